From an optimization exercise on the open Yosys and OpenROAD flow, aimed at small area and a short achievable clock period; shortcuts taken in it are not production practice. Where RTL was checked, it was by simulation tests only, not by an equivalence proof against the original. Order is by start time. A run may have started before the one above it ended, and the first run may already hold edits. The series may have gaps, and a smaller design here may also do less where the tests do not look. For run 2, only the layout was checked, not whether the RTL still works.

**flow/design.v**
```verilog
package pack_pkg;
    localparam int CHANNELS   = 4;
    localparam int CH_W       = 2;
    localparam int DATA_W     = 32;
    localparam int DROP_CNT_W = 16;
    localparam int PKT_WORDS_MAX = 8;
    localparam int LEN_W         = 4;
    localparam int SPKT_WORDS_MAX = 16;
    localparam int SPKT_LEN_W     = 5;
    localparam logic [SPKT_LEN_W-1:0] SPKT_FULL = SPKT_LEN_W'(SPKT_WORDS_MAX);
    localparam int LANE_DEPTH = 32;
    localparam int DESC_DEPTH = 4;
    localparam int TIMEOUT_CLK = 24;
    localparam int TIMEOUT_W   = $clog2(TIMEOUT_CLK + 1);
    localparam logic [TIMEOUT_W-1:0] TIMEOUT_LAST = TIMEOUT_W'(TIMEOUT_CLK - 1);
    localparam int IN_WORD_W   = 2 + CH_W + LEN_W + DATA_W;
    localparam int LANE_WORD_W = 2 + DATA_W;
    localparam int DESC_W      = 2 * SPKT_LEN_W;
    localparam int META_W      = CH_W + 2 * SPKT_LEN_W;
    typedef struct packed {
        logic              sof;
        logic              eof;
        logic [CH_W-1:0]   channel;
        logic [LEN_W-1:0]  len;
        logic [DATA_W-1:0] data;
    } in_word_t;
    typedef struct packed {
        logic              sof;
        logic              eof;
        logic [DATA_W-1:0] data;
    } lane_word_t;
    typedef struct packed {
        logic [SPKT_LEN_W-1:0] words;
        logic [SPKT_LEN_W-1:0] pkts;
    } spkt_desc_t;
    typedef struct packed {
        logic [CH_W-1:0]       channel;
        logic [SPKT_LEN_W-1:0] words;
        logic [SPKT_LEN_W-1:0] pkts;
    } out_meta_t;
endpackage
`timescale 1ns/1ps
module pack_fifo #(
    parameter int WIDTH = 8,
    parameter int DEPTH = 4
) (
    input  logic                         clk,
    input  logic                         arst_n,
    input  logic                         wr,
    input  logic [WIDTH-1:0]             wr_data,
    input  logic                         rd,
    output logic [WIDTH-1:0]             rd_data,
    output logic                         empty,
    output logic [$clog2(DEPTH+1)-1:0]   free
);
    localparam int AW = $clog2(DEPTH);
    localparam int CW = $clog2(DEPTH + 1);
    localparam logic [AW-1:0] LAST_IDX  = AW'(DEPTH - 1);
    localparam logic [CW-1:0] FULL_FREE = CW'(DEPTH);
    logic [WIDTH-1:0] mem [DEPTH];
    logic [AW-1:0]    wr_ptr;
    logic [AW-1:0]    rd_ptr;
    assign rd_data = mem[rd_ptr];
    assign empty   = (free == FULL_FREE);
    always_ff @(posedge clk) begin
        if (wr) begin
            mem[wr_ptr] <= wr_data;
        end
    end
    always_ff @(posedge clk or negedge arst_n) begin
        if (!arst_n) begin
            wr_ptr <= '0;
            rd_ptr <= '0;
            free   <= FULL_FREE;
        end else begin
            if (wr) begin
                wr_ptr <= (wr_ptr == LAST_IDX) ? '0 : wr_ptr + 1'b1;
            end
            if (rd) begin
                rd_ptr <= (rd_ptr == LAST_IDX) ? '0 : rd_ptr + 1'b1;
            end
            case ({wr, rd})
                2'b10:   free <= free - 1'b1;
                2'b01:   free <= free + 1'b1;
                default: free <= free;
            endcase
        end
    end
endmodule
`timescale 1ns/1ps
module pack_dispatch (
    input  logic                                clk,
    input  logic                                arst_n,
    input  logic                                in_vld,
    input  pack_pkg::in_word_t                  in_word,
    output logic [pack_pkg::CHANNELS-1:0]       lane_vld,
    output pack_pkg::lane_word_t                lane_word,
    output logic [pack_pkg::LEN_W-1:0]          lane_len,
    output logic [pack_pkg::DROP_CNT_W-1:0]     drop_cnt
);
    logic                      len_ok;
    logic                      acc_q;
    logic                      acc_now;
    logic [pack_pkg::CH_W-1:0] ch_q;
    logic [pack_pkg::CH_W-1:0] ch_now;
    logic [pack_pkg::CHANNELS-1:0] route;
    assign len_ok = (in_word.len != '0) &&
                    (in_word.len <= pack_pkg::LEN_W'(pack_pkg::PKT_WORDS_MAX));
    assign acc_now = in_word.sof ? len_ok : acc_q;
    assign ch_now  = in_word.sof ? in_word.channel : ch_q;
    always_comb begin
        route         = '0;
        route[ch_now] = in_vld && acc_now;
    end
    always_ff @(posedge clk or negedge arst_n) begin
        if (!arst_n) begin
            acc_q    <= 1'b0;
            ch_q     <= '0;
            lane_vld <= '0;
            drop_cnt <= '0;
        end else begin
            lane_vld <= route;
            if (in_vld) begin
                acc_q  <= acc_now;
                ch_q   <= ch_now;
            end
            if (in_vld && in_word.sof && !len_ok) begin
                drop_cnt <= drop_cnt + 1'b1;
            end
        end
    end
    always_ff @(posedge clk) begin
        lane_word <= {in_word.sof, in_word.eof, in_word.data};
        lane_len  <= in_word.len;
    end
endmodule
`timescale 1ns/1ps
module pack_lane (
    input  logic                           clk,
    input  logic                           arst_n,
    input  logic                           word_vld,
    input  pack_pkg::lane_word_t           word,
    input  logic [pack_pkg::LEN_W-1:0]     pkt_len,
    input  logic                           word_pop,
    output pack_pkg::lane_word_t           word_head,
    output logic                           desc_rdy,
    input  logic                           desc_pop,
    output pack_pkg::spkt_desc_t           desc_head
);
    logic [$clog2(pack_pkg::LANE_DEPTH+1)-1:0] word_free;
    logic [$clog2(pack_pkg::DESC_DEPTH+1)-1:0] desc_free;
    logic                                      desc_empty;
    logic [pack_pkg::SPKT_LEN_W-1:0] spkt_words;
    logic [pack_pkg::SPKT_LEN_W-1:0] spkt_pkts;
    logic [pack_pkg::TIMEOUT_W-1:0]  idle_cnt;
    logic                            in_pkt;
    logic                            drop_pkt;
    logic                            fits;
    logic                            word_room;
    logic                            desc_room;
    logic                            will_close;
    logic                            wr_word;
    logic                            close_sof;
    logic                            close_eof;
    logic                            close_tmo;
    logic                            desc_wr;
    pack_pkg::spkt_desc_t            desc_wdata;
    logic [pack_pkg::SPKT_LEN_W-1:0] words_base;
    logic [pack_pkg::SPKT_LEN_W-1:0] pkts_base;
    logic [pack_pkg::SPKT_LEN_W-1:0] words_next;
    logic [pack_pkg::SPKT_LEN_W-1:0] pkts_next;
    logic [pack_pkg::SPKT_LEN_W:0]   words_sum;
    assign desc_room = (desc_free != '0);
    assign words_sum = {1'b0, spkt_words} + (pack_pkg::SPKT_LEN_W+1)'(pkt_len);
    assign will_close = (words_sum >= (pack_pkg::SPKT_LEN_W+1)'(pack_pkg::SPKT_WORDS_MAX));
    assign word_room = ($bits(word_free))'(pkt_len) <= word_free;
    assign fits      = word_room && (desc_room || !will_close);
    assign wr_word   = word_vld && (word.sof ? fits : !drop_pkt);
    assign close_sof = word_vld && word.sof && fits &&
                       (words_sum > (pack_pkg::SPKT_LEN_W+1)'(pack_pkg::SPKT_WORDS_MAX));
    assign words_base = close_sof ? '0 : spkt_words;
    assign pkts_base  = close_sof ? '0 : spkt_pkts;
    assign words_next = words_base + {{(pack_pkg::SPKT_LEN_W-1){1'b0}}, wr_word};
    assign pkts_next  = pkts_base + {{(pack_pkg::SPKT_LEN_W-1){1'b0}}, wr_word && word.eof};
    assign close_eof = wr_word && word.eof && (words_next == pack_pkg::SPKT_FULL);
    assign close_tmo = !word_vld && !in_pkt && (spkt_words != '0) &&
                       (idle_cnt == pack_pkg::TIMEOUT_LAST) && desc_room;
    assign desc_wr    = close_sof || close_eof || close_tmo;
    assign desc_wdata = close_eof ? {pack_pkg::SPKT_FULL, pkts_next}
                                  : {spkt_words, spkt_pkts};
    assign desc_rdy   = !desc_empty;
    always_ff @(posedge clk or negedge arst_n) begin
        if (!arst_n) begin
            spkt_words <= '0;
            spkt_pkts  <= '0;
            idle_cnt   <= '0;
            in_pkt     <= 1'b0;
            drop_pkt   <= 1'b0;
        end else begin
            if (word_vld) begin
                in_pkt <= !word.eof;
                if (word.sof) begin
                    drop_pkt <= !fits;
                end
            end
            if (close_eof || close_tmo) begin
                spkt_words <= '0;
                spkt_pkts  <= '0;
            end else begin
                spkt_words <= words_next;
                spkt_pkts  <= pkts_next;
            end
            if (word_vld || close_tmo || in_pkt || spkt_words == '0) begin
                idle_cnt <= '0;
            end else if (idle_cnt != pack_pkg::TIMEOUT_LAST) begin
                idle_cnt <= idle_cnt + 1'b1;
            end
        end
    end
    pack_fifo #(
        .WIDTH (pack_pkg::LANE_WORD_W),
        .DEPTH (pack_pkg::LANE_DEPTH)
    ) word_fifo (
        .clk     (clk),
        .arst_n  (arst_n),
        .wr      (wr_word),
        .wr_data (word),
        .rd      (word_pop),
        .rd_data (word_head),
        .empty   (),
        .free    (word_free)
    );
    pack_fifo #(
        .WIDTH (pack_pkg::DESC_W),
        .DEPTH (pack_pkg::DESC_DEPTH)
    ) desc_fifo (
        .clk     (clk),
        .arst_n  (arst_n),
        .wr      (desc_wr),
        .wr_data (desc_wdata),
        .rd      (desc_pop),
        .rd_data (desc_head),
        .empty   (desc_empty),
        .free    (desc_free)
    );
endmodule
`timescale 1ns/1ps
module pack_drain (
    input  logic                                                 clk,
    input  logic                                                 arst_n,
    input  logic [pack_pkg::CHANNELS-1:0]                        desc_rdy,
    input  logic [pack_pkg::CHANNELS*pack_pkg::DESC_W-1:0]       desc_heads,
    output logic [pack_pkg::CHANNELS-1:0]                        desc_pop,
    output logic [pack_pkg::CHANNELS-1:0]                        word_pop,
    input  logic [pack_pkg::CHANNELS*pack_pkg::LANE_WORD_W-1:0]  word_heads,
    output logic                                                 out_vld,
    output logic                                                 out_sof,
    output logic                                                 out_eof,
    output logic [pack_pkg::DATA_W-1:0]                          out_data,
    output pack_pkg::out_meta_t                                  out_meta
);
    localparam logic ST_IDLE = 1'b0;
    localparam logic ST_SEND = 1'b1;
    logic                            state;
    logic [pack_pkg::CH_W-1:0]       rr_ptr;
    logic [pack_pkg::CH_W-1:0]       cur_ch;
    logic [pack_pkg::CH_W-1:0]       pick;
    logic                            found;
    logic [pack_pkg::SPKT_LEN_W-1:0] remaining;
    logic                            first;
    pack_pkg::spkt_desc_t            desc_q;
    pack_pkg::spkt_desc_t            pick_desc;
    pack_pkg::lane_word_t            cur_word;
    always_comb begin
        logic [pack_pkg::CH_W-1:0] idx;
        found = 1'b0;
        pick  = rr_ptr;
        for (int i = pack_pkg::CHANNELS - 1; i >= 0; i--) begin
            idx = rr_ptr + pack_pkg::CH_W'(i);
            if (desc_rdy[idx]) begin
                found = 1'b1;
                pick  = idx;
            end
        end
    end
    always_comb begin
        desc_pop = '0;
        word_pop = '0;
        if (state == ST_IDLE) begin
            desc_pop[pick] = found;
        end else begin
            word_pop[cur_ch] = 1'b1;
        end
    end
    assign pick_desc = desc_heads[pick*pack_pkg::DESC_W +: pack_pkg::DESC_W];
    assign cur_word  = word_heads[cur_ch*pack_pkg::LANE_WORD_W +: pack_pkg::LANE_WORD_W];
    always_ff @(posedge clk or negedge arst_n) begin
        if (!arst_n) begin
            state     <= ST_IDLE;
            rr_ptr    <= '0;
            cur_ch    <= '0;
            remaining <= '0;
            first     <= 1'b0;
            out_vld   <= 1'b0;
            out_sof   <= 1'b0;
            out_eof   <= 1'b0;
        end else begin
            out_vld <= (state == ST_SEND);
            out_sof <= (state == ST_SEND) && first;
            out_eof <= (state == ST_SEND) && (remaining == 1);
            if (state == ST_IDLE) begin
                if (found) begin
                    state     <= ST_SEND;
                    cur_ch    <= pick;
                    rr_ptr    <= pick + 1'b1;
                    remaining <= pick_desc.words;
                    first     <= 1'b1;
                end
            end else begin
                first     <= 1'b0;
                remaining <= remaining - 1'b1;
                if (remaining == 1) begin
                    state <= ST_IDLE;
                end
            end
        end
    end
    always_ff @(posedge clk) begin
        if (state == ST_IDLE && found) begin
            desc_q <= pick_desc;
        end
        if (state == ST_SEND) begin
            out_data <= cur_word.data;
        end
        if (state == ST_SEND && first) begin
            out_meta <= {cur_ch, desc_q.words, desc_q.pkts};
        end
    end
endmodule
`timescale 1ns/1ps
module frame_packer (
    input  logic                              clk,
    input  logic                              arst_n,
    input  logic                              in_vld,
    input  logic [39:0]                       in_word,
    output logic                              out_vld,
    output logic                              out_sof,
    output logic                              out_eof,
    output logic [31:0]                       out_data,
    output logic [11:0]                       out_meta,
    output logic [15:0]                       drop_cnt
);
    logic [pack_pkg::CHANNELS-1:0]  lane_vld;
    pack_pkg::lane_word_t           lane_word;
    logic [pack_pkg::LEN_W-1:0]     lane_len;
    logic [pack_pkg::CHANNELS-1:0]  desc_rdy;
    logic [pack_pkg::CHANNELS-1:0]  desc_pop;
    logic [pack_pkg::CHANNELS-1:0]  word_pop;
    logic [pack_pkg::CHANNELS*pack_pkg::DESC_W-1:0]      desc_heads;
    logic [pack_pkg::CHANNELS*pack_pkg::LANE_WORD_W-1:0] word_heads;
    pack_dispatch dispatch0 (
        .clk       (clk),
        .arst_n    (arst_n),
        .in_vld    (in_vld),
        .in_word   (in_word),
        .lane_vld  (lane_vld),
        .lane_word (lane_word),
        .lane_len  (lane_len),
        .drop_cnt  (drop_cnt)
    );
    for (genvar g = 0; g < pack_pkg::CHANNELS; g++) begin : g_lane
        pack_lane lane (
            .clk       (clk),
            .arst_n    (arst_n),
            .word_vld  (lane_vld[g]),
            .word      (lane_word),
            .pkt_len   (lane_len),
            .word_pop  (word_pop[g]),
            .word_head (word_heads[g*pack_pkg::LANE_WORD_W +: pack_pkg::LANE_WORD_W]),
            .desc_rdy  (desc_rdy[g]),
            .desc_pop  (desc_pop[g]),
            .desc_head (desc_heads[g*pack_pkg::DESC_W +: pack_pkg::DESC_W])
        );
    end
    pack_drain drain0 (
        .clk        (clk),
        .arst_n     (arst_n),
        .desc_rdy   (desc_rdy),
        .desc_heads (desc_heads),
        .desc_pop   (desc_pop),
        .word_pop   (word_pop),
        .word_heads (word_heads),
        .out_vld    (out_vld),
        .out_sof    (out_sof),
        .out_eof    (out_eof),
        .out_data   (out_data),
        .out_meta   (out_meta)
    );
endmodule
```
**flow/run.sh**
```bash
#!/bin/bash
# synth_recipe.tcl (not shown) runs the flow's synth.tcl, then flattens the netlist and writes it again
# the make line also repeats each setting of config.mk as NAME=value (left out here)
make -C /OpenROAD-flow-scripts/flow DESIGN_CONFIG=/design/flow/config.mk WORK_HOME=/design/flow/orfs CLKGATE_MAP_FILE= SYNTH_SCRIPT=/design/flow/synth_recipe.tcl finish
```
**flow/config.mk**
```make
export PLATFORM = sky130hd
export DESIGN_NAME = frame_packer
export DESIGN_NICKNAME = frame_packer
export VERILOG_FILES = /design/flow/design.v
export SDC_FILE = /design/flow/constraint.sdc
export NUM_CORES = 4
export LEC_CHECK = 0
export CAP_MARGIN = 20
export CORE_MARGIN = 2
export CORE_UTILIZATION = 40
export SLEW_MARGIN = 20
```
**flow/constraint.sdc**
```tcl
create_clock -name core_clock -period 5.0 [get_ports {clk}]
set_input_delay 1.0000 -clock core_clock [delete_from_list [all_inputs] [get_ports {clk}]]
set_output_delay 1.0000 -clock core_clock [all_outputs]
set_load 0.01 [all_outputs]
```
==> results of run 1 <==
==> state kept, by name, indices dropped and copies added (netlist names), 4 cells and up <==
signal,flops
dispatch0.lane_len,4
g_lane.lane.word_fifo.free,24
g_lane.lane.drop_pkt,4
drain0.desc_q,10
g_lane.lane.desc_fifo.wr_ptr,8
drain0.remaining,5
drain0.out_meta,12
dispatch0.lane_vld,4
g_lane.lane.desc_fifo.rd_ptr,8
g_lane.lane.word_fifo.wr_ptr,20
g_lane.lane.spkt_words,20
drain0.out_data,32
dispatch0.lane_word,34
dispatch0.drop_cnt,16
g_lane.lane.word_fifo.rd_ptr,20
g_lane.lane.spkt_pkts,20
g_lane.lane.in_pkt,4
g_lane.lane.desc_fifo.mem,160
g_lane.lane.desc_fifo.free,12
g_lane.lane.word_fifo.mem,4096
g_lane.lane.idle_cnt,20
==> worst paths after layout <==
| kind | slack (ns) | startpoint | cells after the start | endpoint |
|---|---|---|---|---|
| min in group core_clock | 0.41 | drain0.desc_q[8] | 0 | drain0.out_meta[8] |
| min | 0.05 | arst_n | 1 | g_lane[2].lane.desc_fifo.rd_ptr[0] |
| min reg2reg | 0.41 | drain0.desc_q[8] | 0 | drain0.out_meta[8] |
| max | 0.16 | dispatch0.lane_len[0] | 23 | g_lane[1].lane.desc_fifo.free[2] |
| max reg2reg | 0.16 | dispatch0.lane_len[0] | 23 | g_lane[1].lane.desc_fifo.free[2] |
| max in group asynchronous | 3.76 | arst_n | 2 | g_lane[0].lane.word_fifo.rd_ptr[1] |
==> cells in the final DEF (no fill, tap or decap), drive strengths merged, types with 44 or more instances in the layout <==
cell type | synthesis | final
edfxtp | 4310 | 4310
o21ai | 72 | 72
inv | 70 | 82
nand2 | 110 | 110
xor2 | 51 | 51
clkinv | 0 | 193
dfrtp | 189 | 189
nor2b | 53 | 53
mux2 | 54 | 54
buf | 199 | 446
a22oi | 61 | 61
ha | 129 | 129
a21oi | 69 | 69
mux4 | 1243 | 1243
o22ai | 44 | 44
mux2i | 194 | 194
clkbuf | 175 | 555
clkdlybuf4s50 | 0 | 104
nor2 | 264 | 264
nand3 | 78 | 78
bufinv | 0 | 50
==> cells by family after synthesis <==
family | count (synthesis)
compound gates | 358
xor+xnor | 91
fa+ha+maj | 142
buf+inv | 444
flops | 4545
mux | 1491
simple gates | 786
==> cell type report <==
| type | count | area share, % |
|---|---|---|
| diodes | 16 | 0.0196 |
| clock buffers | 555 | 5.78 |
| clock inverters | 279 | 1.51 |
| inverters | 70 | 0.129 |
| multi-input cells | 2868 | 20.0 |
| flip-flops and latches | 4545 | 66.3 |
| well taps | 5904 | 3.62 |
| repair buffers | 550 | 2.63 |
==> worst max-delay path, delay by kind of cell, from the launching register on <==
kind	cells	cell delay (ns)
XOR/XNOR	2	0.36
buffers and inverters	3	0.26
AO/OA/AOI/OAI	4	1.01
AND/OR/NAND/NOR	8	1.07
flip-flops	1	0.31
adder cells (fa/ha/maj)	6	1.75
==> per-stage QoR <==
stage | hold slack [ns] | setup TNS (ns) | instances | setup WS, ns | util, %
2_1_floorplan | 0.400 | 0 | 7857 | 0.00709 | -
4_1_cts | 0.0557 | 0 | 14765 | 0.0139 | 46.2
5_1_grt | 0.0751 | -0.277 | 14772 | -0.0631 | 46.3
3_3_place_gp | 0.405 | -0.0963 | 13928 | -0.0682 | 42.8
3_5_place_dp | 0.405 | -0.284 | 13928 | -0.168 | 42.8
6_report | 0.0511 | 0 | 14787 | 0.158 | 46.3
==> per-layer routing <==
layer	global-route usage (%)	vias up	wire length (um)	part of all wire (%)
met5	0	-	26	0.0056
met4	6.66	4	16800	3.6
met3	3.36	666	35600	7.7
met2	33.0	3678	223000	48
met1	28.9	46377	188000	41
li1	-	34448	-	-
==> what timing repair did <==
item	4_1_cts	5_1_grt
resized for setup	3	31
endpoints found under the setup margin	3	19
setup buffers	3	2
pin swaps	3	10
==> out/summary.txt, run 1 <==
GRT overflow -> 0
Antenna-violating nets left -> 0
Worst Path Required -> 5.89 ns
Tot GR Track Use -> 20.6%
Largest family of logic cells by synthesized area -> multiplexers
Port buffer count -> 105
Core Area -> 441000 um2
Seq cells post-synth -> 4545
Slew HR -> 23.0%
Multi-input gate area -> 40800 um2
Initial core utilization -> 40.1%
GPL Wtd Cong -> 0.848
Initial antenna violation count -> 31
Die Area -> 447000 um2
Synth top area share -> 73.2%
CP max stage delay -> 0.42 ns
Vias in the first global route -> 86324
Critical path arrival -> 5.73 ns
Worst path slowest cell -> fa_1
Final slew viol count -> 0
Post-synthesis cell type count -> 89
Xor/xnor share of the synthesized area -> 0.451%
Clk root buf -> clkbuf_16
Dpl hpwl -> 279000 um
Worst-path clk slew -> 0.06 ns
First-pass GRT wire length -> 656000 um
Max FO, Critical Path -> 5
Max cap viols -> 0
Height of the die -> 669 um
Complex-gate fraction of the synthesized area -> 1.34%
Ys flop type -> edfxtp_1
Syn_nets -> 8041
Vias -> 85173
# IOs -> 106
Skew final -> 0.0973 ns
Most frequent cells after synthesis -> edfxtp_1, mux4_2, nor2_1
Synth area leaders -> edfxtp_1, mux4_2, dfrtp_1, mux2i_1, ha_1
H-tree depth -> 5
Crit path cell chain -> buf_4 -> ha_1 -> fa_2 -> nor4bb_1 -> and2_1 -> a311o_1 -> a31oi_1 -> nand2b_4 -> inv_2 -> ha_1 -> ha_1 -> and2_1 -> a21oi_1 -> nor3b_1 -> o2111ai_2 -> nor2_4 -> nor2_4 -> ha_2 -> inv_1 -> fa_1 -> xor2_1 -> nor2_1 -> xor2_1
Vias/cell -> 5.76
EDFF count, synth -> 4310
Fillers -> 36021
Critical path capture point type -> register
Residual DRC -> 0
Seq. cell area -> 135000 um2
Most used cell, CP -> ha_1
Die X -> 669 um
Final Cell Area -> 204000 um2
Area growth, synth to finish -> 15.5%
Final hold viol count -> 0
Share of synthesized flip-flops with an asynchronous set or reset -> 4.33%
Yosys top cell by area -> edfxtp_1
Placed cell area -> 189000 um2
Clock Latency Late Sink -> 1.01 ns
HP Class -> primary input to asynchronous set/reset pin
DR WL/cell -> 31.3 um
Post-synthesis average cell area -> 22.5 um2
Adder-Cell Fraction of Synth Area -> 1.06%
Initial drt markers -> 10426
Final min period -> 4.84 ns
CTS Sinks -> 4545
CTS Hold Bufs -> 0
Register area share after synthesis -> 76.5%
Cts bufs inserted -> 448
Nets -> 8667
Setup violators final -> 0
Simple-gate share of the synthesized area -> 2.29%
Mapped Cells -> 7857
Pin count of the biggest net entering global routing -> 112
CTS max path bufs -> 4
Mux cell area share after synthesis -> 17.3%
Share of layout cells above drive strength 1 -> 30.1%
Iteration count of the initial detailed-routing pass -> 6
Synth Warn # -> 5
Routed WL -> 463000 um
Most frequent cell after synthesis -> edfxtp_1
Crit path launch type -> register
WS Path Type -> register to register
RSZ-0062 raised after global routing -> true
TritonCTS clock tree -> built
Least-Margin Pin Slew -> 1.16 ns
Status -> no timing/DRC/antenna violations
Row count -> 244
Fmax -> 207 MHz
Synthesized area -> 177000 um2
Period Utilization, post-route -> 96.8%
Power of run 1 is not shown: the default activity estimate is doubtful for this run.
==> run 2: changes to the inputs <==
==> flow/design.v (replaced) <==
package pack_pkg;
    localparam int CHANNELS    = 4;
    localparam int CH_W        = 2;
    localparam int DATA_W      = 32;
    localparam int DROP_CNT_W  = 16;
    localparam int PKT_WORDS_MAX = 8;
    localparam int LEN_W         = 4;
    localparam int LANE_DEPTH  = 32;
    localparam int LANE_AW     = 5;
    localparam int DESC_DEPTH  = 4;
    localparam int TIMEOUT_CLK = 24;
    localparam logic [4:0] TIMEOUT_LAST = 5'(TIMEOUT_CLK - 1);
    localparam int DESC_W      = 8;
endpackage
`timescale 1ns/1ps
module pack_fifo #(
    parameter int WIDTH = 8,
    parameter int DEPTH = 4
) (
    input  logic             clk,
    input  logic [DEPTH-1:0] wr_sel,
    input  logic [WIDTH-1:0] wr_data,
    input  logic [DEPTH-1:0] rd_sel,
    output logic [WIDTH-1:0] rd_data
);
    logic [WIDTH-1:0] mem [DEPTH];
    always_ff @(posedge clk) begin
        for (int i = 0; i < DEPTH; i++) begin
            if (wr_sel[i]) begin
                mem[i] <= wr_data;
            end
        end
    end
    always_comb begin
        rd_data = '0;
        for (int i = 0; i < DEPTH; i++) begin
            rd_data = rd_data | (mem[i] & {WIDTH{rd_sel[i]}});
        end
    end
endmodule
`timescale 1ns/1ps
module pack_dispatch (
    input  logic                                clk,
    input  logic                                arst_n,
    input  logic                                in_vld,
    input  logic [39:0]                         in_word,
    output logic [pack_pkg::CHANNELS-1:0]       lane_vld,
    output logic                                lane_sof,
    output logic                                lane_eof,
    output logic [pack_pkg::DATA_W-1:0]         lane_data,
    output logic [pack_pkg::PKT_WORDS_MAX-1:0]  lane_len1h,
    output logic [pack_pkg::DROP_CNT_W-1:0]     drop_cnt
);
    logic       sof;
    logic [1:0] channel;
    logic [3:0] len;
    logic       len_ok;
    logic       acc_q;
    logic       acc_now;
    logic [1:0] ch_q;
    logic [1:0] ch_now;
    logic [pack_pkg::CHANNELS-1:0] route;
    logic [pack_pkg::PKT_WORDS_MAX-1:0] len1h;
    assign sof     = in_word[39];
    assign channel = in_word[37:36];
    assign len     = in_word[35:32];
    assign len_ok  = (len != 4'd0) && !(len[3] && (len[2:0] != 3'd0));
    assign acc_now = sof ? len_ok : acc_q;
    assign ch_now  = sof ? channel : ch_q;
    always_comb begin
        route         = '0;
        route[ch_now] = in_vld && acc_now;
        for (int k = 0; k < pack_pkg::PKT_WORDS_MAX; k++) begin
            len1h[k] = (len == 4'(k + 1));
        end
    end
    always_ff @(posedge clk or negedge arst_n) begin
        if (!arst_n) begin
            acc_q    <= 1'b0;
            ch_q     <= '0;
            lane_vld <= '0;
            drop_cnt <= '0;
        end else begin
            lane_vld <= route;
            if (in_vld) begin
                acc_q <= acc_now;
                ch_q  <= ch_now;
            end
            if (in_vld && sof && !len_ok) begin
                drop_cnt <= drop_cnt + 1'b1;
            end
        end
    end
    always_ff @(posedge clk) begin
        lane_sof   <= sof;
        lane_eof   <= in_word[38];
        lane_data  <= in_word[31:0];
        lane_len1h <= len1h;
    end
endmodule
`timescale 1ns/1ps
module pack_lane (
    input  logic                                clk,
    input  logic                                arst_n,
    input  logic                                word_vld,
    input  logic                                word_sof,
    input  logic                                word_eof,
    input  logic [pack_pkg::DATA_W-1:0]         word_data,
    input  logic [pack_pkg::PKT_WORDS_MAX-1:0]  len1h,
    input  logic                                word_pop,
    input  logic [pack_pkg::LANE_DEPTH-1:0]     rd_sel,
    output logic [pack_pkg::DATA_W-1:0]         rd_word,
    output logic [pack_pkg::LANE_AW-1:0]        rd_ptr,
    output logic                                desc_rdy,
    input  logic                                desc_pop,
    output logic [pack_pkg::DESC_W-1:0]         desc_head
);
    logic [pack_pkg::LANE_AW-1:0] wr_ptr;
    logic [5:0]                   word_free;
    logic [9:1]                   free_ge;     
    logic [1:0]                   dwr_ptr;
    logic [1:0]                   drd_ptr;
    logic [4:1]                   desc_ge;     
    logic [3:0]                   spkt_words;
    logic [15:8]                  words_ge;    
    logic [3:0]                   spkt_pkts;
    logic [4:0]                   idle_cnt;
    logic                         in_pkt;
    logic                         drop_pkt;
    logic [pack_pkg::PKT_WORDS_MAX-1:0] close_ge;
    logic [pack_pkg::PKT_WORDS_MAX-1:0] over_ge;
    logic       free_ge10;
    logic       words_ge7;
    logic       word_room;
    logic       desc_room;
    logic       will_close;
    logic       over;
    logic       fits;
    logic       wr_word;
    logic       close_sof;
    logic       close_eof;
    logic       close_tmo;
    logic       desc_wr;
    logic       eof_full;
    logic [3:0] words_base;
    logic [3:0] pkts_base;
    logic [pack_pkg::DESC_W-1:0] desc_wdata;
    logic [pack_pkg::LANE_DEPTH-1:0] wr_sel;
    logic [pack_pkg::DESC_DEPTH-1:0] dwr_sel;
    logic [pack_pkg::DESC_DEPTH-1:0] drd_sel;
    always_comb begin
        for (int i = 0; i < pack_pkg::PKT_WORDS_MAX; i++) begin
            close_ge[i] = words_ge[15 - i];                         
            over_ge[i]  = (i == 0) ? 1'b0 : words_ge[16 - i];       
        end
    end
    assign word_room  = |(len1h & free_ge[8:1]);
    assign will_close = |(len1h & close_ge);
    assign over       = |(len1h & over_ge);
    assign desc_room  = !desc_ge[4];
    assign free_ge10  = (word_free >= 6'd10);
    assign words_ge7  = (spkt_words >= 4'd7);
    assign fits      = word_room && (desc_room || !will_close);
    assign wr_word   = word_vld && (word_sof ? fits : !drop_pkt);
    assign close_sof = word_vld && word_sof && fits && over;
    assign words_base = close_sof ? 4'd0 : spkt_words;
    assign pkts_base  = close_sof ? 4'd0 : spkt_pkts;
    assign close_eof = wr_word && word_eof && !close_sof && words_ge[15];
    assign close_tmo = !word_vld && !in_pkt && (spkt_words != 4'd0) &&
                       (idle_cnt == pack_pkg::TIMEOUT_LAST) && desc_room;
    assign desc_wr   = close_sof || close_eof || close_tmo;
    assign eof_full   = word_vld && word_eof && words_ge[15];
    assign desc_wdata = eof_full ? {4'd15, spkt_pkts}
                                 : {spkt_words - 4'd1, spkt_pkts - 4'd1};
    assign desc_rdy = desc_ge[1];
    always_ff @(posedge clk or negedge arst_n) begin
        if (!arst_n) begin
            wr_ptr     <= '0;
            rd_ptr     <= '0;
            word_free  <= 6'd32;
            free_ge    <= '1;
            dwr_ptr    <= '0;
            drd_ptr    <= '0;
            desc_ge    <= '0;
            spkt_words <= '0;
            words_ge   <= '0;
            spkt_pkts  <= '0;
            idle_cnt   <= '0;
            in_pkt     <= 1'b0;
            drop_pkt   <= 1'b0;
        end else begin
            if (word_vld) begin
                in_pkt <= !word_eof;
                if (word_sof) begin
                    drop_pkt <= !fits;
                end
            end
            if (close_eof || close_tmo) begin
                spkt_words <= '0;
                spkt_pkts  <= '0;
                words_ge   <= '0;
            end else begin
                spkt_words <= words_base + {3'd0, wr_word};
                spkt_pkts  <= pkts_base + {3'd0, wr_word && word_eof};
                if (close_sof) begin
                    words_ge <= '0;
                end else if (wr_word) begin
                    words_ge <= {words_ge[14:8], words_ge7};
                end
            end
            if (word_vld || close_tmo || in_pkt || spkt_words == 4'd0) begin
                idle_cnt <= '0;
            end else if (idle_cnt != pack_pkg::TIMEOUT_LAST) begin
                idle_cnt <= idle_cnt + 1'b1;
            end
            if (wr_word) begin
                wr_ptr <= wr_ptr + 1'b1;
            end
            if (word_pop) begin
                rd_ptr <= rd_ptr + 1'b1;
            end
            case ({wr_word, word_pop})
                2'b10: begin
                    word_free <= word_free - 1'b1;
                    free_ge   <= {free_ge10, free_ge[9:2]};
                end
                2'b01: begin
                    word_free <= word_free + 1'b1;
                    free_ge   <= {free_ge[8:1], 1'b1};
                end
                default: ;
            endcase
            if (desc_wr) begin
                dwr_ptr <= dwr_ptr + 1'b1;
            end
            if (desc_pop) begin
                drd_ptr <= drd_ptr + 1'b1;
            end
            case ({desc_wr, desc_pop})
                2'b10:   desc_ge <= {desc_ge[3:1], 1'b1};
                2'b01:   desc_ge <= {1'b0, desc_ge[4:2]};
                default: ;
            endcase
        end
    end
    always_comb begin
        for (int i = 0; i < pack_pkg::LANE_DEPTH; i++) begin
            wr_sel[i] = free_ge[1] && (wr_ptr == pack_pkg::LANE_AW'(i));
        end
        for (int i = 0; i < pack_pkg::DESC_DEPTH; i++) begin
            dwr_sel[i] = desc_room && (dwr_ptr == 2'(i));
            drd_sel[i] = (drd_ptr == 2'(i));
        end
    end
    pack_fifo #(
        .WIDTH (pack_pkg::DATA_W),
        .DEPTH (pack_pkg::LANE_DEPTH)
    ) word_mem (
        .clk     (clk),
        .wr_sel  (wr_sel),
        .wr_data (word_data),
        .rd_sel  (rd_sel),
        .rd_data (rd_word)
    );
    pack_fifo #(
        .WIDTH (pack_pkg::DESC_W),
        .DEPTH (pack_pkg::DESC_DEPTH)
    ) desc_mem (
        .clk     (clk),
        .wr_sel  (dwr_sel),
        .wr_data (desc_wdata),
        .rd_sel  (drd_sel),
        .rd_data (desc_head)
    );
endmodule
`timescale 1ns/1ps
module pack_drain (
    input  logic                                                 clk,
    input  logic                                                 arst_n,
    input  logic [pack_pkg::CHANNELS-1:0]                        desc_rdy,
    input  logic [pack_pkg::CHANNELS*pack_pkg::DESC_W-1:0]       desc_heads,
    input  logic [pack_pkg::CHANNELS*pack_pkg::LANE_AW-1:0]      rd_ptrs,
    output logic [pack_pkg::CHANNELS-1:0]                        desc_pop,
    output logic [pack_pkg::CHANNELS-1:0]                        word_pop,
    output logic [pack_pkg::LANE_DEPTH-1:0]                      rd_sel,
    input  logic [pack_pkg::CHANNELS*pack_pkg::DATA_W-1:0]       rd_words,
    output logic                                                 out_vld,
    output logic                                                 out_sof,
    output logic                                                 out_eof,
    output logic [pack_pkg::DATA_W-1:0]                          out_data,
    output logic [11:0]                                          out_meta
);
    logic                                 sending;
    logic [pack_pkg::CHANNELS-1:0]        rr_1h;       
    logic [pack_pkg::CHANNELS-1:0]        pick_1h;
    logic [1:0]                           pick;
    logic                                 found;
    logic [3:0]                           remaining;
    logic                                 first;
    logic [pack_pkg::CHANNELS-1:0]        lane_sel;    
    logic [pack_pkg::DESC_W-1:0]          pick_desc;
    logic [pack_pkg::LANE_DEPTH-1:0]      pick_sel;
    logic [pack_pkg::DATA_W-1:0]          cur_word;
    always_comb begin
        for (int l = 0; l < pack_pkg::CHANNELS; l++) begin
            pick_1h[l] = 1'b0;
            for (int s = 0; s < pack_pkg::CHANNELS; s++) begin
                logic none_before;
                none_before = 1'b1;
                for (int d = 0; d < pack_pkg::CHANNELS; d++) begin
                    if (d < ((l - s + pack_pkg::CHANNELS) % pack_pkg::CHANNELS)) begin
                        none_before = none_before && !desc_rdy[(s + d) % pack_pkg::CHANNELS];
                    end
                end
                pick_1h[l] = pick_1h[l] || (rr_1h[s] && desc_rdy[l] && none_before);
            end
        end
        found = |desc_rdy;
        pick  = {pick_1h[3] | pick_1h[2], pick_1h[3] | pick_1h[1]};
    end
    assign desc_pop = sending ? '0 : pick_1h;
    assign word_pop = sending ? lane_sel : '0;
    always_comb begin
        pick_desc = '0;
        pick_sel  = '0;
        cur_word  = '0;
        for (int l = 0; l < pack_pkg::CHANNELS; l++) begin
            pick_desc = pick_desc |
                        (desc_heads[l*pack_pkg::DESC_W +: pack_pkg::DESC_W] & {pack_pkg::DESC_W{pick_1h[l]}});
            for (int i = 0; i < pack_pkg::LANE_DEPTH; i++) begin
                pick_sel[i] = pick_sel[i] ||
                              (pick_1h[l] && rd_ptrs[l*pack_pkg::LANE_AW +: pack_pkg::LANE_AW] == pack_pkg::LANE_AW'(i));
            end
            cur_word = cur_word |
                       (rd_words[l*pack_pkg::DATA_W +: pack_pkg::DATA_W] & {pack_pkg::DATA_W{lane_sel[l]}});
        end
    end
    always_ff @(posedge clk or negedge arst_n) begin
        if (!arst_n) begin
            sending   <= 1'b0;
            rr_1h     <= 4'b0001;
            remaining <= '0;
            first     <= 1'b0;
            out_vld   <= 1'b0;
            out_sof   <= 1'b0;
            out_eof   <= 1'b0;
        end else begin
            out_vld <= sending;
            out_sof <= sending && first;
            out_eof <= sending && (remaining == 4'd0);
            if (!sending) begin
                if (found) begin
                    sending   <= 1'b1;
                    rr_1h     <= {pick_1h[2:0], pick_1h[3]};
                    remaining <= pick_desc[7:4];
                    first     <= 1'b1;
                end
            end else begin
                first     <= 1'b0;
                remaining <= remaining - 1'b1;
                if (remaining == 4'd0) begin
                    sending <= 1'b0;
                end
            end
        end
    end
    always_ff @(posedge clk) begin
        if (!sending) begin
            if (found) begin
                rd_sel   <= pick_sel;
                lane_sel <= pick_1h;
                out_meta <= {pick, 5'(pick_desc[7:4]) + 5'd1, 5'(pick_desc[3:0]) + 5'd1};
            end
        end else begin
            rd_sel <= {rd_sel[pack_pkg::LANE_DEPTH-2:0], rd_sel[pack_pkg::LANE_DEPTH-1]};
        end
        out_data <= cur_word;
    end
endmodule
`timescale 1ns/1ps
module frame_packer (
    input  logic                              clk,
    input  logic                              arst_n,
    input  logic                              in_vld,
    input  logic [39:0]                       in_word,
    output logic                              out_vld,
    output logic                              out_sof,
    output logic                              out_eof,
    output logic [31:0]                       out_data,
    output logic [11:0]                       out_meta,
    output logic [15:0]                       drop_cnt
);
    logic [pack_pkg::CHANNELS-1:0]       lane_vld;
    logic                                lane_sof;
    logic                                lane_eof;
    logic [pack_pkg::DATA_W-1:0]         lane_data;
    logic [pack_pkg::PKT_WORDS_MAX-1:0]  lane_len1h;
    logic [pack_pkg::CHANNELS-1:0]       desc_rdy;
    logic [pack_pkg::CHANNELS-1:0]       desc_pop;
    logic [pack_pkg::CHANNELS-1:0]       word_pop;
    logic [pack_pkg::LANE_DEPTH-1:0]     rd_sel;
    logic [pack_pkg::CHANNELS*pack_pkg::DESC_W-1:0]  desc_heads;
    logic [pack_pkg::CHANNELS*pack_pkg::LANE_AW-1:0] rd_ptrs;
    logic [pack_pkg::CHANNELS*pack_pkg::DATA_W-1:0]  rd_words;
    pack_dispatch dispatch0 (
        .clk        (clk),
        .arst_n     (arst_n),
        .in_vld     (in_vld),
        .in_word    (in_word),
        .lane_vld   (lane_vld),
        .lane_sof   (lane_sof),
        .lane_eof   (lane_eof),
        .lane_data  (lane_data),
        .lane_len1h (lane_len1h),
        .drop_cnt   (drop_cnt)
    );
    for (genvar g = 0; g < pack_pkg::CHANNELS; g++) begin : g_lane
        pack_lane lane (
            .clk       (clk),
            .arst_n    (arst_n),
            .word_vld  (lane_vld[g]),
            .word_sof  (lane_sof),
            .word_eof  (lane_eof),
            .word_data (lane_data),
            .len1h     (lane_len1h),
            .word_pop  (word_pop[g]),
            .rd_sel    (rd_sel),
            .rd_word   (rd_words[g*pack_pkg::DATA_W +: pack_pkg::DATA_W]),
            .rd_ptr    (rd_ptrs[g*pack_pkg::LANE_AW +: pack_pkg::LANE_AW]),
            .desc_rdy  (desc_rdy[g]),
            .desc_pop  (desc_pop[g]),
            .desc_head (desc_heads[g*pack_pkg::DESC_W +: pack_pkg::DESC_W])
        );
    end
    pack_drain drain0 (
        .clk        (clk),
        .arst_n     (arst_n),
        .desc_rdy   (desc_rdy),
        .desc_heads (desc_heads),
        .rd_ptrs    (rd_ptrs),
        .desc_pop   (desc_pop),
        .word_pop   (word_pop),
        .rd_sel     (rd_sel),
        .rd_words   (rd_words),
        .out_vld    (out_vld),
        .out_sof    (out_sof),
        .out_eof    (out_eof),
        .out_data   (out_data),
        .out_meta   (out_meta)
    );
endmodule
--- a/flow/config.mk
+++ b/flow/config.mk
@@ -8,4 +8,7 @@
 export CAP_MARGIN = 20
 export CORE_MARGIN = 2
-export CORE_UTILIZATION = 40
+export CORE_UTILIZATION = 55
+export CTS_CLUSTER_DIAMETER = 100
+export CTS_CLUSTER_SIZE = 30
+export SETUP_SLACK_MARGIN = 2.0
 export SLEW_MARGIN = 20
==> run 2 against run 1 <==
Against the previous run: core utilization increased by 15 points; critical path depth decreased by 19; synthesized cell count increased by 22%; critical path type unchanged; highest routed layer unchanged.
==> out/summary.txt, run 2 <==
Status -> no timing/DRC/antenna violations
GPL Wtd Cong -> 0.872 (+2.8%)
Hold WS -> 0.0492 ns (-0.00188 ns)
Initial antenna violation count -> 39 (+26%)
Fmax -> 319 MHz (+55%)
Multi-input gate area -> 32600 um2 (-20%)
Crit path launch type -> register
Most frequent cell after synthesis -> edfxtp_1
Max cap viols -> 0 (unchanged)
Port buffer count -> 105 (unchanged)
CTS Hold Bufs -> 0 (unchanged)
Initial drt markers -> 19376 (+86%)
Die X -> 559 um (-16%)
Final slew viol count -> 0 (unchanged)
Final min period -> 3.13 ns (-1.71 ns)
Syn_nets -> 9756 (+21%)
Period Utilization, post-route -> 62.7% (-34 points)
Dpl hpwl -> 337000 um (+21%)
Critical path capture point type -> register
Core Area -> 306000 um2 (-31%)
Least-Margin Pin Slew -> 1.24 ns (+0.0861 ns)
Non-filler instance count after layout -> 14053 (-5.0%)
Register area share after synthesis -> 80.4% (+3.9 points)
Biggest regs -> g_lane.lane.word_mem.mem (4096), g_lane.lane.desc_mem.mem (128), g_lane.lane.free_ge (36)
CP max stage delay -> 0.94 ns (+0.52 ns)
Post-synthesis average cell area -> 17.7 um2 (-21%)
Biggest register -> g_lane.lane.word_mem.mem
RSZ-0062 raised after global routing -> true
Share of layout cells above drive strength 1 -> 11.7% (-18 points)
Die Area -> 313000 um2 (-30%)
WS Path Type -> register to register
Worst Path Required -> 5.58 ns (-0.31 ns)
Fillers -> 22307 (-38%)
Max FO, Critical Path -> 17 (+12)
H-tree depth -> 4 (-1)
Seq cells post-synth -> 4606 (+1.3%)
HP Class -> primary input to asynchronous set/reset pin
Most common cell after layout, fill and taps aside -> edfxtp_1
Sum Neg Setup Slack -> 0 ns (unchanged)
Most frequent cells in the layout -> edfxtp_1, a22oi_1, nand4_1
Max FFs per register -> 4096 (unchanged)
Vias/cell -> 7.40 (+28%)
Final hold viol count -> 0 (unchanged)
Synth area leaders -> edfxtp_1, a22oi_1, dfrtp_1, nand4_1, clkbuf_1
Setup violators final -> 0 (unchanged)
Nets -> 9993 (+15%)
DR WL/cell -> 43.4 um (+38%)
Initial core utilization -> 55.3% (+15 points)
Cts bufs inserted -> 179 (-60%)
Synth Warn # -> 7 (+2)
Clock Latency Late Sink -> 0.97 ns (-0.04 ns)
CTS max path bufs -> 4 (unchanged)
Antenna-violating nets left -> 0 (unchanged)
Synthesized area -> 170000 um2 (-4.1%)
Crit path cell chain -> buf_4 -> nand2_1 -> nor2_4 -> buf_4
Row count -> 203 (-17%)
Top cell family by delay on the critical path -> simple AND/OR/NAND/NOR gates
GRT overflow -> 0 (unchanged)
Tot GR Track Use -> 38.2% (+18 points)
Height of the die -> 559 um (-16%)
Routed WL -> 609000 um (+32%)
Worst path bufs/invs -> 2 (-1)
Seq. cell area -> 137000 um2 (+0.90%)
Pin count of the biggest net entering global routing -> 129 (+15%)
Worst-path clk slew -> 0.12 ns (+0.06 ns)
EDFF count, synth -> 4272 (-0.88%)
Most used cell, CP -> buf_4
Dpl cells -> 13620 (-2.2%)
Vias in the first global route -> 97256 (+13%)
TritonCTS clock tree -> built
Ys flop type -> edfxtp_1
CTS Sinks -> 4606 (+1.3%)
Clk root buf -> clkbuf_16
Share of synthesized flip-flops with an asynchronous set or reset -> 5.64% (+1.3 points)
Worst path slowest cell -> nor2_4
Area growth, synth to finish -> 9.91%
Mapped Cells -> 9567 (+22%)
Residual DRC -> 0 (unchanged)
Synth top area share -> 75.7% (+2.4 points)
Slew HR -> 17.0% (-5.9 points)
Post-synthesis cell type count -> 92 (+3.4%)
Most frequent cells after synthesis -> edfxtp_1, a22oi_1, nand4_1
Vias -> 104000 (+22%)
First-pass GRT wire length -> 820000 um (+25%)
Iteration count of the initial detailed-routing pass -> 14 (+8)
# IOs -> 106 (unchanged)
Critical path arrival -> 3.71 ns (-2.02 ns)
Skew final -> 0.0845 ns (-0.0127 ns)
Yosys top cell by area -> edfxtp_1
==> run 2: cell types whose count changed after synthesis, moves of 38 or more <==
cell	before	now
o41ai_1	1	128
nand2_1	109	194
xnor2_1	40	81
mux2i_1	194	71
o22ai_1	44	0
buf_2	121	22
mux2_2	53	9
nor2_1	260	222
nand4_1	29	563
edfxtp_1	4310	4272
a22oi_1	61	2143
clkbuf_1	175	521
mux4_2	1243	0
==> run 2: cell families after synthesis <==
| group | count (synthesis) | share of synthesized area [%] |
|---|---|---|
| adder cells (fa/ha/maj) | 146 | 1.10 |
| XOR/XNOR | 112 | 0.579 |
| AND/OR/NAND/NOR | 1326 | 4.26 |
| multiplexers | 82 | 0.492 |
| buffers and inverters | 683 | 1.58 |
| AO/OA/AOI/OAI | 2612 | 11.6 |
| flip-flops | 4606 | 80.4 |
==> run 2: what timing repair did <==
action	in CTS	in global routing
resized for setup	85	36
endpoints found under the setup margin	280	386
gates cloned	0	1
setup buffers	38	61
pin swaps	13	31
==> run 2: cell type report <==
| class | count | area share, % |
|---|---|---|
| Sequential cell | 4606 | 73.3 |
| Multi-Input combinational cell | 4279 | 17.5 |
| Timing Repair Buffer | 640 | 3.39 |
| Tap cell | 4100 | 2.75 |
| Clock buffer | 294 | 2.73 |
| Inverter | 98 | 0.205 |
| Clock inverter | 15 | 0.101 |
| Antenna cell | 21 | 0.0282 |
==> run 2: final timing paths <==
kind / start / end / slack, ns / depth (start not counted)
min: arst_n / g_lane[1].lane.dwr_ptr[1] / 0.05 / 1
max in group asynchronous: arst_n / g_lane[0].lane.free_ge[8] / 3.82 / 2
max reg2reg: g_lane[2].lane.free_ge[1] / g_lane[2].lane.word_mem.mem[24][25] / 1.87 / 4
min in group core_clock: in_word[16] / dispatch0.lane_data[16] / 0.45 / 1
max: g_lane[2].lane.free_ge[1] / g_lane[2].lane.word_mem.mem[24][25] / 1.87 / 4
min reg2reg: dispatch0.drop_cnt[15] / dispatch0.drop_cnt[15] / 0.48 / 1
==> run 2: worst register-to-register path, stage by stage, from the launching register on <==
cell     delay, ns
dfstp_2       0.69
buf_4         0.18
nand2_1       0.41
nor2_4        0.95
buf_4         0.55
==> run 2: metal layers <==
| metal | vias to the layer above | part of all wire (%) | routed length [um] | global-route usage (%) |
|---|---|---|---|---|
| met3 | 1290 | 13 | 81900 | 7.79 |
| met5 | - | 0.031 | 188 | 0 |
| met1 | 54330 | 36 | 219000 | 53.7 |
| met2 | 8411 | 46 | 278000 | 59.2 |
| li1 | 39943 | - | - | - |
| met4 | 26 | 4.9 | 30200 | 15.2 |
==> run 2: through the flow <==
stage	util [%]	worst slack (ns)	cell area (um2)
2_1_floorplan	-	1.53	170000
3_3_place_gp	58.4	0.00446	179000
3_5_place_dp	58.6	1.20	180000
4_1_cts	60.6	1.95	186000
5_1_grt	60.8	1.94	186000
6_report	60.8	1.87	186000
Power of run 2 is not shown: the default activity estimate is doubtful for this run.
==> run 3: changes to the inputs <==
--- a/flow/design.v
+++ b/flow/design.v
@@ -117,6 +117,6 @@
 );
     logic [pack_pkg::LANE_AW-1:0] wr_ptr;
-    logic [5:0]                   word_free;
-    logic [9:1]                   free_ge;     
+    logic [5:0]                   word_used;
+    logic [9:1]                   free_lt;     
     logic [1:0]                   dwr_ptr;
     logic [1:0]                   drd_ptr;
@@ -130,6 +130,8 @@
     logic [pack_pkg::PKT_WORDS_MAX-1:0] close_ge;
     logic [pack_pkg::PKT_WORDS_MAX-1:0] over_ge;
-    logic       free_ge10;
+    logic       free_lt10;
     logic       words_ge7;
+    logic [3:0] words_next;
+    logic [3:0] pkts_next;
     logic       word_room;
     logic       desc_room;
@@ -143,6 +145,4 @@
     logic       desc_wr;
     logic       eof_full;
-    logic [3:0] words_base;
-    logic [3:0] pkts_base;
     logic [pack_pkg::DESC_W-1:0] desc_wdata;
     logic [pack_pkg::LANE_DEPTH-1:0] wr_sel;
@@ -155,15 +155,22 @@
         end
     end
-    assign word_room  = |(len1h & free_ge[8:1]);
+    assign word_room  = |(len1h & ~free_lt[8:1]);
     assign will_close = |(len1h & close_ge);
     assign over       = |(len1h & over_ge);
     assign desc_room  = !desc_ge[4];
-    assign free_ge10  = (word_free >= 6'd10);
+    assign free_lt10  = (word_used >= 6'd23);
     assign words_ge7  = (spkt_words >= 4'd7);
     assign fits      = word_room && (desc_room || !will_close);
     assign wr_word   = word_vld && (word_sof ? fits : !drop_pkt);
     assign close_sof = word_vld && word_sof && fits && over;
-    assign words_base = close_sof ? 4'd0 : spkt_words;
-    assign pkts_base  = close_sof ? 4'd0 : spkt_pkts;
+    always_comb begin
+        if (close_sof) begin
+            words_next = 4'd1;
+            pkts_next  = {3'd0, word_eof};
+        end else begin
+            words_next = wr_word ? spkt_words + 4'd1 : spkt_words;
+            pkts_next  = (wr_word && word_eof) ? spkt_pkts + 4'd1 : spkt_pkts;
+        end
+    end
     assign close_eof = wr_word && word_eof && !close_sof && words_ge[15];
     assign close_tmo = !word_vld && !in_pkt && (spkt_words != 4'd0) &&
@@ -178,6 +185,6 @@
             wr_ptr     <= '0;
             rd_ptr     <= '0;
-            word_free  <= 6'd32;
-            free_ge    <= '1;
+            word_used  <= '0;
+            free_lt    <= '0;
             dwr_ptr    <= '0;
             drd_ptr    <= '0;
@@ -201,6 +208,6 @@
                 words_ge   <= '0;
             end else begin
-                spkt_words <= words_base + {3'd0, wr_word};
-                spkt_pkts  <= pkts_base + {3'd0, wr_word && word_eof};
+                spkt_words <= words_next;
+                spkt_pkts  <= pkts_next;
                 if (close_sof) begin
                     words_ge <= '0;
@@ -222,10 +229,10 @@
             case ({wr_word, word_pop})
                 2'b10: begin
-                    word_free <= word_free - 1'b1;
-                    free_ge   <= {free_ge10, free_ge[9:2]};
+                    word_used <= word_used + 1'b1;
+                    free_lt   <= {free_lt10, free_lt[9:2]};
                 end
                 2'b01: begin
-                    word_free <= word_free + 1'b1;
-                    free_ge   <= {free_ge[8:1], 1'b1};
+                    word_used <= word_used - 1'b1;
+                    free_lt   <= {free_lt[8:1], 1'b0};
                 end
                 default: ;
@@ -246,5 +253,5 @@
     always_comb begin
         for (int i = 0; i < pack_pkg::LANE_DEPTH; i++) begin
-            wr_sel[i] = free_ge[1] && (wr_ptr == pack_pkg::LANE_AW'(i));
+            wr_sel[i] = !free_lt[1] && (wr_ptr == pack_pkg::LANE_AW'(i));
         end
         for (int i = 0; i < pack_pkg::DESC_DEPTH; i++) begin
@@ -293,4 +300,5 @@
     logic                                 sending;
     logic [pack_pkg::CHANNELS-1:0]        rr_1h;       
+    logic [pack_pkg::CHANNELS-1:0]        rr_q;        
     logic [pack_pkg::CHANNELS-1:0]        pick_1h;
     logic [1:0]                           pick;
@@ -302,4 +310,5 @@
     logic [pack_pkg::LANE_DEPTH-1:0]      pick_sel;
     logic [pack_pkg::DATA_W-1:0]          cur_word;
+    assign rr_1h = rr_q ^ 4'b0001;
     always_comb begin
         for (int l = 0; l < pack_pkg::CHANNELS; l++) begin
@@ -339,5 +348,5 @@
         if (!arst_n) begin
             sending   <= 1'b0;
-            rr_1h     <= 4'b0001;
+            rr_q      <= '0;
             remaining <= '0;
             first     <= 1'b0;
@@ -352,5 +361,5 @@
                 if (found) begin
                     sending   <= 1'b1;
-                    rr_1h     <= {pick_1h[2:0], pick_1h[3]};
+                    rr_q      <= {pick_1h[2:0], pick_1h[3]} ^ 4'b0001;
                     remaining <= pick_desc[7:4];
                     first     <= 1'b1;
--- a/flow/config.mk
+++ b/flow/config.mk
@@ -8,7 +8,7 @@
 export CAP_MARGIN = 20
 export CORE_MARGIN = 2
-export CORE_UTILIZATION = 55
-export CTS_CLUSTER_DIAMETER = 100
-export CTS_CLUSTER_SIZE = 30
-export SETUP_SLACK_MARGIN = 2.0
+export CORE_UTILIZATION = 50
+export CTS_CLUSTER_DIAMETER = 80
+export CTS_CLUSTER_SIZE = 24
+export SETUP_SLACK_MARGIN = 2.5
 export SLEW_MARGIN = 20
==> run 3 against run 2 <==
Against the previous run: die area rose by 9.8%; final area grew 6.6%; via count increased by 6.8%; largest cell class unchanged; highest routed layer unchanged.
==> out/summary.txt, run 3 <==
Status -> no timing/DRC/antenna violations
Worst-path clk slew -> 0.10 ns (-0.02 ns)
Least-Margin Pin Slew -> 1.30 ns (+0.0545 ns)
Period Utilization, post-route -> 58.0% (-4.6 points)
Residual DRC -> 0 (unchanged)
Initial core utilization -> 50.3% (-5.1 points)
Origin of the critical flop-to-flop path -> dispatch0.lane_len1h[7]
TritonCTS clock tree -> built
# IOs -> 106 (unchanged)
Seq. cell area -> 137000 um2 (about the same)
Critical path arrival -> 3.75 ns (+0.04 ns)
Fin util -> 59.0% (-1.8 points)
Core Area -> 337000 um2 (+10%)
Most frequent cell after synthesis -> edfxtp_1
Final min period -> 2.90 ns (-0.232 ns)
Nets -> 10690 (+7.0%)
Most frequent cells after synthesis -> edfxtp_1, a22oi_1, nand4_1
Synthesized area -> 169000 um2 (about the same)
Slew HR -> 13.6% (-3.4 points)
Crit path cell chain -> buf_6 -> a22oi_2 -> nand4_1 -> a221o_1 -> buf_6 -> nand2_4 -> buf_12 -> inv_16 -> ha_4 -> buf_4 -> ha_1 -> nor4_2 -> a31oi_1 -> o311ai_2 -> xor2_1
Final hold viol count -> 0 (unchanged)
GPL Wtd Cong -> 0.884 (+1.4%)
Routed WL -> 679000 um (+11%)
Biggest regs -> g_lane.lane.word_mem.mem (4096), g_lane.lane.desc_mem.mem (128), g_lane.lane.free_lt (36)
Die Area -> 343000 um2 (+9.8%)
Height of the die -> 586 um (+4.8%)
Vias/cell -> 7.28 (-1.6%)
Sum Neg Setup Slack -> 0 ns (unchanged)
Ys flop type -> edfxtp_1
Worst Setup SP -> dispatch0.lane_len1h[7]
Mapped Cells -> 9624 (+0.60%)
EDFF count, synth -> 4272 (unchanged)
R2R setup slack -> 2.10 ns (+0.23 ns)
Skew final -> 0.0719 ns (-0.0126 ns)
Most frequent cells in the layout -> edfxtp_1, a22oi_1, buf_4
RSZ-0062 raised after global routing -> true
Fmax -> 345 MHz (+8.0%)
Synth Warn # -> 7 (unchanged)
Non-filler instance count after layout -> 15262 (+8.6%)
GRT overflow -> 0 (unchanged)
Setup violators final -> 0 (unchanged)
Iteration count of the initial detailed-routing pass -> 7 (-7)
HP Class -> primary input to asynchronous set/reset pin
Clk root buf -> clkbuf_16
CTS max path bufs -> 4 (unchanged)
Critical path capture point type -> register
Clock Latency Late Sink -> 1.00 ns (+0.03 ns)
Max FO, Critical Path -> 5 (-12)
Vias in the first global route -> 101469 (+4.3%)
Worst Path Required -> 5.85 ns (+0.27 ns)
Yosys top cell by area -> edfxtp_1
Pin count of the biggest net entering global routing -> 98 (-24%)
First-pass GRT wire length -> 879000 um (+7.2%)
Most common cell after layout, fill and taps aside -> edfxtp_1
R2R depth -> 15 (+11)
Initial antenna violation count -> 59 (+51%)
Share of layout cells above drive strength 1 -> 20.2% (+8.5 points)
Seq cells post-synth -> 4606 (unchanged)
Row count -> 213 (+4.9%)
Tot GR Track Use -> 37.9% (-0.29 points)
Reg2Reg Capture Point -> g_lane[3].lane.word_used[5]
Crit path launch type -> register
Biggest register -> g_lane.lane.word_mem.mem
Worst path slowest cell -> dfxtp_4
Antenna-violating nets left -> 0 (unchanged)
Max cap viols -> 0 (unchanged)
WS Path Type -> register to register
Synth top area share -> 75.7% (about the same)
Post-synthesis cell type count -> 82 (-11%)
Fillers -> 24799 (+11%)
CP max stage delay -> 0.37 ns (-0.57 ns)
Pre-CTS setup slack -> 1.02 ns (-0.180 ns)
Area growth, synth to finish -> 17.3%
Max FFs per register -> 4096 (unchanged)
H-tree depth -> 4 (unchanged)
Worst Setup EP -> g_lane[3].lane.word_used[5]
Port buffer count -> 105 (unchanged)
Share of synthesized flip-flops with an asynchronous set or reset -> 5.64% (unchanged)
Multi-input gate area -> 34500 um2 (+5.9%)
Syn_nets -> 9801 (+0.46%)
Vias -> 111104 (+6.8%)
Register area share after synthesis -> 80.5% (about the same)
Most used cell, CP -> buf_6
Initial drt markers -> 21979 (+13%)
DR WL/cell -> 44.5 um (+2.5%)
Synth area leaders -> edfxtp_1, a22oi_1, dfrtp_1, nand4_1, clkbuf_1
Final slew viol count -> 0 (unchanged)
CTS Sinks -> 4606 (unchanged)
Die X -> 586 um (+4.8%)
Cts bufs inserted -> 224 (+25%)
Dpl cells -> 14149 (+3.9%)
Dpl hpwl -> 339000 um (+0.42%)
Final WS setup -> 2.10 ns (+0.232 ns)
Post-synthesis average cell area -> 17.6 um2 (-0.69%)
run 3: per-layer routing:
layer | global-route usage [%] | routed length, um
met3 | 10.5 | 108000
met5 | 0 | 236
met1 | 50.7 | 228000
met4 | 19.9 | 46000
met2 | 57.0 | 297000
run 3: final cells by class:
cell class,instances,area share [%]
Antenna cell,44,0.0554
Clock buffer,382,3.20
Inverter,124,0.275
Timing Repair Buffer,1233,7.30
Sequential cell,4606,68.7
Tap cell,4515,2.84
Multi-Input combinational cell,4324,17.4
Clock inverter,34,0.219
run 3: timing repair:
item	4_1_cts	5_1_grt
hold buffers	0	0
setup buffers	411	157
gates cloned	49	31
gates resized for setup	839	384
setup endpoints to repair	2651	1328
pin swaps	217	218
run 3: worst min path at each step:
| stage | end | slack (ns) | cells past startpoint |
|---|---|---|---|
| 6_report | g_lane[3].lane.wr_ptr[3] | 0.02 | 1 |
| 2_1_floorplan | drain0.out_vld | 0.35 | 0 |
| 5_1_grt | g_lane[3].lane.wr_ptr[1] | 0.05 | 1 |
| 3_3_place_gp | g_lane[1].lane.word_used[5] | 0.46 | 1 |
| 4_1_cts | g_lane[3].lane.wr_ptr[1] | 0.004 | 1 |
| 3_5_place_dp | g_lane[1].lane.word_used[5] | 0.46 | 1 |
run 3: critical path, delay by kind of cell (launching register included):
family	cells	cell delay, ns
AOI/OAI and AO/OA	4	0.89
buffers and inverters	5	0.57
adders and majority gates	2	0.53
DFF	1	0.37
and+or+nand+nor	3	0.24
xor gates and xnor gates	1	0.16
run 3: per-stage QoR:
stage,hold slack [ns],instance area [um2]
global route,0.0457,199000
detailed placement,0.460,181000
global placement,0.461,180000
finish,0.0221,199000
CTS,0.00357,195000
floorplan,0.352,170000
run 3: cells by family (layout without fill, tap and decap cells):
| kind of cell | after synthesis | in the layout | synth area share, % |
|---|---|---|---|
| buf+inv | 700 | 1773 | 1.62 |
| mux | 52 | 52 | 0.315 |
| fa+ha+maj | 134 | 134 | 1.01 |
| simple gates | 1371 | 1377 | 4.35 |
| flops | 4606 | 4606 | 80.5 |
| xor+xnor | 102 | 102 | 0.527 |
| other cells | 0 | 44 | 0 |
| compound gates | 2659 | 2659 | 11.7 |
Power of run 3 is not shown: the default activity estimate is doubtful for this run.
==> run 4: changes to the inputs <==
--- a/flow/design.v
+++ b/flow/design.v
@@ -117,5 +117,4 @@
 );
     logic [pack_pkg::LANE_AW-1:0] wr_ptr;
-    logic [5:0]                   word_used;
     logic [9:1]                   free_lt;     
     logic [1:0]                   dwr_ptr;
@@ -131,4 +130,5 @@
     logic [pack_pkg::PKT_WORDS_MAX-1:0] over_ge;
     logic       free_lt10;
+    logic [pack_pkg::LANE_AW-1:0] used_mod;
     logic       words_ge7;
     logic [3:0] words_next;
@@ -159,5 +159,6 @@
     assign over       = |(len1h & over_ge);
     assign desc_room  = !desc_ge[4];
-    assign free_lt10  = (word_used >= 6'd23);
+    assign used_mod   = wr_ptr - rd_ptr;
+    assign free_lt10  = free_lt[1] || (used_mod >= pack_pkg::LANE_AW'(23));
     assign words_ge7  = (spkt_words >= 4'd7);
     assign fits      = word_room && (desc_room || !will_close);
@@ -185,5 +186,4 @@
             wr_ptr     <= '0;
             rd_ptr     <= '0;
-            word_used  <= '0;
             free_lt    <= '0;
             dwr_ptr    <= '0;
@@ -228,12 +228,6 @@
             end
             case ({wr_word, word_pop})
-                2'b10: begin
-                    word_used <= word_used + 1'b1;
-                    free_lt   <= {free_lt10, free_lt[9:2]};
-                end
-                2'b01: begin
-                    word_used <= word_used - 1'b1;
-                    free_lt   <= {free_lt[8:1], 1'b0};
-                end
+                2'b10:   free_lt <= {free_lt10, free_lt[9:2]};
+                2'b01:   free_lt <= {free_lt[8:1], 1'b0};
                 default: ;
             endcase
@@ -307,4 +301,6 @@
     logic                                 first;
     logic [pack_pkg::CHANNELS-1:0]        lane_sel;    
+    logic [1:0]                           cur_ch;
+    logic [pack_pkg::DESC_W-1:0]          desc_q;      
     logic [pack_pkg::DESC_W-1:0]          pick_desc;
     logic [pack_pkg::LANE_DEPTH-1:0]      pick_sel;
@@ -376,12 +372,14 @@
     always_ff @(posedge clk) begin
         if (!sending) begin
-            if (found) begin
-                rd_sel   <= pick_sel;
-                lane_sel <= pick_1h;
-                out_meta <= {pick, 5'(pick_desc[7:4]) + 5'd1, 5'(pick_desc[3:0]) + 5'd1};
-            end
+            rd_sel <= pick_sel;
         end else begin
             rd_sel <= {rd_sel[pack_pkg::LANE_DEPTH-2:0], rd_sel[pack_pkg::LANE_DEPTH-1]};
         end
+        if (!sending && found) begin
+            lane_sel <= pick_1h;
+            cur_ch   <= pick;
+            desc_q   <= pick_desc;
+        end
+        out_meta <= {cur_ch, 5'(desc_q[7:4]) + 5'd1, 5'(desc_q[3:0]) + 5'd1};
         out_data <= cur_word;
     end
==> flow/flow/run.sh (new file) <==
#!/bin/bash
set -o pipefail
export BUFFER_PORTS_ARGS="-buffer_cell sky130_fd_sc_hd__buf_4"
bash standard.sh > standard.log 2>&1
rc=$?
cp standard.sh standard.sh.txt 2>/dev/null
exit $rc
==> flow/standard.sh (new file) <==
#!/bin/bash
# synth_recipe.tcl (not shown) runs the flow's synth.tcl, then flattens the netlist and writes it again
# the make line also repeats each setting of config.mk as NAME=value (left out here)
make -C /OpenROAD-flow-scripts/flow DESIGN_CONFIG=/design/flow/config.mk WORK_HOME=/design/flow/orfs CLKGATE_MAP_FILE= SYNTH_SCRIPT=/design/flow/synth_recipe.tcl "${@:-finish}"
--- a/flow/config.mk
+++ b/flow/config.mk
@@ -11,4 +11,4 @@
 export CTS_CLUSTER_DIAMETER = 80
 export CTS_CLUSTER_SIZE = 24
-export SETUP_SLACK_MARGIN = 2.5
+export SETUP_SLACK_MARGIN = 2.6
 export SLEW_MARGIN = 20
removed: flow/run.sh
==> run 4 against run 3 <==
Against the previous run: still clean; synthesized area shrank 0.56%; core utilization shrank 0.29 points; synthesized cell count is essentially flat; setup slack gained 0.13 ns.
==> out/summary.txt, run 4 <==
Least-Margin Pin Slew -> 1.33 ns (+0.0375 ns)
Seq cells post-synth -> 4592 (-0.30%)
HP Class -> primary input to asynchronous set/reset pin
Synthesized area -> 168000 um2 (-0.56%)
Cts bufs inserted -> 219 (-2.2%)
TritonCTS clock tree -> built
CP max stage delay -> 1.10 ns (+0.73 ns)
Worst path slowest cell -> o41ai_4
Slew HR -> 10.8% (-2.8 points)
Yosys top cell by area -> edfxtp_1
Synth area leaders -> edfxtp_1, a22oi_1, dfrtp_1, nand4_1, dfxtp_1
GRT overflow -> 0 (unchanged)
Fmax -> 361 MHz (+4.8%)
CTS max path bufs -> 4 (unchanged)
Share of synthesized flip-flops with an asynchronous set or reset -> 5.14% (-0.51 points)
Max FFs per register -> 4096 (unchanged)
Status -> no timing/DRC/antenna violations
Antenna-violating nets left -> 0 (unchanged)
Post-synthesis average cell area -> 17.5 um2 (-0.46%)
Sum Neg Setup Slack -> 0 ns (unchanged)
# IOs -> 106 (unchanged)
Crit path launch type -> register
Worst Path Required -> 5.77 ns (-0.08 ns)
Residual DRC -> 0 (unchanged)
Mapped Cells -> 9615 (-0.094%)
Most frequent cells in the layout -> edfxtp_1, a22oi_1, buf_4
Worst-path clk slew -> 0.10 ns (about the same)
Clk root buf -> clkbuf_16
Vias/cell -> 7.31 (+0.40%)
Top cell family by delay on the critical path -> compound AO/OA/AOI/OAI gates
Nets -> 10694 (+0.037%)
Syn_nets -> 9792 (-0.092%)
Crit path cell chain -> buf_12 -> buf_8 -> a22oi_1 -> nand4_1 -> o41ai_4 -> nand4_1
Core Area -> 336000 um2 (-0.24%)
DR WL/cell -> 45.3 um (+1.9%)
CTS Hold Bufs -> 0 (unchanged)
Ys flop type -> edfxtp_1
Vias -> 111334 (+0.21%)
Setup violators final -> 0 (unchanged)
Share of layout cells above drive strength 1 -> 20.5% (+0.27 points)
Final min period -> 2.77 ns (-0.132 ns)
Iteration count of the initial detailed-routing pass -> 8 (+1)
Period Utilization, post-route -> 55.4% (-2.6 points)
CTS Sinks -> 4592 (-0.30%)
Synth top area share -> 75.6% (-0.18 points)
Initial core utilization -> 50.1% (-0.16 points)
Vias in the first global route -> 101670 (+0.20%)
Port buffer count -> 105 (unchanged)
Most frequent cell after synthesis -> edfxtp_1
Biggest regs -> g_lane.lane.word_mem.mem (4096), g_lane.lane.desc_mem.mem (128), g_lane.lane.free_lt (36)
Dpl hpwl -> 344000 um (+1.7%)
Pin count of the biggest net entering global routing -> 103 (+5.1%)
GPL Wtd Cong -> 0.885 (about the same)
H-tree depth -> 4 (unchanged)
Critical path capture point type -> register
Most common cell after layout, fill and taps aside -> edfxtp_1
Worst path bufs/invs -> 2 (-3)
Post-synthesis cell type count -> 71 (-13%)
Clock Latency Late Sink -> 1.03 ns (+0.03 ns)
Synth Warn # -> 7 (unchanged)
Area growth, synth to finish -> 17.1%
Most frequent cells after synthesis -> edfxtp_1, a22oi_1, nand4_1
Row count -> 213 (unchanged)
Tot GR Track Use -> 39.0% (+1.1 points)
Die Area -> 342000 um2 (-0.55%)
Register area share after synthesis -> 80.5% (about the same)
EDFF count, synth -> 4238 (-0.80%)
Most used cell, CP -> nand4_1
RSZ-0062 raised after global routing -> true
First-pass GRT wire length -> 896000 um (+1.9%)
Routed WL -> 690000 um (+1.7%)
Biggest register -> g_lane.lane.word_mem.mem
Max FO, Critical Path -> 22 (+17)
Initial drt markers -> 21578 (-1.8%)
Skew final -> 0.104 ns (+0.0318 ns)
Final hold viol count -> 0 (unchanged)
WS Path Type -> register to register
Max cap viols -> 0 (unchanged)
Critical path arrival -> 3.53 ns (-0.22 ns)
Die X -> 584 um (-0.28%)
Initial antenna violation count -> 63 (+6.8%)
Final slew viol count -> 0 (unchanged)
Height of the die -> 584 um (-0.28%)
==> run 4: changes by cell type in the layout (fill, tap and decap cells not counted), sizes merged, moves of 24 or more <==
cell	previous run	this run
buf	1136	1206
dfxtp	74	118
clkdlybuf4s50	41	0
clkbuf	413	375
edfxtp	4272	4238
dfrtp	260	236
==> run 4: cell families after synthesis <==
family,Yosys count,synth area share (%)
AO/OA/AOI/OAI,2624,11.6
XOR/XNOR,89,0.463
adder cells (fa/ha/maj),134,1.01
buffers and inverters,712,1.62
flip-flops,4592,80.5
multiplexers,59,0.363
AND/OR/NAND/NOR,1405,4.49
==> run 4: final cells by class <==
type | instances | area, um2
Timing Repair inverter | 2 | 17.5
Clock inverter | 24 | 240
Antenna cell | 34 | 85.1
Timing Repair Buffer | 1242 | 14500
Sequential cell | 4592 | 136000
Multi-Input combinational cell | 4340 | 34100
Tap cell | 4515 | 5650
Clock buffer | 364 | 6150
Inverter | 120 | 524
Fill cell | 24756 | 139000
==> run 4: timing repair <==
item | in CTS | in global routing
gates cloned | 63 | 26
endpoints found under the setup margin | 3460 | 1735
hold endpoints to repair | 0 | 0
setup buffers | 477 | 168
resized for setup | 654 | 281
pin swaps | 220 | 180
==> run 4: worst register-to-register path: cells and delay by family (launching register included) <==
family / cells / cell delay [ns]
AOI/OAI and AO/OA: 2 / 1.38
buffers and inverters: 2 / 0.33
DFF: 1 / 0.42
and+or+nand+nor: 2 / 0.42
==> run 4: metrics by stage <==
stage               cell area, um2  worst slack, ns  std cells  hold slack (ns)  utilization (%)
CTS                         194000             2.16      15002           0.0268             57.7
global route                197000             2.31      15206           0.0638             58.7
finish                      197000             2.23      15233           0.0451             58.7
detailed placement          178000             1.26      14074            0.331             53.1
global placement            178000             1.25      14060            0.332             53.0
floorplan                   169000             2.16       9615            0.323                -
==> run 4: worst paths after layout <==
path                                    from                         to  slack (ns)  cells after the start
setup / recovery           drain0.rd_sel[22]        drain0.out_data[10]        2.23                      6
hold / removal                        arst_n  g_lane[1].lane.drd_ptr[0]        0.05                      1
setup reg to reg           drain0.rd_sel[22]        drain0.out_data[10]        2.23                      6
hold reg to reg             drain0.cur_ch[1]        drain0.out_meta[11]        0.36                      0
max in group asynchronous             arst_n   g_lane[2].lane.wr_ptr[3]        3.80                      2
min in group core_clock          in_word[25]    dispatch0.lane_data[25]        0.08                      1
==> run 4: routing by layer <==
metal  routed length (um)  track usage (%)  up-vias
li1                     -                -    41557
met1               231000             51.1    57200
met2               296000             57.0    10270
met3               111000             12.9     2255
met4                52100             23.3       52
met5                  559                0        -
Power of run 4 is not shown: the default activity estimate is doubtful for this run.
==> run 5: changes to the inputs <==
--- a/flow/design.v
+++ b/flow/design.v
@@ -131,5 +131,4 @@
     logic       free_lt10;
     logic [pack_pkg::LANE_AW-1:0] used_mod;
-    logic       words_ge7;
     logic [3:0] words_next;
     logic [3:0] pkts_next;
@@ -161,5 +160,9 @@
     assign used_mod   = wr_ptr - rd_ptr;
     assign free_lt10  = free_lt[1] || (used_mod >= pack_pkg::LANE_AW'(23));
-    assign words_ge7  = (spkt_words >= 4'd7);
+    always_comb begin
+        for (int j = 8; j < 16; j++) begin
+            words_ge[j] = (spkt_words >= 4'(j));
+        end
+    end
     assign fits      = word_room && (desc_room || !will_close);
     assign wr_word   = word_vld && (word_sof ? fits : !drop_pkt);
@@ -191,5 +194,4 @@
             desc_ge    <= '0;
             spkt_words <= '0;
-            words_ge   <= '0;
             spkt_pkts  <= '0;
             idle_cnt   <= '0;
@@ -206,13 +208,7 @@
                 spkt_words <= '0;
                 spkt_pkts  <= '0;
-                words_ge   <= '0;
             end else begin
                 spkt_words <= words_next;
                 spkt_pkts  <= pkts_next;
-                if (close_sof) begin
-                    words_ge <= '0;
-                end else if (wr_word) begin
-                    words_ge <= {words_ge[14:8], words_ge7};
-                end
             end
             if (word_vld || close_tmo || in_pkt || spkt_words == 4'd0) begin
--- a/flow/config.mk
+++ b/flow/config.mk
@@ -11,4 +11,4 @@
 export CTS_CLUSTER_DIAMETER = 80
 export CTS_CLUSTER_SIZE = 24
-export SETUP_SLACK_MARGIN = 2.6
+export SETUP_SLACK_MARGIN = 2.3
 export SLEW_MARGIN = 20
==> run 5 against run 4 <==
Against the previous run: global-route usage is 1.7 points lower; register-to-register slack worse by 0.14 ns; highest routed layer unchanged; final cell count is 3.7% lower; clock skew is 0.017 ns lower.
==> out/summary.txt, run 5 <==
Clock Latency Late Sink -> 0.99 ns (-0.04 ns)
Most frequent cells in the layout -> edfxtp_1, a22oi_1, buf_4
Core Area -> 333000 um2 (-0.79%)
Antenna-violating nets left -> 0 (unchanged)
Dpl hpwl -> 337000 um (-2.1%)
CTS max path bufs -> 4 (unchanged)
CTS Sinks -> 4560 (-0.70%)
Fillers -> 24963 (+0.84%)
GPL Wtd Cong -> 0.885 (unchanged)
Mapped Cells -> 9492 (-1.3%)
Vias -> 107738 (-3.2%)
# IOs -> 106 (unchanged)
Residual DRC -> 0 (unchanged)
Worst Path Required -> 5.65 ns (-0.12 ns)
GRT overflow -> 0 (unchanged)
Cts bufs inserted -> 221 (+0.91%)
Fmax -> 344 MHz (-4.7%)
Area growth, synth to finish -> 13.7%
Clk root buf -> clkbuf_16
Share of synthesized flip-flops with an asynchronous set or reset -> 4.47% (-0.67 points)
Final hold viol count -> 0 (unchanged)
Critical path arrival -> 3.55 ns (+0.02 ns)
Die X -> 583 um (-0.30%)
Yosys top cell by area -> edfxtp_1
Worst path slowest cell -> o41ai_4
Iteration count of the initial detailed-routing pass -> 6 (-2)
Top cell family by delay on the critical path -> compound AO/OA/AOI/OAI gates
Biggest regs -> g_lane.lane.word_mem.mem (4096), g_lane.lane.desc_mem.mem (128), g_lane.lane.free_lt (36)
Tot GR Track Use -> 37.3% (-1.7 points)
Critical path capture point type -> register
Ys flop type -> edfxtp_1
Final min period -> 2.91 ns (+0.138 ns)
Initial antenna violation count -> 52 (-17%)
Slew HR -> 4.36% (-6.4 points)
Post-synthesis cell type count -> 91 (+28%)
Routed WL -> 654000 um (-5.2%)
Synth area leaders -> edfxtp_1, a22oi_1, dfrtp_1, nand4_1, dfxtp_1
TritonCTS clock tree -> built
Most frequent cell after synthesis -> edfxtp_1
Vias in the first global route -> 99734 (-1.9%)
RSZ-0062 raised after global routing -> true
First-pass GRT wire length -> 860000 um (-3.9%)
EDFF count, synth -> 4238 (unchanged)
Row count -> 212 (-0.47%)
Register area share after synthesis -> 80.5% (about the same)
Crit path cell chain -> buf_16 -> buf_4 -> a22oi_1 -> nand4_1 -> o41ai_4 -> nand4_1
Initial core utilization -> 50.2% (+0.094 points)
Post-synthesis average cell area -> 17.6 um2 (+0.69%)
CTS Hold Bufs -> 0 (unchanged)
Max FO, Critical Path -> 6 (-73%)
Most common cell after layout, fill and taps aside -> edfxtp_1
Most used cell, CP -> nand4_1
Synth top area share -> 76.0% (+0.46 points)
Crit path launch type -> register
Nets -> 10277 (-3.9%)
Max FFs per register -> 4096 (unchanged)
WS Path Type -> register to register
Setup violators final -> 0 (unchanged)
Synthesized area -> 167000 um2 (-0.60%)
H-tree depth -> 4 (unchanged)
Initial drt markers -> 19996 (-7.3%)
Worst-path clk slew -> 0.10 ns (about the same)
Most frequent cells after synthesis -> edfxtp_1, a22oi_1, nand4_1
Biggest register -> g_lane.lane.word_mem.mem
Pin count of the biggest net entering global routing -> 129 (+25%)
Pre-CTS setup slack -> 1.34 ns (+0.0812 ns)
DR WL/cell -> 44.6 um (-1.6%)
Sum Neg Setup Slack -> 0 ns (unchanged)
Final WS setup -> 2.09 ns (-0.138 ns)
Port buffer count -> 105 (unchanged)
Syn_nets -> 9676 (-1.2%)
Status -> no timing/DRC/antenna violations
Seq cells post-synth -> 4560 (-0.70%)
Vias/cell -> 7.35 (+0.50%)
Worst path bufs/invs -> 2 (unchanged)
Max cap viols -> 0 (unchanged)
Share of layout cells above drive strength 1 -> 16.2% (-4.3 points)
Least-Margin Pin Slew -> 1.43 ns (+0.0992 ns)
Synth Warn # -> 7 (unchanged)
Height of the die -> 583 um (-0.30%)
Final slew viol count -> 0 (unchanged)
HP Class -> primary input to register
Skew final -> 0.0872 ns (-0.0166 ns)
CP max stage delay -> 0.96 ns (-0.14 ns)
Die Area -> 339000 um2 (-0.59%)
Period Utilization, post-route -> 58.1% (+2.8 points)
[run 5: final cells by class]
type	instances	area [um2]	share of cell area, %
multi-input combinational	4241	32700	17.2
tap	4387	5490	2.88
clock inverter	31	407	0.214
clock buffer	342	6120	3.21
antenna	37	92.6	0.0486
inverter	127	500	0.263
timing repair buffer	942	10100	5.33
sequential	4560	135000	70.9
[run 5: repair_timing]
| item | in CTS | in global routing |
|---|---|---|
| endpoints found under the hold margin | 0 | 0 |
| gates cloned | 27 | 14 |
| endpoints found under the setup margin | 1566 | 683 |
| setup buffers | 261 | 112 |
| gates resized for setup | 190 | 161 |
| pin swaps | 68 | 62 |
[run 5: logic make-up after synthesis]
kind of cell | after synthesis | synth area share, %
adder cells (fa/ha/maj) | 141 | 1.07
buffers and inverters | 695 | 1.58
XOR/XNOR | 88 | 0.460
AO/OA/AOI/OAI | 2665 | 11.9
AND/OR/NAND/NOR | 1290 | 4.23
flip-flops | 4560 | 80.5
multiplexers | 53 | 0.324
[run 5: worst paths after layout]
path	from	to	depth (start not counted)	slack (ns)
max	drain0.rd_sel[11]	drain0.out_data[3]	6	2.09
min	in_word[19]	dispatch0.lane_data[19]	1	0.12
max reg2reg	drain0.rd_sel[11]	drain0.out_data[3]	6	2.09
min reg2reg	drain0.cur_ch[0]	drain0.out_meta[10]	0	0.46
max in group asynchronous	arst_n	g_lane[3].lane.wr_ptr[4]	2	3.67
min in group asynchronous	arst_n	g_lane[1].lane.drd_ptr[0]	1	0.13
[run 5: per-layer routing]
metal / vias to the layer above / part of all wire [%] / global-route usage, %
li1: 40497 / - / -
met1: 55738 / 34 / 49.2
met2: 9559 / 44 / 55.7
met3: 1900 / 15 / 10.4
met4: 44 / 7.4 / 21.8
met5: - / 0.044 / 0
[run 5: through the flow]
stage / instances / hold slack (ns) / utilization [%] / instance area [um2]
global route: 14631 / 0.112 / 57.1 / 190000
detailed placement: 13841 / 0.444 / 53.2 / 177000
floorplan: 9492 / 0.323 / - / 167000
global placement: 13830 / 0.456 / 53.1 / 177000
CTS: 14502 / 0.0791 / 56.5 / 188000
finish: 14667 / 0.124 / 57.1 / 190000
Power of run 5 is not shown: the default activity estimate is doubtful for this run.

==> afterwards: timing with drivers on the ports <==
The flow's constraints put no driver on any port. The routed layouts listed below were extracted and timed again, unchanged, in two steps. Step 1: set_driving_cell puts a clkbuf_16 on clk and a buf_2 on each other input, an assumption about the parent block. Step 2, shift: input delay + t, output delay - t, t = (earliest + latest rising clock arrival at the registers) / 2. This alone moves slack from input paths to output paths. Slacks: ideal / step 1 / step 2; pairs: ideal / step 1.
run | t, ns | setup slack, ns | hold slack, ns | worst setup path at the end | worst register clock-pin slew, ns | worst data-port slew with drivers (ns)
run 1 | 1.068 | 0.158 / 0.158 / 0.158 | 0.051 / 0.002 / 0.413 | register to register | 0.07 / 0.07 | 0.13
run 2 | 1.042 | 1.867 / 1.867 / 1.732 | 0.049 / -0.013 / 0.482 | input to register | 0.13 / 0.13 | 0.08
run 3 | 1.076 | 2.099 / 2.099 / 1.579 | 0.022 / 0.107 / 0.474 | input to register | 0.11 / 0.11 | 0.20
run 4 | 1.107 | 2.231 / 2.231 / 2.084 | 0.045 / -0.032 / 0.365 | input to register | 0.11 / 0.11 | 0.19
run 5 | 1.052 | 2.093 / 2.093 / 1.994 | 0.124 / 0.044 / 0.462 | input to register | 0.10 / 0.10 | 0.14
After both steps every run listed still meets setup and hold. For run 3, which loses most, drivers alone change the setup slack by 0.000 ns; drivers and shift together by -0.520 ns.
